Background: an optimization exercise with open tools, aiming at a short achievable clock period and few clock cycles. Do not read the settings as production practice.
Function was checked by simulation only, so behaviour that the tests miss may differ from the original.
The runs stand in the order in which they began. Some may have run side by side, so a run need not build on the results above it, and the first need not be the original design.
Some runs may be left out. An edit can pass the tests and still lose a function that they never use.

<file path="flow/constraint.sdc">
create_clock -name core_clock -period 9.0 [get_ports {clk}]
set_input_delay 1.8000 -clock core_clock [delete_from_list [all_inputs] [get_ports {clk}]]
set_output_delay 1.8000 -clock core_clock [all_outputs]
set_load 0.01 [all_outputs]
</file>
<file path="flow/config.mk">
export PLATFORM = sky130hd
export DESIGN_NAME = mips_core
export DESIGN_NICKNAME = mips_core
export VERILOG_FILES = /design/flow/design.v
export SDC_FILE = /design/flow/constraint.sdc
export NUM_CORES = 4
export LEC_CHECK = 0
export CAP_MARGIN = 20
export CORE_MARGIN = 2
export CORE_UTILIZATION = 40
export SLEW_MARGIN = 20
</file>
<file path="flow/design.v">
`default_nettype none
package mips_pkg;
    localparam int data_w     = 32;
    localparam int reg_addr_w = 5;
    localparam int num_regs   = 32;
    localparam int mem_addr_w = 7;    
    localparam logic [reg_addr_w-1:0] reg_ra = 5'd31;   
    typedef enum logic [5:0] {
        op_rtype = 6'h00,
        op_j     = 6'h02,
        op_jal   = 6'h03,
        op_beq   = 6'h04,
        op_bne   = 6'h05,
        op_addi  = 6'h08,
        op_lw    = 6'h23,
        op_sw    = 6'h2b
    } opcode_e;
    typedef enum logic [5:0] {
        fn_sll = 6'h00,
        fn_srl = 6'h02,
        fn_jr  = 6'h08,
        fn_add = 6'h20,
        fn_sub = 6'h22,
        fn_and = 6'h24,
        fn_or  = 6'h25,
        fn_slt = 6'h2a
    } funct_e;
    typedef enum logic [3:0] {
        alu_and = 4'b0000,
        alu_or  = 4'b0001,
        alu_add = 4'b0010,
        alu_sll = 4'b0011,
        alu_srl = 4'b0100,
        alu_sub = 4'b0110,
        alu_slt = 4'b0111
    } alu_op_e;
endpackage
`default_nettype wire
`default_nettype none
module mips_decoder (
    input  mips_pkg::opcode_e opcode,
    input  mips_pkg::funct_e  funct,
    output logic              reg_dst,
    output logic              alu_src,
    output logic              reg_write,
    output logic              mem_to_reg,
    output logic              mem_read,
    output logic              mem_write,
    output logic              branch_eq,
    output logic              branch_ne,
    output logic              jump,
    output logic              jump_reg,
    output logic              link,
    output mips_pkg::alu_op_e alu_op
);
    always_comb begin
        reg_dst    = 1'b0;
        alu_src    = 1'b0;
        reg_write  = 1'b0;
        mem_to_reg = 1'b0;
        mem_read   = 1'b0;
        mem_write  = 1'b0;
        branch_eq  = 1'b0;
        branch_ne  = 1'b0;
        jump       = 1'b0;
        jump_reg   = 1'b0;
        link       = 1'b0;
        alu_op     = mips_pkg::alu_add;
        case (opcode)
            mips_pkg::op_rtype: begin
                reg_dst   = 1'b1;
                reg_write = 1'b1;
                case (funct)
                    mips_pkg::fn_add: alu_op = mips_pkg::alu_add;
                    mips_pkg::fn_sub: alu_op = mips_pkg::alu_sub;
                    mips_pkg::fn_and: alu_op = mips_pkg::alu_and;
                    mips_pkg::fn_or:  alu_op = mips_pkg::alu_or;
                    mips_pkg::fn_slt: alu_op = mips_pkg::alu_slt;
                    mips_pkg::fn_sll: alu_op = mips_pkg::alu_sll;
                    mips_pkg::fn_srl: alu_op = mips_pkg::alu_srl;
                    mips_pkg::fn_jr: begin
                        reg_write = 1'b0;
                        jump_reg  = 1'b1;    
                    end
                    default: begin
                        reg_dst   = 1'b0;    
                        reg_write = 1'b0;
                    end
                endcase
            end
            mips_pkg::op_addi: begin
                alu_src   = 1'b1;
                reg_write = 1'b1;
            end
            mips_pkg::op_lw: begin
                alu_src    = 1'b1;       
                reg_write  = 1'b1;
                mem_to_reg = 1'b1;
                mem_read   = 1'b1;
            end
            mips_pkg::op_sw: begin
                alu_src   = 1'b1;
                mem_write = 1'b1;
            end
            mips_pkg::op_beq: begin
                branch_eq = 1'b1;
                alu_op    = mips_pkg::alu_sub;
            end
            mips_pkg::op_bne: begin
                branch_ne = 1'b1;
                alu_op    = mips_pkg::alu_sub;
            end
            mips_pkg::op_j: jump = 1'b1;
            mips_pkg::op_jal: begin
                jump      = 1'b1;
                link      = 1'b1;        
                reg_write = 1'b1;
            end
            default: ;                   
        endcase
    end
endmodule
`default_nettype wire
`default_nettype none
module mips_pc (
    input  logic                        clk,
    input  logic                        rst_n,
    input  logic                        branch_taken,
    input  logic                        jump,
    input  logic                        jump_reg,
    input  logic [25:0]                 jump_index,
    input  logic [mips_pkg::data_w-1:0] branch_offset,
    input  logic [mips_pkg::data_w-1:0] jr_target,
    output logic [mips_pkg::data_w-1:0] pc,
    output logic [mips_pkg::data_w-1:0] pc_plus4
);
    logic [mips_pkg::data_w-1:0] jump_target;
    logic [mips_pkg::data_w-1:0] branch_target;
    logic [mips_pkg::data_w-1:0] pc_next;
    assign pc_plus4 = pc + 32'd4;
    assign jump_target = {pc_plus4[mips_pkg::data_w-1:mips_pkg::data_w-4], jump_index, 2'b00};
    assign branch_target = pc_plus4 + {branch_offset[mips_pkg::data_w-3:0], 2'b00};
    always_comb begin
        if (jump_reg) begin
            pc_next = jr_target;
        end else if (jump) begin
            pc_next = jump_target;
        end else if (branch_taken) begin
            pc_next = branch_target;
        end else begin
            pc_next = pc_plus4;
        end
    end
    always_ff @(posedge clk) begin
        if (!rst_n) begin
            pc <= '0;
        end else begin
            pc <= pc_next;
        end
    end
endmodule
`default_nettype wire
`default_nettype none
module mips_regfile (
    input  logic                            clk,
    input  logic                            rst_n,
    input  logic [mips_pkg::reg_addr_w-1:0] rs_addr,
    input  logic [mips_pkg::reg_addr_w-1:0] rt_addr,
    input  logic [mips_pkg::reg_addr_w-1:0] wr_addr,
    input  logic                            wr_en,
    input  logic [mips_pkg::data_w-1:0]     wr_data,
    output logic [mips_pkg::data_w-1:0]     rs_data,
    output logic [mips_pkg::data_w-1:0]     rt_data
);
    logic [mips_pkg::data_w-1:0] regs [mips_pkg::num_regs];
    assign rs_data = (rs_addr == '0) ? '0 : regs[rs_addr];
    assign rt_data = (rt_addr == '0) ? '0 : regs[rt_addr];
    always_ff @(posedge clk) begin
        if (!rst_n) begin
            for (int i = 0; i < mips_pkg::num_regs; i++) begin
                regs[i] <= '0;
            end
        end else if (wr_en && wr_addr != '0) begin
            regs[wr_addr] <= wr_data;    
        end
    end
endmodule
`default_nettype wire
`default_nettype none
module mips_alu (
    input  mips_pkg::alu_op_e           op,
    input  logic [mips_pkg::data_w-1:0] a,
    input  logic [mips_pkg::data_w-1:0] b,
    input  logic [4:0]                  shamt,
    output logic [mips_pkg::data_w-1:0] result,
    output logic                        equal
);
    logic signed [mips_pkg::data_w-1:0] a_s;
    logic signed [mips_pkg::data_w-1:0] b_s;
    assign a_s = a;
    assign b_s = b;
    always_comb begin
        case (op)
            mips_pkg::alu_and: begin
                result = a & b;
            end
            mips_pkg::alu_or: begin
                result = a | b;
            end
            mips_pkg::alu_add: begin
                result = a + b;      
            end
            mips_pkg::alu_sub: begin
                result = a - b;
            end
            mips_pkg::alu_slt: begin
                result = (a_s < b_s) ? 32'd1 : 32'd0;
            end
            mips_pkg::alu_sll: begin
                result = b << shamt;     
            end
            mips_pkg::alu_srl: begin
                result = b >> shamt;
            end
            default: begin
                result = '0;
            end
        endcase
    end
    assign equal = (a == b);
endmodule
`default_nettype wire
`default_nettype none
module mips_core (
    input  logic                            clk,
    input  logic                            rst_n,
    output logic [mips_pkg::data_w-1:0]     ir_addr,
    input  logic [mips_pkg::data_w-1:0]     ir,
    input  logic [mips_pkg::data_w-1:0]     read_data_mem,
    output logic                            cen,
    output logic                            wen,
    output logic                            oen,
    output logic [mips_pkg::mem_addr_w-1:0] a,
    output logic [mips_pkg::data_w-1:0]     data_to_mem
);
    logic [mips_pkg::reg_addr_w-1:0] rs;
    logic [mips_pkg::reg_addr_w-1:0] rt;
    logic [mips_pkg::reg_addr_w-1:0] rd;
    logic [4:0]                      shamt;
    logic [mips_pkg::data_w-1:0]     imm_ext;
    logic              reg_dst;
    logic              alu_src;
    logic              reg_write;
    logic              mem_to_reg;
    logic              mem_read;
    logic              mem_write;
    logic              branch_eq;
    logic              branch_ne;
    logic              jump;
    logic              jump_reg;
    logic              link;
    mips_pkg::alu_op_e alu_op;
    logic [mips_pkg::data_w-1:0]     rs_data;
    logic [mips_pkg::data_w-1:0]     rt_data;
    logic [mips_pkg::data_w-1:0]     alu_b;
    logic [mips_pkg::data_w-1:0]     alu_result;
    logic                            equal;
    logic                            branch_taken;
    logic [mips_pkg::data_w-1:0]     pc_plus4;
    logic [mips_pkg::reg_addr_w-1:0] wr_addr;
    logic [mips_pkg::data_w-1:0]     wr_data;
    assign rs      = ir[25:21];
    assign rt      = ir[20:16];
    assign rd      = ir[15:11];
    assign shamt   = ir[10:6];
    assign imm_ext = {{16{ir[15]}}, ir[15:0]};
    mips_decoder i_decoder (
        .opcode     (mips_pkg::opcode_e'(ir[31:26])),
        .funct      (mips_pkg::funct_e'(ir[5:0])),
        .reg_dst    (reg_dst),
        .alu_src    (alu_src),
        .reg_write  (reg_write),
        .mem_to_reg (mem_to_reg),
        .mem_read   (mem_read),
        .mem_write  (mem_write),
        .branch_eq  (branch_eq),
        .branch_ne  (branch_ne),
        .jump       (jump),
        .jump_reg   (jump_reg),
        .link       (link),
        .alu_op     (alu_op)
    );
    assign wr_addr = link    ? mips_pkg::reg_ra :
                     reg_dst ? rd : rt;
    assign wr_data = link       ? pc_plus4 :
                     mem_to_reg ? read_data_mem : alu_result;
    mips_regfile i_regfile (
        .clk     (clk),
        .rst_n   (rst_n),
        .rs_addr (rs),
        .rt_addr (rt),
        .wr_addr (wr_addr),
        .wr_en   (reg_write),
        .wr_data (wr_data),
        .rs_data (rs_data),
        .rt_data (rt_data)
    );
    assign alu_b = alu_src ? imm_ext : rt_data;
    mips_alu i_alu (
        .op     (alu_op),
        .a      (rs_data),
        .b      (alu_b),
        .shamt  (shamt),
        .result (alu_result),
        .equal  (equal)
    );
    assign branch_taken = (branch_eq & equal) | (branch_ne & ~equal);
    mips_pc i_pc (
        .clk           (clk),
        .rst_n         (rst_n),
        .branch_taken  (branch_taken),
        .jump          (jump),
        .jump_reg      (jump_reg),
        .jump_index    (ir[25:0]),
        .branch_offset (imm_ext),
        .jr_target     (rs_data),
        .pc            (ir_addr),
        .pc_plus4      (pc_plus4)
    );
    assign cen = ~((mem_read | mem_write) & rst_n);
    assign wen = ~(mem_write & rst_n);
    assign oen = ~(mem_read & rst_n);
    assign a           = alu_result[8:2];   
    assign data_to_mem = rt_data;
endmodule
`default_nettype wire
</file>
<file path="flow/run.sh">
#!/bin/bash
# synth_recipe.tcl (not shown) runs the flow's synth.tcl, then flattens the netlist and writes it again
# the make line also repeats each setting of config.mk as NAME=value (left out here)
make -C /OpenROAD-flow-scripts/flow DESIGN_CONFIG=/design/flow/config.mk WORK_HOME=/design/flow/orfs CLKGATE_MAP_FILE= SYNTH_SCRIPT=/design/flow/synth_recipe.tcl finish
</file>
==> out/results.md, run 1 <==
Global route
* 0 — leftover overflow at the end of global routing
* 19 — number of antenna violations at the first check in global routing
* 451 mm — global-route wire length before repair
* 59 — pin count of the biggest net entering global routing
* 53591 — vias in the first global route
* 0.385 — Global Route Usage Sum

STA
* 0 — Setup violations, final
* 1.22 ns — Worst Max-Slew Pin Slew
* 0.0594 ns — Layout Skew
* 8.87 ns — Final Critical Period
* 0 — pins over their slew limit
* 0.126 ns — minimum setup slack in the final design
* 0.986 — part of the cycle the worst path needs
* 0 — number of hold violations in the final report
* 113 MHz — maximum clock frequency
* 0.183 — worst slew slack as a fraction of its limit
* no — unrepaired setup endpoints after global routing

Clocking
* clkbuf_16 — buffer cell driving the clock tree root
* 0.06 ns — clock transition at the registers of the reported paths
* 3 — H-Tree Depth
* 3 — maximum buffer depth of the clock tree
* 110 — number of buffers created by CTS
* 1056 — clock tree sinks
* 0 — # hold bufs at CTS
* 0.76 ns — clock latency of the later-clocked register in the worst-skew pair
* done — CTS tree

Yosys
* 5592 — post-synthesis instance total
* edfxtp_1 46%, mux4_2 15%, nor2_1 6.4%, mux2i_1 2.8%, mux4_1 2.4% — largest cells by area after synthesis
* 0 — Post-synth ARST share
* 1024 — Post-synth EDFFs
* 12.0 µm² — Mapped Avg Cell Area
* edfxtp_1 — Most used DFF post-synth
* 67000 µm² — post-synthesis instance area
* 107 — post-synthesis cell type count
* 0.459 — area share of the largest cell type after synthesis
* edfxtp_1 — largest area contributor in the netlist
* 0.469 — sequential area share after synthesis
* 4 — number of warnings reported in the yosys synthesis log
* 1056 — flops & latches, synth

Worst setup path
* primary input — kind of start point of the critical path
* 2.38 ns — reg2reg setup slack
* primary output — Worst setup EP type
* 7.07 ns — CP Data Arrival Time
* 7.20 ns — Required @ worst endpoint
* in2out — critical setup path kind
* 19 — Worst Reg2Reg Path Length in Cells
* 36 — Crit Path Max Fanout

Hold path
* 2 — hold-critical path depth
* reg2reg — type of the tightest min-delay check

Routing
* 7892 — number of violations reported at the end of detailed-routing iteration 0
* 0 — # DRC
* 332 mm — routed wire length
* 55467 — via count
* 6.68 — number of vias per cell after detailed routing
* 40.0 µm — average wire per standard cell
* 8 — number of optimization iterations in the first detailed-route pass
* 0 — antenna viol nets, final

Placement
* 139 — I/O Buffers
* 1.05 — final weighted congestion in routability-driven placement
* -0.365 ns — DP Worst Slack
* 240 mm — half-perimeter wire length after placement
* 8088 — DP Cell Count

Die
* 0.402 — initial standard-cell utilization of the core
* 150 — number of core rows
* 171000 µm² — die footprint
* 167000 µm² — area of the placeable core
* 413 µm — width of the die
* 413 µm — Die Y
* 140 — Top-Level Pins

Final layout
* 1131 x nor2_1, 1024 x edfxtp_1, 591 x buf_4 — commonest cells after routing, fill and taps aside
* 16.9% — Area Overhead vs Synth
* 6197 — net count reported at finish
* nor2_1 — leading cell type in the layout, fill and taps excluded
* 0.252 — share of final-layout standard cells stronger than drive strength 1
* 15108 — fill cell count
* 8305 — number of non-filler instances in the completed layout

Run status
* complete, no violations — outcome

Flow run
* 0 — count of maximum capacitance violations

-- synth_stat cells (all sizes together) (15+ instances only) --
library cell / n
nor2: 1170
edfxtp: 1024
mux4: 521
clkbuf: 339
nand2: 304
mux2i: 186
buf: 167
a21oi: 154
o21ai: 146
nand3: 141
ha: 126
nor3: 110
inv: 109
o221ai: 89
a22o: 65
a211o: 61
a31oi: 60
xnor2: 50
o211ai: 49
a211oi: 41
a21o: 39
and3: 38
o22ai: 37
mux2: 33
dfxtp: 32
a221oi: 26
a22oi: 26
o31ai: 25
a32oi: 24
o21bai: 24
and2: 22
nand4: 22
xor2: 22
nor2b: 21
o21a: 21
nand2b: 20
a2111oi: 18
nor4: 17
o2111ai: 17
or3: 15
-- metal layers --
metal | vias to the layer above | routed length (µm) | track usage
met2 | 3955 | 152000 | 0.607
met3 | 849 | 35000 | 0.0826
met5 | - | 78 | 0
li1 | 22429 | - | -
met1 | 28224 | 118000 | 0.479
met4 | 10 | 26100 | 0.250
-- stage by stage --
stage / setup TNS, ns / utilization / area, µm² / hold WS (ns)
6_report: 0 / 0.470 / 78300 / 0.626
5_1_grt: 0 / 0.469 / 78200 / 0.659
4_1_cts: 0 / 0.469 / 78100 / 0.643
3_5_place_dp: -0.579 / 0.446 / 74400 / 0.639
3_3_place_gp: -0.466 / 0.446 / 74300 / 0.631
2_1_floorplan: 0 / - / 67100 / 0.546
-- registers in the layout, summed over array words and instances, names as in the netlist --
signal          count
i_pc.pc            32
i_regfile.regs   1024
-- path summary, 6_finish.rpt --
kind | start | endpoint
worst max-delay path | ir[16] | a[4]
worst min-delay path | i_pc.pc[0]$_SDFFE_PN0P_ | i_pc.pc[0]$_SDFFE_PN0P_
worst max register to register | i_regfile.regs[19][8]$_SDFFCE_PN0P_ | i_regfile.regs[7][19]$_SDFFCE_PN0P_
worst min register to register | i_pc.pc[0]$_SDFFE_PN0P_ | i_pc.pc[0]$_SDFFE_PN0P_
-- worst max-delay path: stages --
cell and delay (ns):
buf_8 0.15, buf_4 0.21, buf_12 0.30, mux4_1 0.61
a22o_1 0.25, a211o_1 0.43, a32oi_1 0.30, buf_4 0.20
ha_1 0.29, o21ai_1 0.18, o21bai_1 0.11, a21oi_1 0.15
nor2_1 0.06, or3_1 0.30, nand3_1 0.15, nand3_2 0.20
or4_4 0.60, or2_2 0.28, clkdlybuf4s50_1 0.48
-- cell families (layout without fill, tap and decap cells) --
| group | Yosys count | in the layout | synth area share |
|---|---|---|---|
| other | 1 | 39 | 0.0000560 |
| multiplexers | 740 | 740 | 0.212 |
| adder cells (fa/ha/maj) | 129 | 129 | 0.0244 |
| XOR/XNOR | 72 | 72 | 0.00942 |
| AND/OR/NAND/NOR | 1938 | 1938 | 0.124 |
| buffers and inverters | 635 | 1106 | 0.0482 |
| flip-flops | 1056 | 1056 | 0.469 |
| AO/OA/AOI/OAI | 1021 | 1021 | 0.113 |
-- what timing repair did --
item / CTS / global route
setup buffers: 0 / 3
gates resized for setup: 15 / 30
cloned: 2 / 1
setup endpoints to repair: 3 / 3
pin swaps: 0 / 1
-- area by class of cell --
class	instances	area, µm²	area share
clock inverter	79	805	0.0103
inverter	112	420	0.00537
clock buffer	125	2810	0.0359
sequential	1056	31400	0.401
timing repair buffer	790	7060	0.0903
multi-input combinational	3932	33000	0.422
antenna	7	17.5	0.000224
tap	2204	2760	0.0352
Testbench counts, summed over its fixed seeds: cycles 4,268.
Power of run 1 is not shown: the default activity estimate is doubtful for this run.
==> inputs of run 2 (changes only) <==
==> flow/design.v (replaced) <==
`default_nettype none
package mips_pkg;
    localparam int data_w     = 32;
    localparam int reg_addr_w = 5;
    localparam int num_regs   = 32;
    localparam int mem_addr_w = 7;    
    localparam logic [reg_addr_w-1:0] reg_ra = 5'd31;   
    typedef enum logic [5:0] {
        op_rtype = 6'h00,
        op_j     = 6'h02,
        op_jal   = 6'h03,
        op_beq   = 6'h04,
        op_bne   = 6'h05,
        op_addi  = 6'h08,
        op_lw    = 6'h23,
        op_sw    = 6'h2b
    } opcode_e;
    typedef enum logic [5:0] {
        fn_sll = 6'h00,
        fn_srl = 6'h02,
        fn_jr  = 6'h08,
        fn_add = 6'h20,
        fn_sub = 6'h22,
        fn_and = 6'h24,
        fn_or  = 6'h25,
        fn_slt = 6'h2a
    } funct_e;
    typedef enum logic [3:0] {
        alu_and = 4'b0000,
        alu_or  = 4'b0001,
        alu_add = 4'b0010,
        alu_sll = 4'b0011,
        alu_srl = 4'b0100,
        alu_sub = 4'b0110,
        alu_slt = 4'b0111
    } alu_op_e;
endpackage
`default_nettype wire
`default_nettype none
module mips_decoder (
    input  logic [31:0] ir,
    output logic [6:0]  alu_sel,     
    output logic        use_imm,     
    output logic        uses_rs,
    output logic        uses_rt,
    output logic        reg_write,
    output logic [4:0]  wr_addr,
    output logic        is_load,
    output logic        is_store,
    output logic        is_beq,
    output logic        is_bne,
    output logic        is_j,        
    output logic        is_jal,
    output logic        is_jr
);
    logic [5:0] op;
    logic [5:0] fn;
    assign op = ir[31:26];
    assign fn = ir[5:0];
    always_comb begin
        alu_sel   = 7'b0;
        use_imm   = 1'b0;
        uses_rs   = 1'b0;
        uses_rt   = 1'b0;
        reg_write = 1'b0;
        wr_addr   = ir[20:16];
        is_load   = 1'b0;
        is_store  = 1'b0;
        is_beq    = 1'b0;
        is_bne    = 1'b0;
        is_j      = 1'b0;
        is_jal    = 1'b0;
        is_jr     = 1'b0;
        case (op)
            mips_pkg::op_rtype: begin
                wr_addr = ir[15:11];
                case (fn)
                    mips_pkg::fn_add: begin alu_sel = 7'b0000001; reg_write = 1'b1; uses_rs = 1'b1; uses_rt = 1'b1; end
                    mips_pkg::fn_sub: begin alu_sel = 7'b0000010; reg_write = 1'b1; uses_rs = 1'b1; uses_rt = 1'b1; end
                    mips_pkg::fn_and: begin alu_sel = 7'b0000100; reg_write = 1'b1; uses_rs = 1'b1; uses_rt = 1'b1; end
                    mips_pkg::fn_or:  begin alu_sel = 7'b0001000; reg_write = 1'b1; uses_rs = 1'b1; uses_rt = 1'b1; end
                    mips_pkg::fn_slt: begin alu_sel = 7'b0010000; reg_write = 1'b1; uses_rs = 1'b1; uses_rt = 1'b1; end
                    mips_pkg::fn_sll: begin alu_sel = 7'b0100000; reg_write = 1'b1; uses_rt = 1'b1; end
                    mips_pkg::fn_srl: begin alu_sel = 7'b1000000; reg_write = 1'b1; uses_rt = 1'b1; end
                    mips_pkg::fn_jr:  begin is_jr = 1'b1; uses_rs = 1'b1; end
                    default: ;
                endcase
            end
            mips_pkg::op_addi: begin
                alu_sel = 7'b0000001; use_imm = 1'b1; reg_write = 1'b1; uses_rs = 1'b1;
            end
            mips_pkg::op_lw: begin
                use_imm = 1'b1; reg_write = 1'b1; is_load = 1'b1; uses_rs = 1'b1;
            end
            mips_pkg::op_sw: begin
                use_imm = 1'b1; is_store = 1'b1; uses_rs = 1'b1; uses_rt = 1'b1;
            end
            mips_pkg::op_beq: begin is_beq = 1'b1; uses_rs = 1'b1; uses_rt = 1'b1; end
            mips_pkg::op_bne: begin is_bne = 1'b1; uses_rs = 1'b1; uses_rt = 1'b1; end
            mips_pkg::op_j:   is_j = 1'b1;
            mips_pkg::op_jal: begin
                is_j = 1'b1; is_jal = 1'b1; reg_write = 1'b1; wr_addr = mips_pkg::reg_ra;
                alu_sel = 7'b0001000;                
            end
            default: ;
        endcase
    end
endmodule
`default_nettype wire
`default_nettype none
module mips_pc (
    input  logic [31:0] pc,
    input  logic [31:0] pc_plus4,
    input  logic [31:0] ir,
    input  logic        is_beq,
    input  logic        is_bne,
    input  logic        is_j,            
    input  logic        is_jr,
    input  logic [31:0] link_pc,
    output logic [31:0] next_pc,
    output logic        seq,             
    output logic        is_br,           
    output logic        pred_taken,
    output logic [31:0] alt_pc,          
    output logic [31:0] branch_target
);
    logic [31:0] jump_target;
    logic [7:0]  lo;
    logic        regs_eq;
    assign jump_target = {pc_plus4[31:28], ir[25:0], 2'b00};
    assign lo            = pc[9:2] + ir[7:0] + 8'd1;
    assign branch_target = {pc[31:10], lo, 2'b00};
    assign regs_eq    = ir[25:21] == ir[20:16];
    assign pred_taken = (is_beq & regs_eq) | (is_bne & ~regs_eq);
    assign is_br      = (is_beq | is_bne) & (ir[15:0] != 16'd0);
    assign alt_pc     = pred_taken ? pc_plus4 : branch_target;
    assign seq        = ~(is_jr | is_j | pred_taken);
    always_comb begin
        if (is_jr) begin
            next_pc = link_pc;
        end else if (is_j) begin
            next_pc = jump_target;
        end else if (pred_taken) begin
            next_pc = branch_target;
        end else begin
            next_pc = pc_plus4;
        end
    end
endmodule
`default_nettype wire
`default_nettype none
module mips_regfile (
    input  logic                                 clk,
    input  logic                                 rst_n,
    input  logic [3:0][mips_pkg::reg_addr_w-1:0] rd_addr,
    output logic [3:0][mips_pkg::data_w-1:0]     rd_data,
    input  logic [1:0][mips_pkg::reg_addr_w-1:0] wr_addr,
    input  logic [1:0]                           wr_en,      
    input  logic [1:0][mips_pkg::data_w-1:0]     wr_data
);
    logic [mips_pkg::data_w-1:0] regs [mips_pkg::num_regs];
    assign regs[0] = '0;
    for (genvar p = 0; p < 4; p++) begin : g_rd
        assign rd_data[p] = regs[rd_addr[p]];
    end
    for (genvar i = 1; i < mips_pkg::num_regs; i++) begin : g_reg
        always_ff @(posedge clk) begin
            if (!rst_n) begin
                regs[i] <= '0;
            end else if (wr_en[1] && wr_addr[1] == i) begin
                regs[i] <= wr_data[1];
            end else if (wr_en[0] && wr_addr[0] == i) begin
                regs[i] <= wr_data[0];
            end
        end
    end
endmodule
`default_nettype wire
`default_nettype none
module mips_alu (
    input  logic [6:0]                  sel,     
    input  logic [mips_pkg::data_w-1:0] a,
    input  logic [mips_pkg::data_w-1:0] b,
    input  logic [4:0]                  shamt,
    output logic [mips_pkg::data_w-1:0] result
);
    logic [mips_pkg::data_w-1:0] sum;
    logic [mips_pkg::data_w-1:0] diff;
    logic                        lt;
    logic signed [mips_pkg::data_w-1:0] a_s;
    logic signed [mips_pkg::data_w-1:0] b_s;
    assign sum  = a + b;
    assign diff = a - b;
    assign a_s  = a;
    assign b_s  = b;
    assign lt   = a_s < b_s;
    assign result = ({32{sel[0]}} & sum)
                  | ({32{sel[1]}} & diff)
                  | ({32{sel[2]}} & (a & b))
                  | ({32{sel[3]}} & (a | b))
                  | ({32{sel[4]}} & {31'd0, lt})
                  | ({32{sel[5]}} & (b << shamt))
                  | ({32{sel[6]}} & (b >> shamt));
endmodule
`default_nettype wire
`default_nettype none
module mips_core (
    input  logic                            clk,
    input  logic                            rst_n,
    output logic [mips_pkg::data_w-1:0]     ir_addr,
    input  logic [mips_pkg::data_w-1:0]     ir,
    input  logic [mips_pkg::data_w-1:0]     read_data_mem,
    output logic                            cen,
    output logic                            wen,
    output logic                            oen,
    output logic [mips_pkg::mem_addr_w-1:0] a,
    output logic [mips_pkg::data_w-1:0]     data_to_mem
);
    localparam int lc_n = 16;
    logic        redirect;       
    logic [31:0] redirect_pc;
    logic        d_redir;        
    logic [31:0] d_tgt;          
    logic [31:0] fpc;
    logic [31:0] fpc4;
    logic [31:0] fpc8;
    logic [31:0] link_pc;
    logic [6:0] df_alu_sel;
    logic df_use_imm;
    logic df_uses_rs;
    logic df_uses_rt;
    logic df_reg_write;
    logic [4:0] df_wr_addr;
    logic df_is_load;
    logic df_is_store;
    logic df_is_beq;
    logic df_is_bne;
    logic df_is_j;
    logic df_is_jal;
    logic df_is_jr;
    logic [6:0] dfe_alu_sel;            
    logic dfe_use_imm;
    logic dfe_uses_rs;
    logic dfe_uses_rt;
    logic dfe_reg_write;
    logic [4:0] dfe_wr_addr;
    logic dfe_is_load;
    logic dfe_is_store;
    logic dfe_is_beq;
    logic dfe_is_bne;
    logic dfe_is_j;
    logic dfe_is_jal;
    logic dfe_is_jr;
    logic [31:0] p_next;
    logic        p_seq;
    logic        p_is_br;
    logic        p_taken;
    logic [31:0] p_alt;
    logic [31:0] p_tgt;
    logic              lc_v   [lc_n];
    logic [21:0]       lc_hi;            
    logic [3:0]        lc_tag [lc_n];    
    logic [31:0]       lc_pc1 [lc_n];    
    logic [31:0]       lc_ins [lc_n];
    logic [31:0]       lc_nxt [lc_n];
    logic [31:0]       lc_alt [lc_n];
    logic              lc_pt  [lc_n];
    logic [3:0]        lc_idx;
    logic              pair;
    logic [31:0]       e_ins;
    logic [31:0]       e_nxt;
    logic [31:0]       e_pc1;
    logic [31:0]       e_alt;
    logic              e_pt;
    assign ir_addr = fpc;
    assign fpc4    = fpc + 32'd4;
    assign fpc8    = fpc + 32'd8;
    assign lc_idx = fpc[5:2];
    assign e_ins  = lc_ins[lc_idx];
    assign e_nxt  = lc_nxt[lc_idx];
    assign e_alt  = lc_alt[lc_idx];
    assign e_pt   = lc_pt[lc_idx];
    assign e_pc1  = lc_pc1[lc_idx];
    assign pair   = lc_v[lc_idx] && lc_tag[lc_idx] == fpc[9:6] && lc_hi == fpc[31:10];
    mips_decoder i_decf (
        .ir        (ir),
        .alu_sel   (df_alu_sel),
        .use_imm   (df_use_imm),
        .uses_rs   (df_uses_rs),
        .uses_rt   (df_uses_rt),
        .reg_write (df_reg_write),
        .wr_addr   (df_wr_addr),
        .is_load   (df_is_load),
        .is_store  (df_is_store),
        .is_beq    (df_is_beq),
        .is_bne    (df_is_bne),
        .is_j      (df_is_j),
        .is_jal    (df_is_jal),
        .is_jr     (df_is_jr)
    );
    mips_decoder i_decfe (
        .ir        (e_ins),
        .alu_sel   (dfe_alu_sel),
        .use_imm   (dfe_use_imm),
        .uses_rs   (dfe_uses_rs),
        .uses_rt   (dfe_uses_rt),
        .reg_write (dfe_reg_write),
        .wr_addr   (dfe_wr_addr),
        .is_load   (dfe_is_load),
        .is_store  (dfe_is_store),
        .is_beq    (dfe_is_beq),
        .is_bne    (dfe_is_bne),
        .is_j      (dfe_is_j),
        .is_jal    (dfe_is_jal),
        .is_jr     (dfe_is_jr)
    );
    mips_pc i_pc (
        .pc            (fpc),
        .pc_plus4      (fpc4),
        .ir            (ir),
        .is_beq        (df_is_beq),
        .is_bne        (df_is_bne),
        .is_j          (df_is_j),
        .is_jr         (df_is_jr),
        .link_pc       (link_pc),
        .next_pc       (p_next),
        .seq           (p_seq),
        .is_br         (p_is_br),
        .pred_taken    (p_taken),
        .alt_pc        (p_alt),
        .branch_target (p_tgt)
    );
    logic        d_v;
    logic        d_pair;
    logic [31:0] d_ir0;
    logic [31:0] d_ir1;
    logic [31:0] d_pc0;
    logic [31:0] d_pc1;
    logic [31:0] d_pc4;
    logic [31:0] d_pc8;
    logic        d_p_is_br;
    logic        d_p_taken;
    logic [31:0] d_p_tgt;
    logic [31:0] d_p_alt;
    logic [31:0] d_p_next;
    logic [31:0] d_e_alt;
    logic        d_e_pt;
    logic [31:0] d_link;
    always_ff @(posedge clk) begin
        if (!rst_n) begin
            fpc     <= '0;
            link_pc <= '0;
            d_v     <= 1'b0;
        end else begin
            if (redirect) begin
                fpc <= redirect_pc;
            end else if (d_redir) begin
                fpc <= d_tgt;
            end else if (pair) begin
                fpc <= e_nxt;
            end else begin
                fpc <= p_next;
            end
            if (!redirect && df_is_jal) begin
                link_pc <= fpc4;
            end
            if (!redirect && pair && dfe_is_jal) begin
                link_pc <= fpc8;             
            end
            d_v <= ~redirect & ~d_redir;
        end
    end
    always_ff @(posedge clk) begin
        d_pair    <= pair;
        d_ir0     <= ir;
        d_ir1     <= e_ins;
        d_pc0     <= fpc;
        d_pc1     <= e_pc1;
        d_pc4     <= fpc4;
        d_pc8     <= fpc8;
        d_p_is_br <= p_is_br;
        d_p_taken <= p_taken;
        d_p_tgt   <= p_tgt;
        d_p_alt   <= p_alt;
        d_p_next  <= p_next;
        d_e_alt   <= e_alt;
        d_e_pt    <= e_pt;
        d_link    <= link_pc;
    end
    logic [6:0] d0_alu_sel;
    logic d0_use_imm;
    logic d0_uses_rs;
    logic d0_uses_rt;
    logic d0_reg_write;
    logic [4:0] d0_wr_addr;
    logic d0_is_load;
    logic d0_is_store;
    logic d0_is_beq;
    logic d0_is_bne;
    logic d0_is_j;
    logic d0_is_jal;
    logic d0_is_jr;
    logic [6:0] d1_alu_sel;
    logic d1_use_imm;
    logic d1_uses_rs;
    logic d1_uses_rt;
    logic d1_reg_write;
    logic [4:0] d1_wr_addr;
    logic d1_is_load;
    logic d1_is_store;
    logic d1_is_beq;
    logic d1_is_bne;
    logic d1_is_j;
    logic d1_is_jal;
    logic d1_is_jr;
    logic [6:0] dp_alu_sel;             
    logic dp_use_imm;
    logic dp_uses_rs;
    logic dp_uses_rt;
    logic dp_reg_write;
    logic [4:0] dp_wr_addr;
    logic dp_is_load;
    logic dp_is_store;
    logic dp_is_beq;
    logic dp_is_bne;
    logic dp_is_j;
    logic dp_is_jal;
    logic dp_is_jr;
    logic        we0;
    logic        we1;
    logic        wep;
    logic        ctl0;
    logic        ctlp;
    logic        e_is_br;
    logic        l_v;            
    logic [31:0] l_pc;           
    logic [31:0] l_ins;          
    logic        pairable;
    logic        wr_en;
    logic [31:0] wr_pc0;
    logic [31:0] wr_pc1;
    logic [31:0] wr_ins;
    logic [31:0] wr_nxt;
    logic [31:0] wr_alt;
    logic        wr_pt;
    mips_decoder i_dec0 (
        .ir        (d_ir0),
        .alu_sel   (d0_alu_sel),
        .use_imm   (d0_use_imm),
        .uses_rs   (d0_uses_rs),
        .uses_rt   (d0_uses_rt),
        .reg_write (d0_reg_write),
        .wr_addr   (d0_wr_addr),
        .is_load   (d0_is_load),
        .is_store  (d0_is_store),
        .is_beq    (d0_is_beq),
        .is_bne    (d0_is_bne),
        .is_j      (d0_is_j),
        .is_jal    (d0_is_jal),
        .is_jr     (d0_is_jr)
    );
    mips_decoder i_dec1 (
        .ir        (d_ir1),
        .alu_sel   (d1_alu_sel),
        .use_imm   (d1_use_imm),
        .uses_rs   (d1_uses_rs),
        .uses_rt   (d1_uses_rt),
        .reg_write (d1_reg_write),
        .wr_addr   (d1_wr_addr),
        .is_load   (d1_is_load),
        .is_store  (d1_is_store),
        .is_beq    (d1_is_beq),
        .is_bne    (d1_is_bne),
        .is_j      (d1_is_j),
        .is_jal    (d1_is_jal),
        .is_jr     (d1_is_jr)
    );
    mips_decoder i_decp (
        .ir        (l_ins),
        .alu_sel   (dp_alu_sel),
        .use_imm   (dp_use_imm),
        .uses_rs   (dp_uses_rs),
        .uses_rt   (dp_uses_rt),
        .reg_write (dp_reg_write),
        .wr_addr   (dp_wr_addr),
        .is_load   (dp_is_load),
        .is_store  (dp_is_store),
        .is_beq    (dp_is_beq),
        .is_bne    (dp_is_bne),
        .is_j      (dp_is_j),
        .is_jal    (dp_is_jal),
        .is_jr     (dp_is_jr)
    );
    assign we0  = d0_reg_write & (d0_wr_addr != 5'd0);
    assign we1  = d1_reg_write & (d1_wr_addr != 5'd0);
    assign wep  = dp_reg_write & (dp_wr_addr != 5'd0);
    assign ctl0 = d0_is_beq | d0_is_bne | d0_is_j | d0_is_jr;
    assign ctlp = dp_is_beq | dp_is_bne | dp_is_j | dp_is_jr;
    assign e_is_br = (d1_is_beq | d1_is_bne) & (d_ir1[15:0] != 16'd0);
    logic d_far;
    logic d_pair_ok;         
    assign d_tgt     = d_pc4 + {{14{d_ir0[15]}}, d_ir0[15:0], 2'b00};
    assign d_far     = (d0_is_beq | d0_is_bne) & (d_tgt[31:10] != d_pc0[31:10]);
    assign d_redir   = d_v & d_far & d_p_taken & ~redirect;
    assign d_pair_ok = d_pair & ~(d_far & d_p_taken);
    assign pairable = l_v & d_v & ~d_far
                    & ~dp_is_jr
                    & ~d0_is_jr
                    & ~(ctlp & ctl0)
                    & ~((dp_is_load | dp_is_store) & (d0_is_load | d0_is_store))
                    & ~(wep & d0_uses_rs & (d_ir0[25:21] == dp_wr_addr))
                    & ~(wep & d0_uses_rt & (d_ir0[20:16] == dp_wr_addr))
                    & ~(wep & we0 & (d0_wr_addr == dp_wr_addr));
    always_ff @(posedge clk) begin
        if (!rst_n) begin
            l_v   <= 1'b0;
            wr_en <= 1'b0;
            lc_hi <= '0;
            for (int i = 0; i < lc_n; i++) lc_v[i] <= 1'b0;
        end else begin
            l_v   <= d_v & ~redirect;
            wr_en <= pairable;
            if (wr_en) begin
                if (wr_pc0[31:10] != lc_hi) begin
                    for (int i = 0; i < lc_n; i++) lc_v[i] <= 1'b0;
                end
                lc_v[wr_pc0[5:2]] <= 1'b1;
                lc_hi             <= wr_pc0[31:10];
            end
        end
    end
    always_ff @(posedge clk) begin
        l_pc  <= d_pair ? d_pc1 : d_pc0;
        l_ins <= d_pair ? d_ir1 : d_ir0;
        wr_pc0 <= l_pc;
        wr_pc1 <= d_pc0;
        wr_ins <= d_ir0;
        wr_nxt <= d_p_next;
        wr_alt <= d_p_alt;
        wr_pt  <= d_p_taken;
        if (wr_en) begin
            lc_tag[wr_pc0[5:2]] <= wr_pc0[9:6];
            lc_pc1[wr_pc0[5:2]] <= wr_pc1;
            lc_ins[wr_pc0[5:2]] <= wr_ins;
            lc_nxt[wr_pc0[5:2]] <= wr_nxt;
            lc_alt[wr_pc0[5:2]] <= wr_alt;
            lc_pt[wr_pc0[5:2]]  <= wr_pt;
        end
    end
    logic [3:0][4:0]  rf_ra;
    logic [3:0][31:0] rf_rd;
    logic [1:0][4:0]  rf_wa;
    logic [1:0]       rf_we;
    logic [1:0][31:0] rf_wd;
    logic [31:0]      rs0_data;
    logic [31:0]      rt0_data;
    logic [31:0]      rs1_data;
    logic [31:0]      rt1_data;
    assign rf_ra = {d_ir1[20:16], d_ir1[25:21], d_ir0[20:16], d_ir0[25:21]};
    assign rs0_data = rf_rd[0];
    assign rt0_data = rf_rd[1];
    assign rs1_data = rf_rd[2];
    assign rt1_data = rf_rd[3];
    mips_regfile i_regfile (
        .clk     (clk),
        .rst_n   (rst_n),
        .rd_addr (rf_ra),
        .rd_data (rf_rd),
        .wr_addr (rf_wa),
        .wr_en   (rf_we),
        .wr_data (rf_wd)
    );
    logic [1:0]       x_we;
    logic [1:0][4:0]  x_rd;
    logic [1:0]       x_ld;          
    logic [1:0][6:0]  x_sel;
    logic [1:0][4:0]  x_shamt;
    logic [1:0][31:0] x_a;
    logic [1:0][31:0] x_b;
    logic [1:0][5:0]      x_fa;
    logic [1:0][5:0]      x_fb;
    logic             x_st;
    logic             x_mem;
    logic [31:0]      x_ma;
    logic [8:0]       x_mimm;
    logic [31:0]      x_msd;
    logic [5:0]            x_fma;
    logic [5:0]            x_fmsd;
    logic             x_br;
    logic             x_c0;          
    logic             x_ms;          
    logic             x_bne;
    logic             x_pt;
    logic             x_alt_seq;     
    logic [31:0]      x_pc4;
    logic [31:0]      x_tgt;
    logic             x_jr;
    logic [31:0]      x_ptgt;
    logic [31:0]      x_ca;
    logic [31:0]      x_cb;
    logic [5:0]            x_fca;
    logic [5:0]            x_fcb;
    logic [1:0]       m_we;
    logic [1:0][4:0]  m_rd;
    logic [1:0]       m_ld;
    logic [1:0][31:0] m_result;
    logic [1:0][31:0] m_value;
    logic [6:0]       m_a;
    logic [31:0]      m_data;
    logic             m_cen_n;
    logic             m_wen_n;
    logic             m_oen_n;
    logic [1:0]       w_we;
    logic [1:0][4:0]  w_rd;
    logic [1:0][31:0] w_value;
    function automatic logic [5:0] fsel(input logic [4:0] r, input logic off,
                                   input logic xwe1, input logic [4:0] xrd1, input logic xld1,
                                   input logic xwe0, input logic [4:0] xrd0, input logic xld0,
                                   input logic mwe1, input logic [4:0] mrd1,
                                   input logic mwe0, input logic [4:0] mrd0);
        logic hm1, hm0, hw1, hw0;
        hm1 = ~off & xwe1 & (xrd1 == r);
        hm0 = ~off & xwe0 & (xrd0 == r);
        hw1 = ~off & mwe1 & (mrd1 == r);
        hw0 = ~off & mwe0 & (mrd0 == r);
        fsel = {hm1, hm0, hw1 & ~hm1 & ~hm0, hw0 & ~hm1 & ~hm0,
                ~hm1 & ~hm0 & ~hw1 & ~hw0, (hm1 & xld1) | (hm0 & xld0)};
    endfunction
    logic        ms;         
    logic        cs;         
    logic [31:0] m_base_ins;
    logic [31:0] c_ins;
    assign cs         = d_pair_ok & ~ctl0;
    assign ms         = d_pair_ok & (d1_is_load | d1_is_store);
    assign m_base_ins = ms ? d_ir1 : d_ir0;
    assign c_ins      = cs ? d_ir1 : d_ir0;
    logic dv;        
    assign dv = d_v & ~redirect;
    always_ff @(posedge clk) begin
        if (!rst_n) begin
            x_we  <= '0;
            x_ld  <= '0;
            x_st  <= 1'b0;
            x_mem <= 1'b0;
            x_br  <= 1'b0;
            x_c0  <= 1'b0;
            x_ms  <= 1'b0;
            x_jr  <= 1'b0;
        end else begin
            x_we[0] <= we0 & dv;
            x_we[1] <= we1 & d_pair_ok & dv;
            x_ld[0] <= d0_is_load & dv;
            x_ld[1] <= d1_is_load & d_pair_ok & dv;
            x_st    <= (d0_is_store | (d_pair_ok & d1_is_store)) & dv;
            x_mem   <= (d0_is_load | d0_is_store | (d_pair_ok & (d1_is_load | d1_is_store))) & dv;
            x_br    <= (cs ? e_is_br : d_p_is_br) & dv;
            x_c0    <= d_pair_ok & ctl0 & dv;
            x_ms    <= ms;
            x_jr    <= d0_is_jr & ~d_pair_ok & dv;
        end
    end
    always_ff @(posedge clk) begin
        x_rd[0]    <= d0_wr_addr;
        x_sel[0]   <= d0_alu_sel;
        x_shamt[0] <= d_ir0[10:6];
        x_a[0]     <= d0_is_jal ? d_pc4 : rs0_data;
        x_b[0]     <= d0_is_jal ? 32'd0 : (d0_use_imm ? {{16{d_ir0[15]}}, d_ir0[15:0]} : rt0_data);
        x_fa[0]    <= fsel(d_ir0[25:21], d0_is_jal, x_we[1], x_rd[1], x_ld[1], x_we[0], x_rd[0], x_ld[0],
                           m_we[1], m_rd[1], m_we[0], m_rd[0]);
        x_fb[0]    <= fsel(d_ir0[20:16], d0_is_jal | d0_use_imm, x_we[1], x_rd[1], x_ld[1], x_we[0], x_rd[0], x_ld[0],
                           m_we[1], m_rd[1], m_we[0], m_rd[0]);
        x_rd[1]    <= d1_wr_addr;
        x_sel[1]   <= d1_alu_sel;
        x_shamt[1] <= d_ir1[10:6];
        x_a[1]     <= d1_is_jal ? d_pc8 : rs1_data;
        x_b[1]     <= d1_is_jal ? 32'd0 : (d1_use_imm ? {{16{d_ir1[15]}}, d_ir1[15:0]} : rt1_data);
        x_fa[1]    <= fsel(d_ir1[25:21], d1_is_jal, x_we[1], x_rd[1], x_ld[1], x_we[0], x_rd[0], x_ld[0],
                           m_we[1], m_rd[1], m_we[0], m_rd[0]);
        x_fb[1]    <= fsel(d_ir1[20:16], d1_is_jal | d1_use_imm, x_we[1], x_rd[1], x_ld[1], x_we[0], x_rd[0], x_ld[0],
                           m_we[1], m_rd[1], m_we[0], m_rd[0]);
        x_ma       <= ms ? rs1_data : rs0_data;
        x_mimm     <= m_base_ins[8:0];
        x_msd      <= ms ? rt1_data : rt0_data;
        x_fma      <= fsel(m_base_ins[25:21], 1'b0, x_we[1], x_rd[1], x_ld[1], x_we[0], x_rd[0], x_ld[0],
                           m_we[1], m_rd[1], m_we[0], m_rd[0]);
        x_fmsd     <= fsel(m_base_ins[20:16], 1'b0, x_we[1], x_rd[1], x_ld[1], x_we[0], x_rd[0], x_ld[0],
                           m_we[1], m_rd[1], m_we[0], m_rd[0]);
        x_bne      <= cs ? d1_is_bne : d0_is_bne;
        x_pt       <= cs ? d_e_pt : d_p_taken;
        x_alt_seq  <= ~cs & d_p_taken;
        x_pc4      <= d_pc4;
        x_tgt      <= cs ? d_e_alt : d_tgt;
        x_ptgt     <= d_link;
        x_ca       <= cs ? rs1_data : rs0_data;
        x_cb       <= cs ? rt1_data : rt0_data;
        x_fca      <= fsel(c_ins[25:21], 1'b0, x_we[1], x_rd[1], x_ld[1], x_we[0], x_rd[0], x_ld[0],
                           m_we[1], m_rd[1], m_we[0], m_rd[0]);
        x_fcb      <= fsel(c_ins[20:16], 1'b0, x_we[1], x_rd[1], x_ld[1], x_we[0], x_rd[0], x_ld[0],
                           m_we[1], m_rd[1], m_we[0], m_rd[0]);
    end
    function automatic logic [31:0] early(input logic [31:0] v, input logic [5:0] f,
                                          input logic [31:0] mr1, input logic [31:0] mr0,
                                          input logic [31:0] wv1, input logic [31:0] wv0);
        early = ({32{f[5]}} & mr1) | ({32{f[4]}} & mr0) | ({32{f[3]}} & wv1)
              | ({32{f[2]}} & wv0) | ({32{f[1]}} & v);
    endfunction
    assign m_value[0] = m_ld[0] ? read_data_mem : m_result[0];
    assign m_value[1] = m_ld[1] ? read_data_mem : m_result[1];
    logic [1:0][31:0] op_a;
    logic [1:0][31:0] op_b;
    logic [1:0][31:0] alu_result;
    logic [31:0]      op_ma;
    logic [31:0]      op_msd;
    logic [31:0]      e_ca;
    logic [31:0]      e_cb;
    logic [31:0]      op_ca;
    logic [8:0]       addr;
    logic             equal;
    logic             differ;
    logic             taken;
    logic             kill1;
    for (genvar k = 0; k < 2; k++) begin : g_slot
        assign op_a[k] = x_fa[k][0] ? read_data_mem
                       : early(x_a[k], x_fa[k], m_result[1], m_result[0], w_value[1], w_value[0]);
        assign op_b[k] = x_fb[k][0] ? read_data_mem
                       : early(x_b[k], x_fb[k], m_result[1], m_result[0], w_value[1], w_value[0]);
        mips_alu i_alu (
            .sel    (x_sel[k]),
            .a      (op_a[k]),
            .b      (op_b[k]),
            .shamt  (x_shamt[k]),
            .result (alu_result[k])
        );
    end
    assign op_ma  = x_fma[0] ? read_data_mem
                  : early(x_ma, x_fma, m_result[1], m_result[0], w_value[1], w_value[0]);
    assign op_msd = x_fmsd[0] ? read_data_mem
                  : early(x_msd, x_fmsd, m_result[1], m_result[0], w_value[1], w_value[0]);
    assign e_ca  = early(x_ca, x_fca, m_result[1], m_result[0], w_value[1], w_value[0]);
    assign e_cb  = early(x_cb, x_fcb, m_result[1], m_result[0], w_value[1], w_value[0]);
    assign op_ca = x_fca[0] ? read_data_mem : e_ca;
    always_comb begin
        case ({x_fca[0], x_fcb[0]})
            2'b11:   equal = 1'b1;
            2'b10:   equal = read_data_mem == e_cb;
            2'b01:   equal = e_ca == read_data_mem;
            default: equal = e_ca == e_cb;
        endcase
    end
    assign differ      = x_fca[0] ? (read_data_mem != x_ptgt) : (e_ca != x_ptgt);
    assign taken       = x_bne ^ equal;
    assign redirect    = (x_br & (taken ^ x_pt)) | (x_jr & differ);
    assign redirect_pc = x_jr ? op_ca : (x_alt_seq ? x_pc4 : x_tgt);
    assign kill1 = redirect & x_c0;
    assign addr = op_ma[8:0] + x_mimm;
    always_ff @(posedge clk) begin
        if (!rst_n) begin
            m_we    <= '0;
            m_ld    <= '0;
            m_cen_n <= 1'b1;
            m_wen_n <= 1'b1;
            m_oen_n <= 1'b1;
            w_we    <= '0;
        end else begin
            m_we    <= {x_we[1] & ~kill1, x_we[0]};
            m_ld    <= {x_ld[1] & ~kill1, x_ld[0]};
            m_cen_n <= ~(x_mem & ~(kill1 & x_ms));
            m_wen_n <= ~(x_st & ~(kill1 & x_ms));
            m_oen_n <= ~(x_ld[0] | (x_ld[1] & ~kill1));
            w_we    <= m_we;
        end
    end
    always_ff @(posedge clk) begin
        m_rd     <= x_rd;
        m_result <= alu_result;
        m_a      <= addr[8:2];
        m_data   <= op_msd;
        w_rd     <= m_rd;
        w_value  <= m_value;
    end
    assign rf_wa = m_rd;
    assign rf_we = m_we;
    assign rf_wd = m_value;
    assign a           = m_a;
    assign data_to_mem = m_data;
    assign cen         = m_cen_n;
    assign oen         = m_oen_n;
    assign wen         = m_wen_n | ~rst_n;      
endmodule
`default_nettype wire
--- a/flow/config.mk
+++ b/flow/config.mk
@@ -7,5 +7,8 @@
 export LEC_CHECK = 0
+export ABC_CLOCK_PERIOD_IN_PS = 1000
 export CAP_MARGIN = 20
 export CORE_MARGIN = 2
-export CORE_UTILIZATION = 40
+export CORE_UTILIZATION = 60
+export SETUP_SLACK_MARGIN = 5
 export SLEW_MARGIN = 20
+export TNS_END_PERCENT = 10
==> run 2 against run 1 <==
The run now fails in 5_1_grt. Area after synthesis grew to 3.2 times the previous value. Synthesized cell count grew to 3.5 times the previous value.
==> out/results.md, run 2 <==
Clocking
* 4331 — clock tree sinks, +310%
* clkbuf_16 — buffer cell driving the clock tree root
* 0 — # hold bufs at CTS, unchanged
* 5 — H-Tree Depth, +2
* 424 — number of buffers created by CTS, +290%
* 4 — maximum buffer depth of the clock tree, +1

Run status
* 5_1_grt — Failed at
* stopped before the end — outcome
* [ERROR GRT-0116] Global routing finished with congestion. Check the congestion regions in the DRC Viewer. — Stop Error

Yosys
* 4331 — flops & latches, synth, +310%
* 2096 — Post-synth EDFFs, +100%
* 2235 x dfxtp_1, 2096 x edfxtp_1, 1787 x nand2_1 — most common library cells after synthesis
* 19568 — post-synthesis instance total, +250%
* dfxtp_1 — dominant cell by count in the synthesized netlist
* 0 — Post-synth ARST share, unchanged
* 0.298 — area share of the largest cell type after synthesis, -0.161
* 0.510 — sequential area share after synthesis, +0.0411
* 5 — number of warnings reported in the yosys synthesis log, +1
* 10.8 µm² — Mapped Avg Cell Area, -9.9%
* 110 — post-synthesis cell type count, +2.8%
* 211000 µm² — post-synthesis instance area, +220%
* dfxtp_1 — Most used DFF post-synth
* edfxtp_1 — largest area contributor in the netlist
* edfxtp_1 30%, dfxtp_1 21%, mux4_2 7.1%, a22oi_1 5.2%, o211ai_1 3.6% — largest cells by area after synthesis

Global route
* 94 — leftover overflow at the end of global routing
* 209801 — vias in the first global route
* 0.778 — Global Route Usage Sum
* 1900 mm — global-route wire length before repair
* 243 — pin count of the biggest net entering global routing

Placement
* 139 — I/O Buffers, unchanged
* 722 mm — half-perimeter wire length after placement, +200%
* 1.15 — final weighted congestion in routability-driven placement, +9.2%

Die
* 597 µm — width of the die, +45%
* 217 — number of core rows, +45%
* 0.603 — initial standard-cell utilization of the core, +0.202
* 597 µm — Die Y, +45%
* 140 — Top-Level Pins, unchanged

## run 2: changes by cell type after synthesis, sizes merged, moves of 993 or more
cell	before	now
clkbuf	339	1655
dfxtp	32	2235
edfxtp	1024	2096
nand2	304	1789
o21ai	146	1392
a22oi	26	1460
and2	22	1015
## run 2: timing repair
action                     4_1_cts
gates resized for setup        520
cloned                          19
setup buffers                  134
pin swaps                      144
setup endpoints to repair      809
## run 2: worst min path at each step
stage | cells past startpoint | end | from | slack (ns)
after floorplan | 0 | wr_alt[0]$_DFF_P_ | d_p_alt[0]$_SDFF_PN0_ | 0.31
after global placement | 0 | wr_pc0[16]$_DFF_P_ | l_pc[16]$_DFF_P_ | 0.31
after detailed placement | 0 | x_ptgt[25]$_DFF_P_ | d_link[25]$_DFF_P_ | 0.31
after CTS | 0 | wr_nxt[15]$_DFF_P_ | d_p_next[15]$_DFF_P_ | 0.31
## run 2: cells by family after synthesis
logic type	share of synthesized area
AOI/OAI and AO/OA	0.194
xor gates and xnor gates	0.0205
adders and majority gates	0.0146
buffers and inverters	0.0399
DFF	0.510
muxes	0.101
and+or+nand+nor	0.120
## run 2: routing by layer
metal,overflow,global-route usage
met1,2,0.813
met2,30,0.899
met3,18,0.662
met4,44,0.692
met5,0,0.450
## run 2: stage by stage
step / util / instances / worst slack [ns] / instance area, µm² / hold slack (ns)
global placement: 0.623 / 22994 / 1.66 / 218000 / 0.310
detailed placement: 0.623 / 22999 / 1.69 / 218000 / 0.312
CTS: 0.677 / 23950 / 4.07 / 237000 / 0.309
floorplan: - / 19568 / 3.68 / 211000 / 0.310
Testbench counts for the RTL of run 2, summed over its fixed seeds: cycles 3,413.
==> inputs of run 3 (changes only) <==
--- a/flow/design.v
+++ b/flow/design.v
@@ -154,6 +154,5 @@
     input  logic                                 rst_n,
-    input  logic [3:0][mips_pkg::reg_addr_w-1:0] rd_addr,
+    input  logic [3:0][mips_pkg::num_regs-1:0]   rd_sel,
     output logic [3:0][mips_pkg::data_w-1:0]     rd_data,
-    input  logic [1:0][mips_pkg::reg_addr_w-1:0] wr_addr,
-    input  logic [1:0]                           wr_en,      
+    input  logic [1:0][mips_pkg::num_regs-1:0]   wr_sel,
     input  logic [1:0][mips_pkg::data_w-1:0]     wr_data
@@ -163,3 +162,8 @@
     for (genvar p = 0; p < 4; p++) begin : g_rd
-        assign rd_data[p] = regs[rd_addr[p]];
+        always_comb begin
+            rd_data[p] = '0;
+            for (int i = 1; i < mips_pkg::num_regs; i++) begin
+                rd_data[p] = rd_data[p] | ({mips_pkg::data_w{rd_sel[p][i]}} & regs[i]);
+            end
+        end
     end
@@ -169,5 +173,5 @@
                 regs[i] <= '0;
-            end else if (wr_en[1] && wr_addr[1] == i) begin
+            end else if (wr_sel[1][i]) begin
                 regs[i] <= wr_data[1];
-            end else if (wr_en[0] && wr_addr[0] == i) begin
+            end else if (wr_sel[0][i]) begin
                 regs[i] <= wr_data[0];
@@ -179,2 +183,33 @@
 `default_nettype none
+module mips_add #(
+    parameter int w  = 32,
+    parameter int lv = 5         
+) (
+    input  logic [w-1:0] a,
+    input  logic [w-1:0] b,
+    input  logic         cin,
+    output logic [w-1:0] sum
+);
+    logic [w-1:0] g [lv+1];
+    logic [w-1:0] p [lv+1];
+    logic [w-1:0] carry;
+    assign g[0] = a & b;
+    assign p[0] = a ^ b;
+    for (genvar k = 1; k <= lv; k++) begin : g_lvl
+        for (genvar i = 0; i < w; i++) begin : g_bit
+            if (i >= (1 << (k - 1))) begin : g_op
+                assign g[k][i] = g[k-1][i] | (p[k-1][i] & g[k-1][i - (1 << (k - 1))]);
+                assign p[k][i] = p[k-1][i] & p[k-1][i - (1 << (k - 1))];
+            end else begin : g_pass
+                assign g[k][i] = g[k-1][i];
+                assign p[k][i] = p[k-1][i];
+            end
+        end
+    end
+    assign carry[0] = cin;
+    for (genvar i = 1; i < w; i++) begin : g_carry
+        assign carry[i] = g[lv][i-1] | (p[lv][i-1] & cin);
+    end
+    assign sum = p[0] ^ carry;
+endmodule
 module mips_alu (
@@ -183,2 +218,4 @@
     input  logic [mips_pkg::data_w-1:0] b,
+    input  logic [mips_pkg::data_w-1:0] bx,
+    input  logic                        inv,
     input  logic [4:0]                  shamt,
@@ -186,19 +223,20 @@
 );
-    logic [mips_pkg::data_w-1:0] sum;
-    logic [mips_pkg::data_w-1:0] diff;
-    logic                        lt;
-    logic signed [mips_pkg::data_w-1:0] a_s;
-    logic signed [mips_pkg::data_w-1:0] b_s;
-    assign sum  = a + b;
-    assign diff = a - b;
-    assign a_s  = a;
-    assign b_s  = b;
-    assign lt   = a_s < b_s;
-    assign result = ({32{sel[0]}} & sum)
-                  | ({32{sel[1]}} & diff)
-                  | ({32{sel[2]}} & (a & b))
-                  | ({32{sel[3]}} & (a | b))
-                  | ({32{sel[4]}} & {31'd0, lt})
-                  | ({32{sel[5]}} & (b << shamt))
-                  | ({32{sel[6]}} & (b >> shamt));
+    localparam int w = mips_pkg::data_w;
+    logic [w-1:0]     other;
+    logic [w-1:0]     sum;
+    logic             lt;
+    mips_add #(.w(w)) i_add (
+        .a   (a),
+        .b   (bx),
+        .cin (inv),
+        .sum (sum)
+    );
+    assign lt = (a[w-1] ^ b[w-1]) ? a[w-1] : sum[w-1];
+    assign other  = ({w{sel[2]}} & (a & b))
+                  | ({w{sel[3]}} & (a | b))
+                  | ({w{sel[5]}} & (b << shamt))
+                  | ({w{sel[6]}} & (b >> shamt));
+    assign result = ({w{sel[0] | sel[1]}} & sum)
+                  | ({w{sel[4]}} & {{(w-1){1'b0}}, lt})
+                  | other;
 endmodule
@@ -221,3 +259,2 @@
     logic [31:0] redirect_pc;
-    logic        d_redir;        
     logic [31:0] d_tgt;          
@@ -225,3 +262,2 @@
     logic [31:0] fpc4;
-    logic [31:0] fpc8;
     logic [31:0] link_pc;
@@ -262,6 +298,4 @@
     logic [3:0]        lc_tag [lc_n];    
-    logic [31:0]       lc_pc1 [lc_n];    
     logic [31:0]       lc_ins [lc_n];
     logic [31:0]       lc_nxt [lc_n];
-    logic [31:0]       lc_alt [lc_n];
     logic              lc_pt  [lc_n];
@@ -271,8 +305,11 @@
     logic [31:0]       e_nxt;
-    logic [31:0]       e_pc1;
-    logic [31:0]       e_alt;
     logic              e_pt;
     assign ir_addr = fpc;
-    assign fpc4    = fpc + 32'd4;
-    assign fpc8    = fpc + 32'd8;
+    mips_add #(.w(30)) i_fpc4 (
+        .a   (fpc[31:2]),
+        .b   (30'd0),
+        .cin (1'b1),
+        .sum (fpc4[31:2])
+    );
+    assign fpc4[1:0] = 2'b00;
     assign lc_idx = fpc[5:2];
@@ -280,5 +317,3 @@
     assign e_nxt  = lc_nxt[lc_idx];
-    assign e_alt  = lc_alt[lc_idx];
     assign e_pt   = lc_pt[lc_idx];
-    assign e_pc1  = lc_pc1[lc_idx];
     assign pair   = lc_v[lc_idx] && lc_tag[lc_idx] == fpc[9:6] && lc_hi == fpc[31:10];
@@ -337,4 +372,4 @@
     logic [31:0] d_pc0;
-    logic [31:0] d_pc1;
-    logic [31:0] d_pc4;
+    logic [31:0] d_pc1;          
+    logic [31:0] d_pc4;          
     logic [31:0] d_pc8;
@@ -343,7 +378,7 @@
     logic [31:0] d_p_tgt;
-    logic [31:0] d_p_alt;
     logic [31:0] d_p_next;
-    logic [31:0] d_e_alt;
+    logic [31:0] d_e_nxt;
     logic        d_e_pt;
     logic [31:0] d_link;
+    logic [3:0][31:0] d_rsel;    
     always_ff @(posedge clk) begin
@@ -356,4 +391,2 @@
                 fpc <= redirect_pc;
-            end else if (d_redir) begin
-                fpc <= d_tgt;
             end else if (pair) begin
@@ -363,9 +396,9 @@
             end
-            if (!redirect && df_is_jal) begin
-                link_pc <= fpc4;
+            if (d_v && d0_is_jal) begin
+                link_pc <= d_pc4;
             end
-            if (!redirect && pair && dfe_is_jal) begin
-                link_pc <= fpc8;             
+            if (d_v && d_pair && d1_is_jal) begin
+                link_pc <= d_pc8;            
             end
-            d_v <= ~redirect & ~d_redir;
+            d_v <= ~redirect;
         end
@@ -377,5 +410,2 @@
         d_pc0     <= fpc;
-        d_pc1     <= e_pc1;
-        d_pc4     <= fpc4;
-        d_pc8     <= fpc8;
         d_p_is_br <= p_is_br;
@@ -383,7 +413,7 @@
         d_p_tgt   <= p_tgt;
-        d_p_alt   <= p_alt;
         d_p_next  <= p_next;
-        d_e_alt   <= e_alt;
+        d_e_nxt   <= e_nxt;
         d_e_pt    <= e_pt;
         d_link    <= link_pc;
+        d_rsel    <= {32'd1 << e_ins[20:16], 32'd1 << e_ins[25:21], 32'd1 << ir[20:16], 32'd1 << ir[25:21]};
     end
@@ -435,2 +465,3 @@
     logic        l_v;            
+    logic        l_far;          
     logic [31:0] l_pc;           
@@ -439,7 +470,6 @@
     logic        wr_en;
+    logic [15:0] wr_oh;          
     logic [31:0] wr_pc0;
-    logic [31:0] wr_pc1;
     logic [31:0] wr_ins;
     logic [31:0] wr_nxt;
-    logic [31:0] wr_alt;
     logic        wr_pt;
@@ -500,8 +530,45 @@
     logic d_far;
-    logic d_pair_ok;         
-    assign d_tgt     = d_pc4 + {{14{d_ir0[15]}}, d_ir0[15:0], 2'b00};
-    assign d_far     = (d0_is_beq | d0_is_bne) & (d_tgt[31:10] != d_pc0[31:10]);
-    assign d_redir   = d_v & d_far & d_p_taken & ~redirect;
-    assign d_pair_ok = d_pair & ~(d_far & d_p_taken);
-    assign pairable = l_v & d_v & ~d_far
+    mips_add #(.w(30)) i_dpc4 (
+        .a   (d_pc0[31:2]),
+        .b   (30'd0),
+        .cin (1'b1),
+        .sum (d_pc4[31:2])
+    );
+    mips_add #(.w(30)) i_dpc8 (
+        .a   (d_pc0[31:2]),
+        .b   (30'd1),
+        .cin (1'b1),
+        .sum (d_pc8[31:2])
+    );
+    mips_add #(.w(30)) i_dtgt (
+        .a   (d_pc0[31:2]),
+        .b   ({{14{d_ir0[15]}}, d_ir0[15:0]}),
+        .cin (1'b1),
+        .sum (d_tgt[31:2])
+    );
+    assign d_pc1 = d_p_next;
+    logic [31:0] d_tgt1;
+    logic [31:0] d_fall1;
+    mips_add #(.w(30)) i_dtgt1 (
+        .a   (d_pc1[31:2]),
+        .b   ({{14{d_ir1[15]}}, d_ir1[15:0]}),
+        .cin (1'b1),
+        .sum (d_tgt1[31:2])
+    );
+    mips_add #(.w(30)) i_dfall1 (
+        .a   (d_pc1[31:2]),
+        .b   (30'd0),
+        .cin (1'b1),
+        .sum (d_fall1[31:2])
+    );
+    assign d_tgt1[1:0]  = 2'b00;
+    assign d_fall1[1:0] = 2'b00;
+    assign d_pc4[1:0] = 2'b00;
+    assign d_pc8[1:0] = 2'b00;
+    assign d_tgt[1:0] = 2'b00;
+    logic [8:0] d_lo;
+    assign d_lo  = {1'b0, d_pc0[9:2]} + {1'b0, d_ir0[7:0]} + 9'd1;
+    assign d_far = (d0_is_beq | d0_is_bne)
+                 & ~((d_ir0[15:8] == 8'h00 & ~d_lo[8]) | (d_ir0[15:8] == 8'hff & d_lo[8]));
+    assign pairable = l_v & ~l_far & d_v & ~d_far
                     & ~dp_is_jr
@@ -516,3 +583,5 @@
             l_v   <= 1'b0;
+            l_far <= 1'b0;
             wr_en <= 1'b0;
+            wr_oh <= '0;
             lc_hi <= '0;
@@ -521,9 +590,12 @@
             l_v   <= d_v & ~redirect;
+            l_far <= d_far & d_p_taken;
             wr_en <= pairable;
+            wr_oh <= (16'd1 << l_pc[5:2]) & {16{pairable}};
             if (wr_en) begin
                 if (wr_pc0[31:10] != lc_hi) begin
-                    for (int i = 0; i < lc_n; i++) lc_v[i] <= 1'b0;
+                    for (int i = 0; i < lc_n; i++) lc_v[i] <= wr_oh[i];
+                end else begin
+                    for (int i = 0; i < lc_n; i++) lc_v[i] <= lc_v[i] | wr_oh[i];
                 end
-                lc_v[wr_pc0[5:2]] <= 1'b1;
-                lc_hi             <= wr_pc0[31:10];
+                lc_hi <= wr_pc0[31:10];
             end
@@ -535,20 +607,15 @@
         wr_pc0 <= l_pc;
-        wr_pc1 <= d_pc0;
         wr_ins <= d_ir0;
         wr_nxt <= d_p_next;
-        wr_alt <= d_p_alt;
         wr_pt  <= d_p_taken;
-        if (wr_en) begin
-            lc_tag[wr_pc0[5:2]] <= wr_pc0[9:6];
-            lc_pc1[wr_pc0[5:2]] <= wr_pc1;
-            lc_ins[wr_pc0[5:2]] <= wr_ins;
-            lc_nxt[wr_pc0[5:2]] <= wr_nxt;
-            lc_alt[wr_pc0[5:2]] <= wr_alt;
-            lc_pt[wr_pc0[5:2]]  <= wr_pt;
+        for (int i = 0; i < lc_n; i++) begin
+            if (wr_oh[i]) begin
+                lc_tag[i] <= wr_pc0[9:6];
+                lc_ins[i] <= wr_ins;
+                lc_nxt[i] <= wr_nxt;
+                lc_pt[i]  <= wr_pt;
+            end
         end
     end
-    logic [3:0][4:0]  rf_ra;
     logic [3:0][31:0] rf_rd;
-    logic [1:0][4:0]  rf_wa;
-    logic [1:0]       rf_we;
     logic [1:0][31:0] rf_wd;
@@ -558,3 +625,2 @@
     logic [31:0]      rt1_data;
-    assign rf_ra = {d_ir1[20:16], d_ir1[25:21], d_ir0[20:16], d_ir0[25:21]};
     assign rs0_data = rf_rd[0];
@@ -566,6 +632,5 @@
         .rst_n   (rst_n),
-        .rd_addr (rf_ra),
+        .rd_sel  (d_rsel),
         .rd_data (rf_rd),
-        .wr_addr (rf_wa),
-        .wr_en   (rf_we),
+        .wr_sel  (m_wsel),
         .wr_data (rf_wd)
@@ -593,5 +658,5 @@
     logic             x_pt;
-    logic             x_alt_seq;     
-    logic [31:0]      x_pc4;
-    logic [31:0]      x_tgt;
+    logic [31:0]      x_tgtf;        
+    logic [31:0]      x_fall;        
+    logic             x_far;         
     logic             x_jr;
@@ -603,2 +668,3 @@
     logic [1:0]       m_we;
+    logic [1:0][31:0] m_wsel;        
     logic [1:0][4:0]  m_rd;
@@ -632,4 +698,4 @@
     logic [31:0] c_ins;
-    assign cs         = d_pair_ok & ~ctl0;
-    assign ms         = d_pair_ok & (d1_is_load | d1_is_store);
+    assign cs         = d_pair & ~ctl0;
+    assign ms         = d_pair & (d1_is_load | d1_is_store);
     assign m_base_ins = ms ? d_ir1 : d_ir0;
@@ -648,13 +714,15 @@
             x_jr  <= 1'b0;
+            x_far <= 1'b0;
         end else begin
             x_we[0] <= we0 & dv;
-            x_we[1] <= we1 & d_pair_ok & dv;
+            x_we[1] <= we1 & d_pair & dv;
             x_ld[0] <= d0_is_load & dv;
-            x_ld[1] <= d1_is_load & d_pair_ok & dv;
-            x_st    <= (d0_is_store | (d_pair_ok & d1_is_store)) & dv;
-            x_mem   <= (d0_is_load | d0_is_store | (d_pair_ok & (d1_is_load | d1_is_store))) & dv;
+            x_ld[1] <= d1_is_load & d_pair & dv;
+            x_st    <= (d0_is_store | (d_pair & d1_is_store)) & dv;
+            x_mem   <= (d0_is_load | d0_is_store | (d_pair & (d1_is_load | d1_is_store))) & dv;
             x_br    <= (cs ? e_is_br : d_p_is_br) & dv;
-            x_c0    <= d_pair_ok & ctl0 & dv;
+            x_c0    <= d_pair & ctl0 & dv;
             x_ms    <= ms;
-            x_jr    <= d0_is_jr & ~d_pair_ok & dv;
+            x_jr    <= d0_is_jr & ~d_pair & dv;
+            x_far   <= d_far & d_p_taken & dv;
         end
@@ -683,11 +751,14 @@
         x_msd      <= ms ? rt1_data : rt0_data;
-        x_fma      <= fsel(m_base_ins[25:21], 1'b0, x_we[1], x_rd[1], x_ld[1], x_we[0], x_rd[0], x_ld[0],
-                           m_we[1], m_rd[1], m_we[0], m_rd[0]);
-        x_fmsd     <= fsel(m_base_ins[20:16], 1'b0, x_we[1], x_rd[1], x_ld[1], x_we[0], x_rd[0], x_ld[0],
-                           m_we[1], m_rd[1], m_we[0], m_rd[0]);
+        x_fma      <= ms ? fsel(d_ir1[25:21], 1'b0, x_we[1], x_rd[1], x_ld[1], x_we[0], x_rd[0], x_ld[0],
+                                m_we[1], m_rd[1], m_we[0], m_rd[0])
+                      : fsel(d_ir0[25:21], 1'b0, x_we[1], x_rd[1], x_ld[1], x_we[0], x_rd[0], x_ld[0],
+                                m_we[1], m_rd[1], m_we[0], m_rd[0]);
+        x_fmsd     <= ms ? fsel(d_ir1[20:16], 1'b0, x_we[1], x_rd[1], x_ld[1], x_we[0], x_rd[0], x_ld[0],
+                                m_we[1], m_rd[1], m_we[0], m_rd[0])
+                      : fsel(d_ir0[20:16], 1'b0, x_we[1], x_rd[1], x_ld[1], x_we[0], x_rd[0], x_ld[0],
+                                m_we[1], m_rd[1], m_we[0], m_rd[0]);
         x_bne      <= cs ? d1_is_bne : d0_is_bne;
         x_pt       <= cs ? d_e_pt : d_p_taken;
-        x_alt_seq  <= ~cs & d_p_taken;
-        x_pc4      <= d_pc4;
-        x_tgt      <= cs ? d_e_alt : d_tgt;
+        x_tgtf     <= cs ? d_tgt1 : d_tgt;
+        x_fall     <= cs ? d_fall1 : d_pc4;
         x_ptgt     <= d_link;
@@ -695,6 +766,10 @@
         x_cb       <= cs ? rt1_data : rt0_data;
-        x_fca      <= fsel(c_ins[25:21], 1'b0, x_we[1], x_rd[1], x_ld[1], x_we[0], x_rd[0], x_ld[0],
-                           m_we[1], m_rd[1], m_we[0], m_rd[0]);
-        x_fcb      <= fsel(c_ins[20:16], 1'b0, x_we[1], x_rd[1], x_ld[1], x_we[0], x_rd[0], x_ld[0],
-                           m_we[1], m_rd[1], m_we[0], m_rd[0]);
+        x_fca      <= cs ? fsel(d_ir1[25:21], 1'b0, x_we[1], x_rd[1], x_ld[1], x_we[0], x_rd[0], x_ld[0],
+                                m_we[1], m_rd[1], m_we[0], m_rd[0])
+                      : fsel(d_ir0[25:21], 1'b0, x_we[1], x_rd[1], x_ld[1], x_we[0], x_rd[0], x_ld[0],
+                                m_we[1], m_rd[1], m_we[0], m_rd[0]);
+        x_fcb      <= cs ? fsel(d_ir1[20:16], 1'b0, x_we[1], x_rd[1], x_ld[1], x_we[0], x_rd[0], x_ld[0],
+                                m_we[1], m_rd[1], m_we[0], m_rd[0])
+                      : fsel(d_ir0[20:16], 1'b0, x_we[1], x_rd[1], x_ld[1], x_we[0], x_rd[0], x_ld[0],
+                                m_we[1], m_rd[1], m_we[0], m_rd[0]);
     end
@@ -710,2 +785,4 @@
     logic [1:0][31:0] op_b;
+    logic [1:0][31:0] op_bx;
+    logic [1:0]       x_inv;
     logic [1:0][31:0] alu_result;
@@ -726,2 +803,7 @@
                        : early(x_b[k], x_fb[k], m_result[1], m_result[0], w_value[1], w_value[0]);
+        assign x_inv[k]  = x_sel[k][1] | x_sel[k][4];
+        assign op_bx[k] = x_fb[k][0] ? (read_data_mem ^ {32{x_inv[k]}})
+                       : early(x_b[k] ^ {32{x_inv[k]}}, x_fb[k],
+                               m_result[1] ^ {32{x_inv[k]}}, m_result[0] ^ {32{x_inv[k]}},
+                               w_value[1] ^ {32{x_inv[k]}}, w_value[0] ^ {32{x_inv[k]}});
         mips_alu i_alu (
@@ -730,2 +812,4 @@
             .b      (op_b[k]),
+            .bx     (op_bx[k]),
+            .inv    (x_inv[k]),
             .shamt  (x_shamt[k]),
@@ -751,4 +835,4 @@
     assign taken       = x_bne ^ equal;
-    assign redirect    = (x_br & (taken ^ x_pt)) | (x_jr & differ);
-    assign redirect_pc = x_jr ? op_ca : (x_alt_seq ? x_pc4 : x_tgt);
+    assign redirect    = (x_br & (taken ^ x_pt)) | x_far | (x_jr & differ);
+    assign redirect_pc = x_jr ? op_ca : (taken ? x_tgtf : x_fall);
     assign kill1 = redirect & x_c0;
@@ -758,2 +842,3 @@
             m_we    <= '0;
+            m_wsel  <= '0;
             m_ld    <= '0;
@@ -765,2 +850,3 @@
             m_we    <= {x_we[1] & ~kill1, x_we[0]};
+            m_wsel  <= {(32'd1 << x_rd[1]) & {32{x_we[1] & ~kill1}}, (32'd1 << x_rd[0]) & {32{x_we[0]}}};
             m_ld    <= {x_ld[1] & ~kill1, x_ld[0]};
@@ -780,4 +866,2 @@
     end
-    assign rf_wa = m_rd;
-    assign rf_we = m_we;
     assign rf_wd = m_value;
--- a/flow/config.mk
+++ b/flow/config.mk
@@ -10,5 +10,6 @@
 export CORE_MARGIN = 2
-export CORE_UTILIZATION = 60
+export CORE_UTILIZATION = 35
+export MIN_ROUTING_LAYER = met2
+export PLACE_DENSITY = 0.5
 export SETUP_SLACK_MARGIN = 5
 export SLEW_MARGIN = 20
-export TNS_END_PERCENT = 10
==> run 3 against run 2 <==
Area after synthesis is 21% lower. Synthesized cell count shrank 6.1%. The run again fails in 5_1_grt.
==> out/results.md, run 3 <==
Clocking
* 3275 — clock tree sinks, -24%
* 5 — H-Tree Depth, unchanged
* 4 — maximum buffer depth of the clock tree, unchanged
* 378 — number of buffers created by CTS, -11%
* clkbuf_16 — buffer cell driving the clock tree root

Yosys
* 9.08 µm² — Mapped Avg Cell Area, -16%
* 0 — Post-synth ARST share, unchanged
* 3275 — flops & latches, synth, -24%
* dfxtp_1 26%, edfxtp_1 19%, a22oi_1 7.8%, nor2_1 6.4%, a211oi_1 4.7% — largest cells by area after synthesis
* 16 — number of warnings reported in the yosys synthesis log, +11
* dfxtp_1 — Most used DFF post-synth
* 1072 — Post-synth EDFFs, -49%
* dfxtp_1 — largest area contributor in the netlist
* 0.457 — sequential area share after synthesis, -0.0524
* nor2_1 — dominant cell by count in the synthesized netlist
* 87 — post-synthesis cell type count, -21%
* 167000 µm² — post-synthesis instance area, -21%
* 18372 — post-synthesis instance total, -6.1%
* 2841 x nor2_1, 2203 x dfxtp_1, 1735 x a22oi_1 — most common library cells after synthesis
* 0.264 — area share of the largest cell type after synthesis, -0.0336

Placement
* 842 mm — half-perimeter wire length after placement, +17%
* 139 — I/O Buffers, unchanged
* 1.28 — final weighted congestion in routability-driven placement, +12%

Die
* 253 — number of core rows, +17%
* 694 µm — Die Y, +16%
* 0.351 — initial standard-cell utilization of the core, -0.252
* 694 µm — width of the die, +16%
* 140 — Top-Level Pins, unchanged

Run status
* 5_1_grt — Failed at
* [ERROR GRT-0116] Global routing finished with congestion. Check the congestion regions in the DRC Viewer. — Stop Error
* stopped before the end — outcome

Global route
* 2080 mm — global-route wire length before repair
* 194 — pin count of the biggest net entering global routing
* 7603 — leftover overflow at the end of global routing
* 0.926 — Global Route Usage Sum
* 273782 — vias in the first global route

run 3: cell types whose count changed after synthesis, moves of 139 or more:
cell / change
inv_1: -139
o211ai_1: -955
nor2_1: +1764
a21oi_1: +1020
nand3_1: +234
mux4_2: -662
a211oi_1: +993
and2_1: -960
edfxtp_1: -1024
o21ai_0: -958
a22oi_1: +275
nand2_1: -1236
run 3: kinds of logic after synthesis:
group | after synthesis | share of synthesized area
AO/OA/AOI/OAI | 6647 | 0.285
AND/OR/NAND/NOR | 5101 | 0.136
multiplexers | 549 | 0.0354
XOR/XNOR | 489 | 0.0257
flip-flops | 3275 | 0.457
adder cells (fa/ha/maj) | 151 | 0.0115
buffers and inverters | 2160 | 0.0487
run 3: metal layers:
| layer | track usage | GRT overflow |
|---|---|---|
| met4 | 0.809 | 1038 |
| met5 | 0.879 | 683 |
| met3 | 0.993 | 4504 |
| met1 | - | - |
| met2 | 0.934 | 1378 |
run 3: worst min path at each step:
stage / startpoint / endpoint / slack (ns) / cells past startpoint
after detailed placement: d_link[19]$_DFF_P_ / x_ptgt[19]$_DFF_P_ / 0.31 / 0
after global placement: d_link[25]$_DFF_P_ / x_ptgt[25]$_DFF_P_ / 0.31 / 0
after CTS: d_link[25]$_DFF_P_ / x_ptgt[25]$_DFF_P_ / 0.27 / 0
after floorplan: l_pc[10]$_DFF_P_ / wr_pc0[10]$_DFF_P_ / 0.31 / 0
run 3: stage by stage:
stage	instance area [µm²]	hold slack [ns]	worst slack (ns)	std cells	utilization
4_1_cts	193000	0.267	4.44	24486	0.407
3_5_place_dp	176000	0.312	1.93	23578	0.371
3_3_place_gp	176000	0.310	1.75	23573	0.371
2_1_floorplan	167000	0.310	4.34	18372	-
run 3: what timing repair did:
item / CTS
hold buffers: 0
pin swaps: 97
resized for setup: 615
setup buffers: 190
gates cloned: 20
endpoints found under the setup margin: 405
Testbench counts for the RTL of run 3, summed over its fixed seeds: cycles 3,413.
==> inputs of run 4 (changes only) <==
==> flow/design.v (replaced) <==
`default_nettype none
package mips_pkg;
    localparam int data_w     = 32;
    localparam int reg_addr_w = 5;
    localparam int num_regs   = 32;
    localparam int mem_addr_w = 7;    
    localparam logic [reg_addr_w-1:0] reg_ra = 5'd31;   
    typedef enum logic [5:0] {
        op_rtype = 6'h00,
        op_j     = 6'h02,
        op_jal   = 6'h03,
        op_beq   = 6'h04,
        op_bne   = 6'h05,
        op_addi  = 6'h08,
        op_lw    = 6'h23,
        op_sw    = 6'h2b
    } opcode_e;
    typedef enum logic [5:0] {
        fn_sll = 6'h00,
        fn_srl = 6'h02,
        fn_jr  = 6'h08,
        fn_add = 6'h20,
        fn_sub = 6'h22,
        fn_and = 6'h24,
        fn_or  = 6'h25,
        fn_slt = 6'h2a
    } funct_e;
    typedef enum logic [3:0] {
        alu_and = 4'b0000,
        alu_or  = 4'b0001,
        alu_add = 4'b0010,
        alu_sll = 4'b0011,
        alu_srl = 4'b0100,
        alu_sub = 4'b0110,
        alu_slt = 4'b0111
    } alu_op_e;
endpackage
`default_nettype wire
`default_nettype none
module mips_decoder (
    input  logic [31:0] ir,
    output logic [6:0]  alu_sel,     
    output logic        use_imm,     
    output logic        uses_rs,
    output logic        uses_rt,
    output logic        reg_write,
    output logic [4:0]  wr_addr,
    output logic        is_load,
    output logic        is_store,
    output logic        is_beq,
    output logic        is_bne,
    output logic        is_j,        
    output logic        is_jal,
    output logic        is_jr
);
    logic [5:0] op;
    logic [5:0] fn;
    assign op = ir[31:26];
    assign fn = ir[5:0];
    always_comb begin
        alu_sel   = 7'b0;
        use_imm   = 1'b0;
        uses_rs   = 1'b0;
        uses_rt   = 1'b0;
        reg_write = 1'b0;
        wr_addr   = ir[20:16];
        is_load   = 1'b0;
        is_store  = 1'b0;
        is_beq    = 1'b0;
        is_bne    = 1'b0;
        is_j      = 1'b0;
        is_jal    = 1'b0;
        is_jr     = 1'b0;
        case (op)
            mips_pkg::op_rtype: begin
                wr_addr = ir[15:11];
                case (fn)
                    mips_pkg::fn_add: begin alu_sel = 7'b0000001; reg_write = 1'b1; uses_rs = 1'b1; uses_rt = 1'b1; end
                    mips_pkg::fn_sub: begin alu_sel = 7'b0000010; reg_write = 1'b1; uses_rs = 1'b1; uses_rt = 1'b1; end
                    mips_pkg::fn_and: begin alu_sel = 7'b0000100; reg_write = 1'b1; uses_rs = 1'b1; uses_rt = 1'b1; end
                    mips_pkg::fn_or:  begin alu_sel = 7'b0001000; reg_write = 1'b1; uses_rs = 1'b1; uses_rt = 1'b1; end
                    mips_pkg::fn_slt: begin alu_sel = 7'b0010000; reg_write = 1'b1; uses_rs = 1'b1; uses_rt = 1'b1; end
                    mips_pkg::fn_sll: begin alu_sel = 7'b0100000; reg_write = 1'b1; uses_rt = 1'b1; end
                    mips_pkg::fn_srl: begin alu_sel = 7'b1000000; reg_write = 1'b1; uses_rt = 1'b1; end
                    mips_pkg::fn_jr:  begin is_jr = 1'b1; uses_rs = 1'b1; end
                    default: ;
                endcase
            end
            mips_pkg::op_addi: begin
                alu_sel = 7'b0000001; use_imm = 1'b1; reg_write = 1'b1; uses_rs = 1'b1;
            end
            mips_pkg::op_lw: begin
                use_imm = 1'b1; reg_write = 1'b1; is_load = 1'b1; uses_rs = 1'b1;
            end
            mips_pkg::op_sw: begin
                use_imm = 1'b1; is_store = 1'b1; uses_rs = 1'b1; uses_rt = 1'b1;
            end
            mips_pkg::op_beq: begin is_beq = 1'b1; uses_rs = 1'b1; uses_rt = 1'b1; end
            mips_pkg::op_bne: begin is_bne = 1'b1; uses_rs = 1'b1; uses_rt = 1'b1; end
            mips_pkg::op_j:   is_j = 1'b1;
            mips_pkg::op_jal: begin
                is_j = 1'b1; is_jal = 1'b1; reg_write = 1'b1; wr_addr = mips_pkg::reg_ra;
                alu_sel = 7'b0001000;                
            end
            default: ;
        endcase
    end
endmodule
`default_nettype wire
`default_nettype none
module mips_pc (
    input  logic        clk,
    input  logic        rst_n,
    input  logic [31:0] ir,
    input  logic        is_beq,
    input  logic        is_bne,
    input  logic        is_j,
    input  logic        is_jal,
    input  logic        is_jr,
    input  logic        redirect,        
    input  logic [31:0] redirect_pc,
    output logic [31:0] pc,              
    output logic [31:0] pc_plus4,
    output logic        is_br,           
    output logic        pred_taken,
    output logic [31:0] alt_pc,          
    output logic [31:0] link_pc          
);
    logic [31:0] jump_target;
    logic [31:0] branch_target;
    logic [16:0] lo;
    logic [13:0] hi;
    logic [13:0] hi_inc;
    logic [13:0] hi_dec;
    logic [13:0] bhi;
    logic        regs_eq;
    logic [31:0] pc_next;
    assign pc_plus4 = pc + 32'd4;
    assign jump_target = {pc_plus4[31:28], ir[25:0], 2'b00};
    assign lo     = {1'b0, pc_plus4[17:2]} + {1'b0, ir[15:0]};
    assign hi     = pc_plus4[31:18];
    assign hi_inc = hi + 14'd1;
    assign hi_dec = hi - 14'd1;
    assign bhi    = (ir[15] == lo[16]) ? hi : (lo[16] ? hi_inc : hi_dec);
    assign branch_target = {bhi, lo[15:0], 2'b00};
    assign regs_eq    = ir[25:21] == ir[20:16];
    assign pred_taken = (is_beq & regs_eq) | (is_bne & ~regs_eq);
    assign is_br      = (is_beq | is_bne) & (ir[15:0] != 16'd0);
    assign alt_pc     = pred_taken ? pc_plus4 : branch_target;
    always_comb begin
        if (redirect) begin
            pc_next = redirect_pc;
        end else if (is_jr) begin
            pc_next = link_pc;
        end else if (is_j) begin
            pc_next = jump_target;
        end else if (pred_taken) begin
            pc_next = branch_target;
        end else begin
            pc_next = pc_plus4;
        end
    end
    always_ff @(posedge clk) begin
        if (!rst_n) begin
            pc      <= '0;
            link_pc <= '0;
        end else begin
            pc <= pc_next;
            if (is_jal && !redirect) begin
                link_pc <= pc_plus4;
            end
        end
    end
endmodule
`default_nettype wire
`default_nettype none
module mips_regfile (
    input  logic                            clk,
    input  logic                            rst_n,
    input  logic [mips_pkg::reg_addr_w-1:0] rs_addr,
    input  logic [mips_pkg::reg_addr_w-1:0] rt_addr,
    input  logic [mips_pkg::reg_addr_w-1:0] wr_addr,
    input  logic                            wr_en,       
    input  logic [mips_pkg::data_w-1:0]     wr_data,
    output logic [mips_pkg::data_w-1:0]     rs_data,
    output logic [mips_pkg::data_w-1:0]     rt_data
);
    logic [mips_pkg::data_w-1:0] regs [mips_pkg::num_regs];
    assign regs[0] = '0;
    assign rs_data = (wr_en && wr_addr == rs_addr) ? wr_data : regs[rs_addr];
    assign rt_data = (wr_en && wr_addr == rt_addr) ? wr_data : regs[rt_addr];
    for (genvar i = 1; i < mips_pkg::num_regs; i++) begin : g_reg
        always_ff @(posedge clk) begin
            if (!rst_n) begin
                regs[i] <= '0;
            end else if (wr_en && wr_addr == i) begin
                regs[i] <= wr_data;
            end
        end
    end
endmodule
`default_nettype wire
`default_nettype none
module mips_alu (
    input  logic [6:0]                  sel,     
    input  logic [mips_pkg::data_w-1:0] a,
    input  logic [mips_pkg::data_w-1:0] b,
    input  logic [4:0]                  shamt,
    output logic [mips_pkg::data_w-1:0] result
);
    localparam int w = mips_pkg::data_w;
    logic             inv;
    logic [w-1:0]     bx;
    logic [w-1:0]     g [6];
    logic [w-1:0]     p [6];
    logic [w-1:0]     carry;
    logic [w-1:0]     sum;
    logic             lt;
    assign inv = sel[1] | sel[4];
    assign bx  = b ^ {w{inv}};
    assign g[0] = a & bx;
    assign p[0] = a ^ bx;
    for (genvar k = 1; k < 6; k++) begin : g_lvl
        for (genvar i = 0; i < w; i++) begin : g_bit
            if (i >= (1 << (k - 1))) begin : g_op
                assign g[k][i] = g[k-1][i] | (p[k-1][i] & g[k-1][i - (1 << (k - 1))]);
                assign p[k][i] = p[k-1][i] & p[k-1][i - (1 << (k - 1))];
            end else begin : g_pass
                assign g[k][i] = g[k-1][i];
                assign p[k][i] = p[k-1][i];
            end
        end
    end
    assign carry[0] = inv;
    for (genvar i = 1; i < w; i++) begin : g_carry
        assign carry[i] = g[5][i-1] | (p[5][i-1] & inv);
    end
    assign sum = p[0] ^ carry;
    assign lt = (a[w-1] ^ b[w-1]) ? a[w-1] : sum[w-1];
    assign result = ({w{sel[0] | sel[1]}} & sum)
                  | ({w{sel[2]}} & (a & b))
                  | ({w{sel[3]}} & (a | b))
                  | ({w{sel[4]}} & {{(w-1){1'b0}}, lt})
                  | ({w{sel[5]}} & (b << shamt))
                  | ({w{sel[6]}} & (b >> shamt));
endmodule
`default_nettype wire
`default_nettype none
module mips_core (
    input  logic                            clk,
    input  logic                            rst_n,
    output logic [mips_pkg::data_w-1:0]     ir_addr,
    input  logic [mips_pkg::data_w-1:0]     ir,
    input  logic [mips_pkg::data_w-1:0]     read_data_mem,
    output logic                            cen,
    output logic                            wen,
    output logic                            oen,
    output logic [mips_pkg::mem_addr_w-1:0] a,
    output logic [mips_pkg::data_w-1:0]     data_to_mem
);
    logic [6:0]  f_alu_sel;
    logic        f_use_imm;
    logic        f_uses_rs;
    logic        f_uses_rt;
    logic        f_reg_write;
    logic [4:0]  f_wr_addr;
    logic        f_is_load;
    logic        f_is_store;
    logic        f_is_beq;
    logic        f_is_bne;
    logic        f_is_j;
    logic        f_is_jal;
    logic        f_is_jr;
    logic [31:0] f_pc4;
    logic        f_is_br;
    logic        f_pred_taken;
    logic [31:0] f_alt_pc;
    logic [31:0] f_link_pc;
    logic [31:0] f_rs_data;
    logic [31:0] f_rt_data;
    logic [31:0] f_imm_ext;
    logic        f_we;
    logic        redirect;
    logic [31:0] redirect_pc;
    logic        x_we;
    logic [4:0]  x_rd;
    logic        x_ld;
    logic        x_st;
    logic        x_br;
    logic        x_bne;
    logic        x_ptaken;
    logic        x_jr;
    logic [31:0] x_alt;
    logic [31:0] x_ptgt;
    logic [6:0]  x_sel;
    logic [4:0]  x_shamt;
    logic [31:0] x_a;
    logic [31:0] x_b;
    logic [31:0] x_sd;
    logic [8:0]  x_imm9;
    logic        x_fwd_a;
    logic        x_fwd_b;
    logic        x_fwd_s;
    logic        m_we;
    logic [4:0]  m_rd;
    logic        m_ld;
    logic [31:0] m_result;
    logic [6:0]  m_a;
    logic [31:0] m_data;
    logic        m_cen_n;
    logic        m_wen_n;
    logic        m_oen_n;
    mips_decoder i_decoder (
        .ir        (ir),
        .alu_sel   (f_alu_sel),
        .use_imm   (f_use_imm),
        .uses_rs   (f_uses_rs),
        .uses_rt   (f_uses_rt),
        .reg_write (f_reg_write),
        .wr_addr   (f_wr_addr),
        .is_load   (f_is_load),
        .is_store  (f_is_store),
        .is_beq    (f_is_beq),
        .is_bne    (f_is_bne),
        .is_j      (f_is_j),
        .is_jal    (f_is_jal),
        .is_jr     (f_is_jr)
    );
    mips_pc i_pc (
        .clk         (clk),
        .rst_n       (rst_n),
        .ir          (ir),
        .is_beq      (f_is_beq),
        .is_bne      (f_is_bne),
        .is_j        (f_is_j),
        .is_jal      (f_is_jal),
        .is_jr       (f_is_jr),
        .redirect    (redirect),
        .redirect_pc (redirect_pc),
        .pc          (ir_addr),
        .pc_plus4    (f_pc4),
        .is_br       (f_is_br),
        .pred_taken  (f_pred_taken),
        .alt_pc      (f_alt_pc),
        .link_pc     (f_link_pc)
    );
    mips_regfile i_regfile (
        .clk     (clk),
        .rst_n   (rst_n),
        .rs_addr (ir[25:21]),
        .rt_addr (ir[20:16]),
        .wr_addr (m_rd),
        .wr_en   (m_we),
        .wr_data (m_value),
        .rs_data (f_rs_data),
        .rt_data (f_rt_data)
    );
    assign f_imm_ext = {{16{ir[15]}}, ir[15:0]};
    assign f_we      = f_reg_write & (f_wr_addr != 5'd0);
    always_ff @(posedge clk) begin
        if (!rst_n) begin
            x_we    <= 1'b0;
            x_ld    <= 1'b0;
            x_st    <= 1'b0;
            x_br    <= 1'b0;
            x_jr    <= 1'b0;
        end else begin
            x_we    <= f_we & ~redirect;
            x_ld    <= f_is_load & ~redirect;
            x_st    <= f_is_store & ~redirect;
            x_br    <= f_is_br & ~redirect;
            x_jr    <= f_is_jr & ~redirect;
        end
    end
    always_ff @(posedge clk) begin
        x_rd     <= f_wr_addr;
        x_bne    <= f_is_bne;
        x_ptaken <= f_pred_taken;
        x_alt    <= f_alt_pc;
        x_ptgt   <= f_link_pc;
        x_sel    <= f_alu_sel;
        x_shamt  <= ir[10:6];
        x_a      <= f_is_jal ? f_pc4 : f_rs_data;
        x_b      <= f_is_jal ? 32'd0 : (f_use_imm ? f_imm_ext : f_rt_data);
        x_sd     <= f_rt_data;
        x_imm9   <= ir[8:0];
        x_fwd_a  <= x_we & (x_rd == ir[25:21]) & ~f_is_jal;
        x_fwd_b  <= x_we & (x_rd == ir[20:16]) & ~f_is_jal & ~f_use_imm;
        x_fwd_s  <= x_we & (x_rd == ir[20:16]);
    end
    logic [31:0] m_value;
    logic [31:0] op_a;
    logic [31:0] op_b;
    logic [31:0] op_s;
    logic [31:0] alu_result;
    logic [8:0]  addr;
    logic        equal;
    logic        taken;
    assign m_value = m_ld ? read_data_mem : m_result;
    assign op_a = x_fwd_a ? m_value : x_a;
    assign op_b = x_fwd_b ? m_value : x_b;
    assign op_s = x_fwd_s ? m_value : x_sd;
    mips_alu i_alu (
        .sel    (x_sel),
        .a      (op_a),
        .b      (op_b),
        .shamt  (x_shamt),
        .result (alu_result)
    );
    assign equal    = op_a == op_b;
    assign taken    = x_bne ^ equal;
    assign redirect = (x_br & (taken ^ x_ptaken)) | (x_jr & (op_a != x_ptgt));
    assign redirect_pc = x_jr ? op_a : x_alt;
    assign addr = op_a[8:0] + x_imm9;
    always_ff @(posedge clk) begin
        if (!rst_n) begin
            m_we    <= 1'b0;
            m_ld    <= 1'b0;
            m_cen_n <= 1'b1;
            m_wen_n <= 1'b1;
            m_oen_n <= 1'b1;
        end else begin
            m_we    <= x_we;
            m_ld    <= x_ld;
            m_cen_n <= ~(x_ld | x_st);
            m_wen_n <= ~x_st;
            m_oen_n <= ~x_ld;
        end
    end
    always_ff @(posedge clk) begin
        m_rd     <= x_rd;
        m_result <= alu_result;
        m_a      <= addr[8:2];
        m_data   <= op_s;
    end
    assign a           = m_a;
    assign data_to_mem = m_data;
    assign cen         = m_cen_n;
    assign oen         = m_oen_n;
    assign wen         = m_wen_n | ~rst_n;      
endmodule
`default_nettype wire
==> flow/config.mk (replaced) <==
export PLATFORM = sky130hd
export DESIGN_NAME = mips_core
export DESIGN_NICKNAME = mips_core
export VERILOG_FILES = /design/flow/design.v
export SDC_FILE = /design/flow/constraint.sdc
export NUM_CORES = 4
export LEC_CHECK = 0
export CAP_MARGIN = 20
export CORE_MARGIN = 2
export CORE_UTILIZATION = 40
export SETUP_SLACK_MARGIN = 1
export SLEW_MARGIN = 20
==> run 4 against run 3 <==
The run now finishes clean. Area after synthesis is 60% lower. Synthesized cell count down 57%.
==> out/results.md, run 4 <==
Worst setup path
* 9.71 ns — Required @ worst endpoint
* register — Worst setup EP type
* register — kind of start point of the critical path
* 12 — Crit Path Max Fanout
* 7.36 ns — CP Data Arrival Time
* reg2reg — critical setup path kind

Yosys
* 7930 — post-synthesis instance total, -57%
* 87 — post-synthesis cell type count, unchanged
* 0 — Post-synth EDFFs, -100%
* 8.45 µm² — Mapped Avg Cell Area, -6.9%
* 0 — Post-synth ARST share, unchanged
* 1330 — flops & latches, synth, -59%
* 0.397 — area share of the largest cell type after synthesis, +0.133
* dfxtp_1 — largest area contributor in the netlist
* dfxtp_1 — Most used DFF post-synth
* 67000 µm² — post-synthesis instance area, -60%
* 1330 x dfxtp_1, 1237 x nor2_1, 1069 x a211oi_1 — most common library cells after synthesis
* dfxtp_1 40%, a211oi_1 12%, a22oi_1 10%, nor2_1 6.9%, clkbuf_1 4.3% — largest cells by area after synthesis
* 0.397 — sequential area share after synthesis, -0.0601
* 8 — number of warnings reported in the yosys synthesis log, -8
* dfxtp_1 — dominant cell by count in the synthesized netlist

Final layout
* i_regfile.regs — top register by number of flip-flops
* 16088 — fill cell count
* 0.104 — share of final-layout standard cells stronger than drive strength 1
* 992 — max FFs per register
* 1320 x dfxtp_1, 1179 x nor2_1, 1069 x a211oi_1 — commonest cells after routing, fill and taps aside
* 0.458 — utilization after layout
* 76400 µm² — area of all placed cells without fillers
* 14.1% — Area Overhead vs Synth
* dfxtp_1 — leading cell type in the layout, fill and taps excluded
* 7846 — net count reported at finish

STA
* 0.370 ns — worst hold margin
* 0.0483 ns — Layout Skew
* 0.739 — part of the cycle the worst path needs
* 0 ns — total negative setup slack
* 0 — pins over their slew limit
* 0 — number of hold violations in the final report
* no — unrepaired setup endpoints after global routing
* 0.146 — worst slew slack as a fraction of its limit
* 150 MHz — maximum clock frequency
* 1.28 ns — Worst Max-Slew Pin Slew
* 0 — Setup violations, final
* 6.65 ns — Final Critical Period

Placement
* 233 mm — half-perimeter wire length after placement, -72%
* 1.06 — final weighted congestion in routability-driven placement, -17%
* 139 — I/O Buffers, unchanged
* 71100 µm² — area of placed instances, -60%

Die
* 171000 µm² — die footprint
* 0.402 — initial standard-cell utilization of the core, +0.0504
* 167000 µm² — area of the placeable core
* 413 µm — Die Y, -40%
* 150 — number of core rows, -41%
* 140 — Top-Level Pins, unchanged
* 413 µm — width of the die, -40%

Global route
* 65019 — vias in the first global route
* 17 — number of antenna violations at the first check in global routing
* 509 mm — global-route wire length before repair
* 0.419 — Global Route Usage Sum
* 0 — leftover overflow at the end of global routing
* 238 — pin count of the biggest net entering global routing

Clocking
* 3 — maximum buffer depth of the clock tree, -1
* 0.06 ns — clock transition at the registers of the reported paths
* 0.87 ns — clock latency of the later-clocked register in the worst-skew pair
* 0 — # hold bufs at CTS, unchanged
* done — CTS tree
* 0 — setup repair bufs after CTS, -100%
* 4 — H-Tree Depth, -1
* 1330 — clock tree sinks, -59%
* clkbuf_16 — buffer cell driving the clock tree root
* 150 — number of buffers created by CTS, -60%
* 0 — Resized cells post-CTS, -100%

Routing
* 151 mm — total length of routed met2 wires
* met5 — uppermost signal routing layer after detailed routing
* 131 mm — WL met1
* 14 — number of optimization iterations in the first detailed-route pass
* 0 — # DRC
* 12942 — number of violations reported at the end of detailed-routing iteration 0
* 7.06 — number of vias per cell after detailed routing
* 0 — antenna viol nets, final
* 54.2 mm — routed wl met3
* 70586 — via count
* 37.2 µm — average wire per standard cell
* 372 mm — routed wire length

Flow run
* 0 — count of maximum capacitance violations

Run status
* complete, no violations — outcome

Hold path
* reg2reg — type of the tightest min-delay check

## run 4: worst paths after layout
| kind | depth (start not counted) | slack (ns) | endpoint | startpoint |
|---|---|---|---|---|
| hold / removal | 0 | 0.37 | x_ptgt[9]$_DFF_P_ | i_pc.link_pc[9]$_SDFFE_PN0P_ |
| hold reg to reg | 0 | 0.37 | x_ptgt[9]$_DFF_P_ | i_pc.link_pc[9]$_SDFFE_PN0P_ |
| setup reg to reg | 22 | 2.35 | x_alt[31]$_DFF_P_ | i_pc.pc[2]$_SDFF_PN0_ |
| setup / recovery | 22 | 2.35 | x_alt[31]$_DFF_P_ | i_pc.pc[2]$_SDFF_PN0_ |
## run 4: worst max-delay path, cell delays in order, from the launching register on
cell,delay (ns)
dfxtp_1,0.51
nand3_1,0.28
or3_1,0.59
nor2_1,0.24
nand2_1,0.10
xor2_1,0.37
inv_1,0.09
ha_1,0.34
a21oi_1,0.24
nor2_1,0.07
o21a_1,0.18
a211oi_1,0.57
nand2_1,0.36
inv_1,0.45
ha_1,0.36
o211ai_1,0.11
a32oi_1,0.42
and4_1,0.24
o21ai_0,0.11
a21oi_1,0.42
o211a_1,0.19
o21ai_0,0.09
xnor2_1,0.16
## run 4: layout make-up
cell class	instances	area, µm²	share of cell area
multi-input combinational	5581	37400	0.490
antenna	17	42.5	0.000556
sequential	1330	26600	0.349
tap	2204	2760	0.0361
timing repair buffer	400	3580	0.0469
clock inverter	72	1040	0.0136
clock buffer	204	4250	0.0556
inverter	184	698	0.00913
## run 4: logic make-up after synthesis
logic type,synth area share
flip-flops,0.397
AO/OA/AOI/OAI,0.300
buffers and inverters,0.0586
adder cells (fa/ha/maj),0.0251
multiplexers,0.0536
AND/OR/NAND/NOR,0.148
XOR/XNOR,0.0171
## run 4: per-layer routing
metal  up-vias  track usage
li1      29095            -
met1     33452        0.499
met2      6101        0.603
met3      1914        0.165
met4        24        0.317
met5         -      0.00848
## run 4: stage by stage
step	setup WS [ns]	instances
after floorplan	3.40	7930
after global placement	1.59	9695
after detailed placement	1.66	9698
after CTS	2.32	9974
after global routing	1.73	9978
final	2.35	9992
Testbench counts for the RTL of run 4, summed over its fixed seeds: cycles 4,339.
Power of run 4 is not shown: the default activity estimate is doubtful for this run.

re-timing with driven ports:
No port has a modelled driver above. Below, the same layouts with a new extraction and two added sets of constraints.
Step 1: set_driving_cell puts a clkbuf_16 on clk and a buf_2 on each other input, an assumption about the parent block.
Step 2 moves the port delays by t, midway between the first and last clock arrival at a register: inputs arrive t later, outputs are due t later. That takes back most of the time a late clock gives input paths.
Three values: ideal, step 1, step 2; two values: the first two.
run | shift t [ns] | setup WS [ns] | pins driven straight from the clock port
run 1 | 0.820 | 0.126 / 0.077 / 0.077 | 1
run 4 | 0.940 | 2.352 / 2.352 / 1.658 | 1
After both steps every run listed still meets setup and hold. The setup slack of run 4, which loses most, moves by 0.000 ns with the drivers and by -0.694 ns with both steps.
